This is an optimization exercise on Yosys and OpenROAD, whose aim is small area and a short achievable clock period, not a production implementation.
Function was checked by simulation only, so behaviour that the tests miss may differ from the original.
The runs stand in the order in which they began. Some may have run side by side, so a run need not build on the results above it, and the first need not be the original design.
The series may have gaps, and a smaller design here may also do less where the tests do not look.
Power is estimated from default activity; no workload was simulated.

File: flow/constraint.sdc
create_clock -name core_clock -period 6.0 [get_ports {clk}]
set_input_delay 1.2000 -clock core_clock [delete_from_list [all_inputs] [get_ports {clk}]]
set_output_delay 1.2000 -clock core_clock [all_outputs]
set_load 0.01 [all_outputs]
File: flow/config.mk
export PLATFORM = sky130hd
export DESIGN_NAME = mem_port_arbiter
export DESIGN_NICKNAME = mem_port_arbiter
export VERILOG_FILES = /design/flow/design.v
export SDC_FILE = /design/flow/constraint.sdc
export NUM_CORES = 4
export LEC_CHECK = 0
export CAP_MARGIN = 20
export CORE_MARGIN = 2
export CORE_UTILIZATION = 40
export SLEW_MARGIN = 20
File: flow/run.sh
#!/bin/bash
# synth_recipe.tcl (not shown) runs the flow's synth.tcl, then flattens the netlist and writes it again
# the make line also repeats each setting of config.mk as NAME=value (left out here)
make -C /OpenROAD-flow-scripts/flow DESIGN_CONFIG=/design/flow/config.mk WORK_HOME=/design/flow/orfs CLKGATE_MAP_FILE= SYNTH_SCRIPT=/design/flow/synth_recipe.tcl finish
File: flow/design.v
module mem_port_arbiter #(
  parameter int unsigned IN_DEPTH    = 16,
  parameter int unsigned AFULL_SLACK = 4,
  parameter int unsigned TAG_DEPTH   = 64
) (
  input  logic        clk,
  input  logic        rst,
  input  logic        req_0_vld_in,
  input  logic [47:0] req_0_address_in,
  output logic        req_0_afull_out,
  input  logic        req_1_vld_in,
  input  logic [47:0] req_1_address_in,
  output logic        req_1_afull_out,
  input  logic        req_2_vld_in,
  input  logic [47:0] req_2_address_in,
  output logic        req_2_afull_out,
  input  logic        rsp_0_afull_in,
  output logic        rsp_0_write_en_out,
  output logic [63:0] rsp_0_data_out,
  input  logic        rsp_1_afull_in,
  output logic        rsp_1_write_en_out,
  output logic [63:0] rsp_1_data_out,
  input  logic        rsp_2_afull_in,
  output logic        rsp_2_write_en_out,
  output logic [63:0] rsp_2_data_out,
  input  logic        mem_rq_afull_in,
  output logic        mem_rq_vld_out,
  output logic [47:0] mem_rq_address_out,
  output logic        mem_rs_afull_out,
  input  logic        mem_rs_write_en_in,
  input  logic [63:0] mem_rs_data_in,
  output logic        idle_out,
  output logic        err_out
);
  localparam int unsigned NREQ      = 3;
  localparam int unsigned ID_W      = 2;
  localparam int unsigned AW        = 48;
  localparam int unsigned DW        = 64;
  localparam int unsigned IN_PW     = $clog2(IN_DEPTH);
  localparam int unsigned IN_CW     = IN_PW + 1;
  localparam int unsigned TAG_PW    = $clog2(TAG_DEPTH);
  localparam int unsigned TAG_CW    = TAG_PW + 1;
  localparam int unsigned AFULL_LVL = IN_DEPTH - AFULL_SLACK;
  logic [NREQ-1:0] push_vld;
  logic [AW-1:0]   push_addr [NREQ];
  logic [NREQ-1:0] rsp_afull;
  assign push_vld     = {req_2_vld_in, req_1_vld_in, req_0_vld_in};
  assign push_addr[0] = req_0_address_in;
  assign push_addr[1] = req_1_address_in;
  assign push_addr[2] = req_2_address_in;
  assign rsp_afull    = {rsp_2_afull_in, rsp_1_afull_in, rsp_0_afull_in};
  logic [AW-1:0]    in_mem     [NREQ][IN_DEPTH];
  logic [IN_PW-1:0] in_wr_ptr  [NREQ];
  logic [IN_PW-1:0] in_rd_ptr  [NREQ];
  logic [IN_CW-1:0] in_cnt     [NREQ];
  logic [IN_CW-1:0] in_cnt_nxt [NREQ];
  logic [NREQ-1:0]  in_nonempty;
  logic [NREQ-1:0]  in_full;
  logic [NREQ-1:0]  push_ok;
  logic [NREQ-1:0]  push_drop;
  logic [NREQ-1:0]  pop;
  logic [NREQ-1:0]  req_afull;
  logic             in_all_empty_nxt;
  logic [ID_W-1:0]  last_id;
  logic [ID_W-1:0]  grant_id;
  logic [ID_W-1:0]  cand;
  logic             grant_vld;
  logic             issue_ok;
  logic [AW-1:0]    pop_addr;
  logic             rq_vld;
  logic [AW-1:0]    rq_addr;
  logic [ID_W-1:0]   tag_mem [TAG_DEPTH];
  logic [TAG_PW-1:0] tag_wr_ptr;
  logic [TAG_PW-1:0] tag_rd_ptr;
  logic [TAG_CW-1:0] tag_cnt;
  logic [TAG_CW-1:0] tag_cnt_nxt;
  logic [ID_W-1:0]   tag_head;
  logic              tag_pop;
  logic              rs_orphan;
  logic [NREQ-1:0] rsp_we;
  logic [DW-1:0]   rsp_data [NREQ];
  logic            err;
  logic            rs_afull;
  logic            idle;
  always_comb begin
    for (int unsigned r = 0; r < NREQ; r++) begin
      in_nonempty[r] = (in_cnt[r] != '0);
      in_full[r]     = (in_cnt[r] == IN_CW'(IN_DEPTH));
      push_ok[r]     = push_vld[r] && !in_full[r];
      push_drop[r]   = push_vld[r] && in_full[r];
    end
  end
  always_comb begin
    grant_vld = 1'b0;
    grant_id  = '0;
    cand      = '0;
    issue_ok  = !mem_rq_afull_in && (tag_cnt < TAG_CW'(TAG_DEPTH));
    for (int unsigned k = 1; k <= NREQ; k++) begin
      cand = ID_W'((32'(last_id) + k) % NREQ);
      if (issue_ok && !grant_vld && in_nonempty[cand]) begin
        grant_vld = 1'b1;
        grant_id  = cand;
      end
    end
  end
  assign pop_addr = in_mem[grant_id][in_rd_ptr[grant_id]];
  always_comb begin
    in_all_empty_nxt = 1'b1;
    for (int unsigned r = 0; r < NREQ; r++) begin
      pop[r]        = grant_vld && (grant_id == ID_W'(r));
      in_cnt_nxt[r] = in_cnt[r] + IN_CW'(push_ok[r]) - IN_CW'(pop[r]);
      if (in_cnt_nxt[r] != '0) begin
        in_all_empty_nxt = 1'b0;
      end
    end
  end
  always_ff @(posedge clk) begin
    for (int unsigned r = 0; r < NREQ; r++) begin
      if (push_ok[r]) begin
        in_mem[r][in_wr_ptr[r]] <= push_addr[r];
      end
    end
  end
  always_ff @(posedge clk) begin
    if (rst) begin
      for (int unsigned r = 0; r < NREQ; r++) begin
        in_wr_ptr[r] <= '0;
        in_rd_ptr[r] <= '0;
        in_cnt[r]    <= '0;
      end
      req_afull <= '0;
    end else begin
      for (int unsigned r = 0; r < NREQ; r++) begin
        if (push_ok[r]) begin
          in_wr_ptr[r] <= in_wr_ptr[r] + IN_PW'(1);
        end
        if (pop[r]) begin
          in_rd_ptr[r] <= in_rd_ptr[r] + IN_PW'(1);
        end
        in_cnt[r]    <= in_cnt_nxt[r];
        req_afull[r] <= (in_cnt_nxt[r] >= IN_CW'(AFULL_LVL));
      end
    end
  end
  always_ff @(posedge clk) begin
    if (rst) begin
      rq_vld  <= 1'b0;
      rq_addr <= '0;
      last_id <= ID_W'(NREQ - 1);
    end else begin
      rq_vld <= grant_vld;
      if (grant_vld) begin
        rq_addr <= pop_addr;
        last_id <= grant_id;
      end
    end
  end
  assign tag_pop     = mem_rs_write_en_in && (tag_cnt != '0);
  assign rs_orphan   = mem_rs_write_en_in && (tag_cnt == '0);
  assign tag_head    = tag_mem[tag_rd_ptr];
  assign tag_cnt_nxt = tag_cnt + TAG_CW'(grant_vld) - TAG_CW'(tag_pop);
  always_ff @(posedge clk) begin
    if (grant_vld) begin
      tag_mem[tag_wr_ptr] <= grant_id;
    end
  end
  always_ff @(posedge clk) begin
    if (rst) begin
      tag_wr_ptr <= '0;
      tag_rd_ptr <= '0;
      tag_cnt    <= '0;
    end else begin
      if (grant_vld) begin
        tag_wr_ptr <= tag_wr_ptr + TAG_PW'(1);
      end
      if (tag_pop) begin
        tag_rd_ptr <= tag_rd_ptr + TAG_PW'(1);
      end
      tag_cnt <= tag_cnt_nxt;
    end
  end
  always_ff @(posedge clk) begin
    if (rst) begin
      rsp_we <= '0;
      for (int unsigned r = 0; r < NREQ; r++) begin
        rsp_data[r] <= '0;
      end
    end else begin
      for (int unsigned r = 0; r < NREQ; r++) begin
        rsp_we[r] <= tag_pop && (tag_head == ID_W'(r));
        if (tag_pop && (tag_head == ID_W'(r))) begin
          rsp_data[r] <= mem_rs_data_in;
        end
      end
    end
  end
  always_ff @(posedge clk) begin
    if (rst) begin
      err      <= 1'b0;
      rs_afull <= 1'b0;
      idle     <= 1'b1;
    end else begin
      err      <= err | (|push_drop) | rs_orphan;
      rs_afull <= |rsp_afull;
      idle     <= in_all_empty_nxt && (tag_cnt_nxt == '0) && !tag_pop;
    end
  end
  assign req_0_afull_out    = req_afull[0];
  assign req_1_afull_out    = req_afull[1];
  assign req_2_afull_out    = req_afull[2];
  assign rsp_0_write_en_out = rsp_we[0];
  assign rsp_1_write_en_out = rsp_we[1];
  assign rsp_2_write_en_out = rsp_we[2];
  assign rsp_0_data_out     = rsp_data[0];
  assign rsp_1_data_out     = rsp_data[1];
  assign rsp_2_data_out     = rsp_data[2];
  assign mem_rq_vld_out     = rq_vld;
  assign mem_rq_address_out = rq_addr;
  assign mem_rs_afull_out   = rs_afull;
  assign idle_out           = idle;
  assign err_out            = err;
endmodule
==> notes.md, run 1 <==
Mean Syn Cell Area -> 15.6 um2
Skew-Pair Late Insertion Delay -> 0.97 ns
Seq/Total Area, Yosys -> 74.7%
Post CTS Setup Buffer Count -> 0
Final min period -> 5.30 ns
port bufs -> 467
slowest stage delay, CP -> 0.81 ns
clock slew at reported path FFs -> 0.06 ns
Placed Instances -> 10,654
CTS tree -> done
f_max -> 189 MHz
first-pass GRT wire length -> 455,000 um
count of final max-slew check failures -> 0
Async SR Flop Fraction -> 0%
CTS Hold Bufs -> 0
Detail Route Antenna Nets -> 0
Final setup viols -> 0
total gr overflow -> 0
H-tree Lvls -> 5
Sink Count -> 2,748
critical path's most frequent cell -> buf_12
finished layout cell area -> 126,000 um2
DRC violations left -> 0
Static Leak -> 42.1 nW
crit path max-delay cell type -> a21oi_1
power per cell area -> 483 nW/um2
initial core utilization -> 40.2%
CP Launch Type -> flip-flop
Layout Utilization -> 47.7%
number of flops mapped to enable cells by yosys -> 2,432
Setup Crit Path Kind -> flip-flop to flip-flop
cell-by-cell trace of the critical path -> inv_1, ha_1, nor4b_4, a211oi_1, or3_1, inv_2, o311ai_4, buf_12, buf_12, buf_12, mux4_2, a211o_1, a21oi_1, a31oi_1
maximum number of pins on one net before global-route repair -> 116
Clock Root Buffer -> clkbuf_16
Net Count, Synth -> 7,076
drt pass-1 iters -> 8
Worst EP required -> 6.78 ns
IO Pins -> 468
Post-DP HPWL -> 197,000 um
status -> finished clean
number of vias per cell -> 5.67
Final Non-Filler Cells -> 11,193
vias in the first global route -> 61,506
xor/xnor share of the synthesized area -> 0.313%
cell row count -> 189
Synth Cell Area -> 106,000 um2
CTS Buf Count -> 303
initial antenna violation count -> 53
Final Hold Viols -> 0
Crit path arrival time -> 6.08 ns
clock skew -> 0.0965 ns
slew margin rel. -> 19.7%
DR WL/cell -> 28.8 um
Worst Tran Pin Value -> 1.20 ns
hold slack -> 0.491 ns
post-synthesis adder-cell area fraction -> 0.582%
Synth cell types -> 75
Synth warnings -> 7
post-CTS resize count -> 0
setup_tns -> 0 ns
Compound-Gate Fraction of Synth Area -> 4.85%
WL final -> 322,000 um
Synth Register Bits -> 2,748
clk buf depth -> 4
ratio of cells with drive above 1 in the final layout -> 12.4%
Die X -> 519 um
Max Cap Viol -> 0
die height -> 519 um
Final period util -> 88.3%
die area -> 270,000 um2
simple-gate portion of the synthesized area -> 7.63%
Synth-to-Final Area Change -> 18.8%
Syn Inst Count -> 6,811
IR drop worst, VDD -> 0.600 mV
unrepaired setup endpoints after global routing -> false
nets -> 7,692
Total GRT Usage -> 23.3%
ys flop type -> edfxtp_1
total vias in the final route -> 63,481
initial DRC count -> 7,543
Core ar. -> 265,000 um2
dpl cell area -> 117,000 um2
Max FO, Critical Path -> 43
Hold Crit Class -> flip-flop to flip-flop
Placer Congestion -> 0.839
CP Capture Type -> flip-flop
largest family of logic cells by synthesized area -> multiplexers
post-synthesis mux area share -> 9.95%
[kinds of logic (layout without fill, tap and decap cells)]
family	after synthesis	count (layout)
AOI/OAI and AO/OA	782	782
xor gates and xnor gates	38	38
adders and majority gates	47	47
buffers and inverters	447	1278
DFF	2748	2748
muxes	837	837
other	0	18
and+or+nand+nor	1912	1912
[placed cells by master, fill, tap and decap left out, types with 71 or more instances in the layout]
| cell type | Yosys | final |
|---|---|---|
| dfxtp_1 | 316 | 314 |
| clkdlybuf4s50_1 | 0 | 466 |
| edfxtp_1 | 2432 | 2432 |
| mux4_2 | 175 | 175 |
| mux2i_1 | 662 | 662 |
| nand2_1 | 1046 | 1043 |
| clkbuf_16 | 0 | 309 |
| a31oi_1 | 106 | 106 |
| o22ai_1 | 105 | 105 |
| a211oi_1 | 72 | 72 |
| nand3_1 | 319 | 313 |
| nor2_1 | 366 | 328 |
| buf_12 | 0 | 71 |
| buf_4 | 47 | 178 |
| a21oi_1 | 247 | 247 |
[routing by layer]
metal	track usage, %	part of all wire, %	vias up
li1	-	-	27205
met1	31.9	41	32589
met2	36.8	46	3056
met3	5.14	9.4	597
met4	8.06	3.6	34
met5	0	0.075	-
[sequential cells by signal (all words and copies together), names as in the netlist, 7 cells and up, named ones only]
signal / flops
in_cnt: 15
in_mem: 2304
in_rd_ptr: 12
in_wr_ptr: 12
rq_addr: 48
rsp_data: 192
tag_cnt: 7
tag_mem: 128
[worst max-delay path: cells and delay by family, from the launching register on]
kind                       cells  cell delay, ns
buffers and inverters          5            1.02
AOI/OAI and AO/OA              5            2.14
muxes                          1            0.57
DFF                            1            0.34
adders and majority gates      1            0.23
and+or+nand+nor                2            0.76
[synth_stat cells, types with 19 or more instances]
master | number | area share (%)
nand3_1 | 319 | 1.5
a21oi_1 | 247 | 1.2
nor3_1 | 19 | 0.089
nor4_1 | 20 | 0.12
clkbuf_1 | 187 | 0.66
o21ai_0 | 46 | 0.22
dfxtp_1 | 316 | 6.0
ha_1 | 43 | 0.51
mux4_2 | 175 | 3.7
nor2_1 | 366 | 1.3
a21o_1 | 20 | 0.14
buf_4 | 47 | 0.33
xnor2_1 | 21 | 0.17
nand4_1 | 41 | 0.24
a211oi_1 | 72 | 0.51
a221oi_1 | 45 | 0.37
a31oi_1 | 106 | 0.62
a32oi_1 | 26 | 0.21
and3_1 | 21 | 0.12
buf_1 | 27 | 0.095
buf_2 | 133 | 0.63
o22ai_1 | 105 | 0.62
edfxtp_1 | 2432 | 69
nand2_1 | 1046 | 3.7
mux2i_1 | 662 | 6.2
inv_1 | 36 | 0.13
a211o_1 | 52 | 0.43
[power breakdown]
part	total (W)	internal [W]	switching, W
logic	0.0202	0.00773	0.0125
clock network	0.0181	0.0107	0.00739
registers	0.0227	0.0220	0.000730
[final cells by class]
type	count	area, um2
Inverter	40	150
Sequential cell	2748	79400
Antenna cell	18	45.0
Timing Repair Buffer	718	7470
Tap cell	3533	4420
Clock inverter	119	1170
Fill cell	22212	138000
Multi-Input combinational cell	3616	25300
Clock buffer	401	8370
[stage by stage]
step | setup slack, ns | total power (W)
finish | 0.699 | 0.0610
global route | 0.400 | 0.0634
CTS | 0.820 | 0.0612
detailed placement | -0.140 | 0.0433
global placement | -0.0944 | 0.0431
floorplan | 0.396 | 0.0355
[worst paths after layout]
check	startpoint	to	slack, ns	depth (start not counted)
setup / recovery	in_cnt[0][2]	rq_addr[47]	0.70	14
hold / removal	rsp_data[0][35]	rsp_data[0][35]	0.49	2
setup reg to reg	in_cnt[0][2]	rq_addr[47]	0.70	14
hold reg to reg	rsp_data[0][35]	rsp_data[0][35]	0.49	2
==> run 2: changes to the inputs <==
==> flow/design.v (replaced) <==
module mem_port_arbiter (
  input  logic        clk,
  input  logic        rst,
  input  logic        req_0_vld_in,
  input  logic [47:0] req_0_address_in,
  output logic        req_0_afull_out,
  input  logic        req_1_vld_in,
  input  logic [47:0] req_1_address_in,
  output logic        req_1_afull_out,
  input  logic        req_2_vld_in,
  input  logic [47:0] req_2_address_in,
  output logic        req_2_afull_out,
  input  logic        rsp_0_afull_in,
  output logic        rsp_0_write_en_out,
  output logic [63:0] rsp_0_data_out,
  input  logic        rsp_1_afull_in,
  output logic        rsp_1_write_en_out,
  output logic [63:0] rsp_1_data_out,
  input  logic        rsp_2_afull_in,
  output logic        rsp_2_write_en_out,
  output logic [63:0] rsp_2_data_out,
  input  logic        mem_rq_afull_in,
  output logic        mem_rq_vld_out,
  output logic [47:0] mem_rq_address_out,
  output logic        mem_rs_afull_out,
  input  logic        mem_rs_write_en_in,
  input  logic [63:0] mem_rs_data_in,
  output logic        idle_out,
  output logic        err_out
);
  localparam int NREQ = 3;
  localparam int AW   = 48;
  localparam int DW   = 64;
  localparam int IND  = 16;
  localparam int TAGD = 64;
  logic [NREQ-1:0] push_vld;
  logic [AW-1:0]   push_addr [NREQ];
  assign push_vld     = {req_2_vld_in, req_1_vld_in, req_0_vld_in};
  assign push_addr[0] = req_0_address_in;
  assign push_addr[1] = req_1_address_in;
  assign push_addr[2] = req_2_address_in;
  logic [AW-1:0] in_mem [NREQ][IND];
  logic [3:0]    in_wr_ptr [NREQ];
  logic [3:0]    in_rd_ptr [NREQ];
  logic [4:0]    in_cnt    [NREQ];
  logic [4:0]    in_cnt_nxt[NREQ];
  logic [NREQ-1:0] in_nonempty, in_full, push_ok, pop, req_afull;
  always_comb begin
    for (int r = 0; r < NREQ; r++) begin
      in_nonempty[r] = (in_cnt[r] != 5'd0);
      in_full[r]     = in_cnt[r][4];
      push_ok[r]     = push_vld[r] & ~in_full[r];
    end
  end
  logic [1:0] last_id;
  logic [1:0] cand;
  logic [NREQ-1:0] cand_oh;
  logic       any_nonempty;
  logic       grant_vld;
  logic [6:0] tag_cnt;
  logic       issue_ok;
  always_comb begin
    case (last_id)
      2'd0:    cand = in_nonempty[1] ? 2'd1 : (in_nonempty[2] ? 2'd2 : 2'd0);
      2'd1:    cand = in_nonempty[2] ? 2'd2 : (in_nonempty[0] ? 2'd0 : 2'd1);
      default: cand = in_nonempty[0] ? 2'd0 : (in_nonempty[1] ? 2'd1 : 2'd2);
    endcase
    for (int r = 0; r < NREQ; r++) cand_oh[r] = (cand == 2'(r));
  end
  assign any_nonempty = |in_nonempty;
  assign issue_ok     = ~mem_rq_afull_in & ~tag_cnt[6];
  assign grant_vld    = issue_ok & any_nonempty;
  always_comb begin
    for (int r = 0; r < NREQ; r++) begin
      pop[r]        = grant_vld & cand_oh[r];
      in_cnt_nxt[r] = in_cnt[r] + 5'(push_ok[r]) - 5'(pop[r]);
    end
  end
  always_ff @(posedge clk) begin
    for (int r = 0; r < NREQ; r++) begin
      for (int e = 0; e < IND; e++) begin
        if (push_ok[r] && in_wr_ptr[r] == 4'(e)) in_mem[r][e] <= push_addr[r];
      end
    end
  end
  always_ff @(posedge clk) begin
    if (rst) begin
      for (int r = 0; r < NREQ; r++) begin
        in_wr_ptr[r] <= '0;
        in_rd_ptr[r] <= '0;
        in_cnt[r]    <= '0;
      end
      req_afull <= '0;
    end else begin
      for (int r = 0; r < NREQ; r++) begin
        if (push_ok[r]) in_wr_ptr[r] <= in_wr_ptr[r] + 4'd1;
        if (pop[r])     in_rd_ptr[r] <= in_rd_ptr[r] + 4'd1;
        in_cnt[r]    <= in_cnt_nxt[r];
        req_afull[r] <= (in_cnt_nxt[r] >= 5'd12);
      end
    end
  end
  logic [AW-1:0] head [NREQ];
  logic [AW-1:0] pick;
  always_comb begin
    pick = '0;
    for (int r = 0; r < NREQ; r++) begin
      head[r] = '0;
      for (int e = 0; e < IND; e++) begin
        head[r] = head[r] | ({AW{in_rd_ptr[r] == 4'(e)}} & in_mem[r][e]);
      end
      pick = pick | ({AW{cand_oh[r]}} & head[r]);
    end
  end
  logic          rq_vld;
  logic [AW-1:0] rq_addr;
  always_ff @(posedge clk) begin
    rq_addr <= pick;
  end
  always_ff @(posedge clk) begin
    if (rst) begin
      rq_vld  <= 1'b0;
      last_id <= 2'd2;
    end else begin
      rq_vld <= grant_vld;
      if (grant_vld) last_id <= cand;
    end
  end
  logic [1:0] tag_mem [TAGD];
  logic [5:0] tag_wr_ptr, tag_rd_ptr;
  logic       tag_nonempty, tag_pop, rs_orphan;
  logic [1:0] tag_head;
  assign tag_nonempty = (tag_cnt != 7'd0);
  assign tag_pop      = mem_rs_write_en_in & tag_nonempty;
  assign rs_orphan    = mem_rs_write_en_in & ~tag_nonempty;
  assign tag_head     = tag_mem[tag_rd_ptr];
  always_ff @(posedge clk) begin
    if (grant_vld) tag_mem[tag_wr_ptr] <= cand;
  end
  always_ff @(posedge clk) begin
    if (rst) begin
      tag_wr_ptr <= '0;
      tag_rd_ptr <= '0;
      tag_cnt    <= '0;
    end else begin
      if (grant_vld) tag_wr_ptr <= tag_wr_ptr + 6'd1;
      if (tag_pop)   tag_rd_ptr <= tag_rd_ptr + 6'd1;
      tag_cnt <= tag_cnt + 7'(grant_vld) - 7'(tag_pop);
    end
  end
  logic [NREQ-1:0] rsp_we;
  logic [DW-1:0]   rsp_data;
  logic            err, rs_afull, idle;
  always_ff @(posedge clk) begin
    rsp_data <= mem_rs_data_in;
  end
  always_ff @(posedge clk) begin
    if (rst) begin
      rsp_we   <= '0;
      err      <= 1'b0;
      rs_afull <= 1'b0;
      idle     <= 1'b1;
    end else begin
      for (int r = 0; r < NREQ; r++) rsp_we[r] <= tag_pop & (tag_head == 2'(r));
      err      <= err | (|(push_vld & in_full)) | rs_orphan;
      rs_afull <= rsp_0_afull_in | rsp_1_afull_in | rsp_2_afull_in;
      idle     <= ~tag_nonempty & ~any_nonempty & ~(|push_vld);
    end
  end
  assign req_0_afull_out    = req_afull[0];
  assign req_1_afull_out    = req_afull[1];
  assign req_2_afull_out    = req_afull[2];
  assign rsp_0_write_en_out = rsp_we[0];
  assign rsp_1_write_en_out = rsp_we[1];
  assign rsp_2_write_en_out = rsp_we[2];
  assign rsp_0_data_out     = rsp_data;
  assign rsp_1_data_out     = rsp_data;
  assign rsp_2_data_out     = rsp_data;
  assign mem_rq_vld_out     = rq_vld;
  assign mem_rq_address_out = rq_addr;
  assign mem_rs_afull_out   = rs_afull;
  assign idle_out           = idle;
  assign err_out            = err;
endmodule
==> run 2 against run 1 <==
  * Still clean
  * Cell count decreased by 13%
  * Synthesized area decreased by 7.0%
  * Sequential share of layout area increased by 3.3 points
  * First-iteration DRC count increased by 19%
  * Critical endpoint is now req_afull[0]
  * Highest routed layer unchanged
==> notes.md, run 2 <==
post-CTS resize count -> 0 (unchanged)
first-pass GRT wire length -> 429,000 um (-5.7%)
Clock power frac -> 35.8% (+6.2 points)
IR drop worst, VDD -> 0.350 mV (-42%)
Max Cap Viol -> 0 (unchanged)
Sink Count -> 2,620 (-4.7%)
cell-by-cell trace of the critical path -> inv_1, ha_1, nor4b_4, nor2_1, o31ai_4, clkinv_2, nor3_2, ha_1, inv_1, ha_1, fa_1, a21oi_1, nor2_1, nor2_1, xnor2_1, o21ai_0
Area contributors post-synth -> edfxtp_1, dfxtp_1, a22oi_1
Post-DP HPWL -> 180,000 um (-8.6%)
status -> finished clean
max FFs per register -> 2,304 (unchanged)
Core ar. -> 246,000 um2 (-7.1%)
Skew-Pair Late Insertion Delay -> 0.96 ns (about the same)
Mean Syn Cell Area -> 16.9 um2 (+8.5%)
total gr overflow -> 0 (unchanged)
maximum number of pins on one net before global-route repair -> 92 (-21%)
total vias in the final route -> 59,203 (-6.7%)
Final period util -> 67.3% (-21 points)
ratio of cells with drive above 1 in the final layout -> 12.4% (-0.020 points)
most frequent cells after synthesis -> edfxtp_1, a22oi_1, a21oi_1
Post CTS Setup Buffer Count -> 0 (unchanged)
Static Leak -> 36.5 nW (-13%)
Total GRT Usage -> 23.8% (+0.44 points)
Synth cell types -> 79 (+5.3%)
Setup Crit Path Kind -> flip-flop to flip-flop
initial core utilization -> 40.2% (+0.047 points)
most frequent cells in the layout -> edfxtp_1, clkdlybuf4s50_1, clkbuf_16
unrepaired setup endpoints after global routing -> false
Die X -> 501 um (-3.5%)
number of flops mapped to enable cells by yosys -> 2,432 (unchanged)
crit path max-delay cell type -> clkinv_2
DR WL/cell -> 31.7 um (+10%)
slew margin rel. -> 15.7% (-4.0 points)
CTS tree -> done
die area -> 251,000 um2 (-6.9%)
Synth Cell Area -> 98,900 um2 (-7.0%)
ys flop type -> edfxtp_1
Clock Root Buffer -> clkbuf_16
CTS Hold Bufs -> 0 (unchanged)
most area-hungry cell type in the Yosys netlist -> edfxtp_1
Hold Crit Class -> flip-flop to flip-flop
Syn Inst Count -> 5,841 (-14%)
H-tree Lvls -> 5 (unchanged)
Final Hold Viols -> 0 (unchanged)
top-count cell post-synth -> edfxtp_1
clock slew at reported path FFs -> 0.06 ns (about the same)
drt pass-1 iters -> 7 (-1)
share of Yosys cell area claimed by the top area cell type -> 73.9% (+5.1 points)
CP Launch Type -> flip-flop
Final setup viols -> 0 (unchanged)
initial antenna violation count -> 51 (-3.8%)
logic gate share of total power -> 18.9% (-14 points)
Sw Ratio -> 28.8% (-5.0 points)
Int Power -> 0.0338 W (-16%)
cell row count -> 182 (-3.7%)
CTS Buf Count -> 291 (-4.0%)
initial DRC count -> 8,947 (+19%)
Final min period -> 4.04 ns (-1.26 ns)
clk buf depth -> 4 (unchanged)
IO Pins -> 468 (unchanged)
P_sw -> 0.0137 W (-34%)
number of vias per cell -> 6.11 (+7.7%)
Async SR Flop Fraction -> 0% (unchanged)
Worst EP required -> 6.72 ns (-0.06 ns)
WL final -> 307,000 um (-4.6%)
nets -> 6,523 (-15%)
f_max -> 248 MHz (+31%)
Net Count, Synth -> 6,116 (-14%)
Synth warnings -> 8 (+1)
Detail Route Antenna Nets -> 0 (unchanged)
Synth Register Bits -> 2,620 (-4.7%)
count of final max-slew check failures -> 0 (unchanged)
Placer Congestion -> 0.821 (-2.2%)
CP Capture Type -> flip-flop
Crit path arrival time -> 4.75 ns (-1.33 ns)
clock skew -> 0.0915 ns (-0.00500 ns)
DRC violations left -> 0 (unchanged)
slowest stage delay, CP -> 0.56 ns (-0.25 ns)
dpl cell area -> 107,000 um2 (-8.1%)
power per cell area -> 409 nW/um2 (-15%)
finished layout cell area -> 116,000 um2 (-8.0%)
Synth-to-Final Area Change -> 17.5%
Seq/Total Area, Yosys -> 77.7% (+3.0 points)
most common cell after layout, fill and taps aside -> edfxtp_1
die height -> 501 um (-3.5%)
setup_tns -> 0 ns (unchanged)
Worst Tran Pin Value -> 1.26 ns (+0.0646 ns)
vias in the first global route -> 56,686 (-7.8%)
port bufs -> 467 (unchanged)
Reg power frac -> 45.3% (+8.1 points)
Max FO, Critical Path -> 24 (-44%)
run 2: changes by cell type in the layout (fill, tap and decap cells not counted), sizes merged, moves of 128 or more:
| cell | previous run | this run |
|---|---|---|
| a221oi | 48 | 194 |
| a222oi | 1 | 208 |
| a22oi | 1 | 289 |
| dfxtp | 316 | 188 |
| mux2i | 662 | 100 |
| nand2 | 1046 | 228 |
| nand3 | 320 | 88 |
run 2: cells by family (layout without fill, tap and decap cells):
logic type | count (synthesis) | in the layout | synth area share (%)
and+or+nand+nor | 749 | 749 | 3.50
buffers and inverters | 598 | 1211 | 2.95
DFF | 2620 | 2620 | 77.7
muxes | 218 | 218 | 2.96
adders and majority gates | 57 | 57 | 0.752
xor gates and xnor gates | 43 | 43 | 0.381
other | 0 | 16 | 0
AOI/OAI and AO/OA | 1556 | 1556 | 11.8
run 2: per-layer routing:
metal  global-route usage, %  share of wire (%)  up-vias
met5                       0              0.086        -
met4                    8.96                3.8       40
met3                    5.34                 11      540
met2                    37.3                 47     3642
met1                    32.3                 38    30437
li1                        -                  -    24544
run 2: worst paths after layout:
| kind | start | end | slack (ns) | cells after the start |
|---|---|---|---|---|
| setup / recovery | in_cnt[1][2] | req_afull[0] | 1.96 | 16 |
| hold / removal | tag_rd_ptr[5] | flip-flop | 0.53 | 2 |
| setup reg to reg | in_cnt[1][2] | req_afull[0] | 1.96 | 16 |
| hold reg to reg | tag_rd_ptr[5] | flip-flop | 0.53 | 2 |
run 2: power by group through the flow:
stage / Clock, W / Combinational (W) / Sequential, W
after floorplan: 0 / 0.00441 / 0.0217
after global placement: 0 / 0.00875 / 0.0219
after detailed placement: 0 / 0.00884 / 0.0219
after CTS: 0.0172 / 0.00888 / 0.0215
after global routing: 0.0179 / 0.00940 / 0.0215
final: 0.0170 / 0.00899 / 0.0215
run 2: area by class of cell:
type | count | area [um2]
diodes | 16 | 40.0
clock buffers | 376 | 7880
clock inverters | 123 | 1060
fillers | 20552 | 130000
inverters | 57 | 215
multi-input cells | 2623 | 19700
flip-flops and latches | 2620 | 76800
well taps | 3220 | 4030
repair buffers | 655 | 6440
run 2: worst max-delay path: cells and delay by family, from the launching register on:
| family | cells | cell delay (ns) |
|---|---|---|
| compound gates | 3 | 0.53 |
| flops | 1 | 0.32 |
| xor+xnor | 1 | 0.16 |
| buf+inv | 3 | 0.69 |
| fa+ha+maj | 4 | 1.00 |
| simple gates | 5 | 1.17 |
run 2: per-stage QoR:
stage | hold slack [ns] | total power [W] | std cells | util [%] | setup WS, ns
floorplan | 0.485 | 0.0261 | 5841 | - | 0.440
global placement | 0.509 | 0.0306 | 9173 | 43.6 | 1.30
detailed placement | 0.510 | 0.0307 | 9174 | 43.6 | 1.26
CTS | 0.535 | 0.0476 | 9673 | 47.2 | 1.92
global route | 0.571 | 0.0488 | 9681 | 47.2 | 1.62
finish | 0.531 | 0.0475 | 9690 | 47.2 | 1.96
==> run 3: changes to the inputs <==
--- a/flow/design.v
+++ b/flow/design.v
@@ -45,3 +45,2 @@
   logic [4:0]    in_cnt    [NREQ];
-  logic [4:0]    in_cnt_nxt[NREQ];
   logic [NREQ-1:0] in_nonempty, in_full, push_ok, pop, req_afull;
@@ -49,5 +48,3 @@
     for (int r = 0; r < NREQ; r++) begin
-      in_nonempty[r] = (in_cnt[r] != 5'd0);
-      in_full[r]     = in_cnt[r][4];
-      push_ok[r]     = push_vld[r] & ~in_full[r];
+      push_ok[r] = push_vld[r] & ~in_full[r];
     end
@@ -59,3 +56,3 @@
   logic       grant_vld;
-  logic [6:0] tag_cnt;
+  logic       tag_full;
   logic       issue_ok;
@@ -70,9 +67,6 @@
   assign any_nonempty = |in_nonempty;
-  assign issue_ok     = ~mem_rq_afull_in & ~tag_cnt[6];
+  assign issue_ok     = ~mem_rq_afull_in & ~tag_full;
   assign grant_vld    = issue_ok & any_nonempty;
   always_comb begin
-    for (int r = 0; r < NREQ; r++) begin
-      pop[r]        = grant_vld & cand_oh[r];
-      in_cnt_nxt[r] = in_cnt[r] + 5'(push_ok[r]) - 5'(pop[r]);
-    end
+    for (int r = 0; r < NREQ; r++) pop[r] = grant_vld & cand_oh[r];
   end
@@ -92,3 +86,5 @@
       end
-      req_afull <= '0;
+      in_nonempty <= '0;
+      in_full     <= '0;
+      req_afull   <= '0;
     end else begin
@@ -97,4 +93,15 @@
         if (pop[r])     in_rd_ptr[r] <= in_rd_ptr[r] + 4'd1;
-        in_cnt[r]    <= in_cnt_nxt[r];
-        req_afull[r] <= (in_cnt_nxt[r] >= 5'd12);
+        if (push_ok[r] && !pop[r]) begin
+          in_cnt[r]      <= in_cnt[r] + 5'd1;
+          in_nonempty[r] <= 1'b1;
+          in_full[r]     <= (in_cnt[r] == 5'd15);
+          req_afull[r]   <= (in_cnt[r] >= 5'd11);
+        end else if (pop[r] && !push_ok[r]) begin
+          in_cnt[r]      <= in_cnt[r] - 5'd1;
+          in_nonempty[r] <= (in_cnt[r] != 5'd1);
+          in_full[r]     <= 1'b0;
+          req_afull[r]   <= (in_cnt[r] >= 5'd13);
+        end else begin
+          req_afull[r]   <= (in_cnt[r] >= 5'd12);
+        end
       end
@@ -130,5 +137,5 @@
   logic [5:0] tag_wr_ptr, tag_rd_ptr;
+  logic [6:0] tag_cnt;
   logic       tag_nonempty, tag_pop, rs_orphan;
   logic [1:0] tag_head;
-  assign tag_nonempty = (tag_cnt != 7'd0);
   assign tag_pop      = mem_rs_write_en_in & tag_nonempty;
@@ -141,5 +148,7 @@
     if (rst) begin
-      tag_wr_ptr <= '0;
-      tag_rd_ptr <= '0;
-      tag_cnt    <= '0;
+      tag_wr_ptr   <= '0;
+      tag_rd_ptr   <= '0;
+      tag_cnt      <= '0;
+      tag_nonempty <= 1'b0;
+      tag_full     <= 1'b0;
     end else begin
@@ -147,3 +156,11 @@
       if (tag_pop)   tag_rd_ptr <= tag_rd_ptr + 6'd1;
-      tag_cnt <= tag_cnt + 7'(grant_vld) - 7'(tag_pop);
+      if (grant_vld && !tag_pop) begin
+        tag_cnt      <= tag_cnt + 7'd1;
+        tag_nonempty <= 1'b1;
+        tag_full     <= (tag_cnt == 7'd63);
+      end else if (tag_pop && !grant_vld) begin
+        tag_cnt      <= tag_cnt - 7'd1;
+        tag_nonempty <= (tag_cnt != 7'd1);
+        tag_full     <= 1'b0;
+      end
     end
==> run 3 against run 2 <==
  * Still clean
  * Clock power about the same
  * Count of clock-buffer cells in the layout down 1
  * Synthesized area up 0.70%
  * Fmax grew 6.4%
  * Design area rose by 0.68%
  * Wire length shrank 1.5%
  * Flip-flop and latch count is 8 higher
  * Register-to-register slack gained 0.24 ns
  * Worst setup slack improved by 0.24 ns
==> notes.md, run 3 <==
unrepaired setup endpoints after global routing -> false
Clock Root Buffer -> clkbuf_16
DR WL/cell -> 30.6 um (-3.6%)
die area -> 253,000 um2 (+0.70%)
Max Cap Viol -> 0 (unchanged)
critical path's most frequent cell -> a21oi_1
nets -> 6,605 (+1.3%)
Static Leak -> 36.5 nW (about the same)
ys flop type -> edfxtp_1
Register Area -> 77,000 um2 (+0.21%)
Crit path arrival time -> 4.49 ns (-0.26 ns)
ratio of cells with drive above 1 in the final layout -> 12.3% (-0.15 points)
setup_tns -> 0 ns (unchanged)
port bufs -> 467 (unchanged)
hold path cells -> 2 (unchanged)
first-pass GRT wire length -> 426,000 um (-0.91%)
power per cell area -> 357 nW/um2 (-13%)
Clock power frac -> 40.9% (+5.1 points)
most common cell after layout, fill and taps aside -> edfxtp_1
Syn Inst Count -> 5,957 (+2.0%)
Sw Ratio -> 23.6% (-5.2 points)
status -> finished clean
P_sw -> 0.00986 W (-28%)
slew margin rel. -> 14.4% (-1.3 points)
Final period util -> 63.2% (-4.1 points)
initial core utilization -> 40.1% (-0.050 points)
most frequent cells after synthesis -> edfxtp_1, nand2_1, a22oi_1
number of vias per cell -> 6.01 (-1.7%)
Max FO, Critical Path -> 104 (+330%)
finished layout cell area -> 117,000 um2 (+0.68%)
dpl cell area -> 108,000 um2 (+0.64%)
area occupied by multi-input gates -> 20,100 um2 (+2.3%)
Reg power frac -> 49.8% (+4.5 points)
Fillers -> 20,813 (+1.3%)
Core ar. -> 248,000 um2 (+0.83%)
die height -> 503 um (+0.35%)
DRC violations left -> 0 (unchanged)
most area-hungry cell type in the Yosys netlist -> edfxtp_1
Hold Crit Class -> flip-flop to flip-flop
crit path max-delay cell type -> a21oi_1
R2R Setup Slk -> 2.21 ns (+0.24 ns)
Synth warnings -> 7 (-1)
Worst EP required -> 6.69 ns (-0.03 ns)
initial antenna violation count -> 58 (+14%)
CTS Hold Bufs -> 0 (unchanged)
Int Power -> 0.0319 W (-5.6%)
initial DRC count -> 7,761 (-13%)
Synth-to-Final Area Change -> 17.5% (about the same)
cells on worst reg2reg path -> 9 (-7)
number of flops mapped to enable cells by yosys -> 2,432 (unchanged)
Placer Congestion -> 0.830 (+1.1%)
clk buf depth -> 4 (unchanged)
Synth cell types -> 80 (+1.3%)
logic gate share of total power -> 9.2% (-9.7 points)
Area contributors post-synth -> edfxtp_1, dfxtp_1, a222oi_1
most frequent cells in the layout -> edfxtp_1, clkdlybuf4s50_1, clkbuf_16
CTS Buf Count -> 289 (-0.69%)
max FFs per register -> 2,304 (unchanged)
CP Capture Type -> flip-flop
Final min period -> 3.79 ns (-0.244 ns)
cell-by-cell trace of the critical path -> inv_1, ha_4, buf_12, a22oi_1, a21oi_1, a311oi_1, a21oi_1, a21oi_1, o221ai_1
Async SR Flop Fraction -> 0% (unchanged)
drt pass-1 iters -> 9 (+2)
maximum number of pins on one net before global-route repair -> 111 (+21%)
slowest stage delay, CP -> 0.70 ns (+0.14 ns)
Final setup viols -> 0 (unchanged)
clock slew at reported path FFs -> 0.06 ns (about the same)
total vias in the final route -> 59,419 (+0.36%)
Net Count, Synth -> 6,226 (+1.8%)
IR drop worst, VDD -> 0.209 mV (-40%)
cell row count -> 183 (+0.55%)
Die X -> 503 um (+0.35%)
Synth Register Bits -> 2,628 (+0.31%)
Sink Count -> 2,628 (+0.31%)
total gr overflow -> 0 (unchanged)
Detail Route Antenna Nets -> 0 (unchanged)
Mean Syn Cell Area -> 16.7 um2 (-1.3%)
Seq/Total Area, Yosys -> 77.3% (-0.38 points)
Worst Tran Pin Value -> 1.27 ns (+0.00667 ns)
share of Yosys cell area claimed by the top area cell type -> 73.4% (-0.52 points)
Post CTS Setup Buffer Count -> 0 (unchanged)
vias in the first global route -> 57,030 (+0.61%)
WL final -> 302,000 um (-1.5%)
f_max -> 264 MHz (+6.4%)
clock skew -> 0.0628 ns (-0.0287 ns)
Setup Crit Path Kind -> flip-flop to flip-flop
Final Power -> 0.0418 W (-12%)
Total GRT Usage -> 23.3% (-0.43 points)
top-count cell post-synth -> edfxtp_1
CTS tree -> done
Post-DP HPWL -> 174,000 um (-3.0%)
count of final max-slew check failures -> 0 (unchanged)
IO Pins -> 468 (unchanged)
Final Hold Viols -> 0 (unchanged)
CP Launch Type -> flip-flop
Skew-Pair Late Insertion Delay -> 0.95 ns (about the same)
Synth Cell Area -> 99,600 um2 (+0.70%)
H-tree Lvls -> 5 (unchanged)
post-CTS resize count -> 0 (unchanged)
run 3: worst max-delay path, delay by kind of cell (launching register included):
family | cells | cell delay, ns
AO/OA/AOI/OAI | 6 | 2.02
flip-flops | 1 | 0.51
buffers and inverters | 2 | 0.49
adder cells (fa/ha/maj) | 1 | 0.37
run 3: cell type report:
type	instances	share of cell area [%]
multi-input cells	2728	17.2
clock buffers	375	6.77
diodes	24	0.0513
repair buffers	645	5.49
clock inverters	120	0.946
inverters	44	0.141
well taps	3330	3.56
flip-flops and latches	2628	65.8
run 3: final timing paths:
check | endpoint | start
worst min-delay path | tag_cnt[6] | tag_cnt[6]
worst min register to register | tag_cnt[6] | tag_cnt[6]
worst max-delay path | rq_addr[1] | in_rd_ptr[0][0]
worst max register to register | rq_addr[1] | in_rd_ptr[0][0]
run 3: cells by family after synthesis:
family	share of synthesized area (%)
flops	77.3
xor+xnor	0.369
simple gates	3.77
buf+inv	3.02
compound gates	11.7
fa+ha+maj	0.641
mux	3.19
run 3: power groups by stage:
stage	Combinational, W	Sequential, W	Clock, W
after floorplan	0.00171	0.0211	0
after detailed placement	0.00382	0.0212	0
after CTS	0.00384	0.0208	0.0173
after global routing	0.00406	0.0208	0.0180
final	0.00386	0.0208	0.0171
after global placement	0.00378	0.0212	0
run 3: routing by layer:
| layer | vias to the layer above | share of wire (%) | routed length (um) | global-route usage, % |
|---|---|---|---|---|
| met1 | 30532 | 39 | 119000 | 31.6 |
| met4 | 36 | 4.5 | 13700 | 10.3 |
| met2 | 3346 | 46 | 140000 | 36.2 |
| met3 | 576 | 10 | 30400 | 5.10 |
| li1 | 24929 | - | - | - |
| met5 | - | 0.066 | 200 | 0 |
run 3: metrics by stage:
stage | utilization [%] | worst slack (ns) | std cells | hold WS, ns
4_1_cts | 47.1 | 2.29 | 9869 | 0.510
5_1_grt | 47.2 | 2.17 | 9885 | 0.521
2_1_floorplan | - | 0.415 | 5957 | 0.459
3_3_place_gp | 43.5 | 1.47 | 9374 | 0.471
6_report | 47.2 | 2.21 | 9894 | 0.501
3_5_place_dp | 43.5 | 1.46 | 9374 | 0.496
==> run 4: changes to the inputs <==
--- a/flow/design.v
+++ b/flow/design.v
@@ -41,9 +41,10 @@
   assign push_addr[2] = req_2_address_in;
-  logic [AW-1:0] in_mem [NREQ][IND];
-  logic [3:0]    in_wr_ptr [NREQ];
-  logic [3:0]    in_rd_ptr [NREQ];
-  logic [4:0]    in_cnt    [NREQ];
-  logic [NREQ-1:0] in_nonempty, in_full, push_ok, pop, req_afull;
-  always_comb begin
-    for (int r = 0; r < NREQ; r++) begin
+  logic [AW-1:0]   in_mem [NREQ][IND];
+  logic [4:0]      in_wr_ptr [NREQ];
+  logic [4:0]      in_rd_ptr [NREQ];
+  logic [4:0]      in_occ    [NREQ];
+  logic [NREQ-1:0] in_nonempty, in_full, push_ok, pop, in_up, in_dn, req_afull;
+  always_comb begin
+    for (int r = 0; r < NREQ; r++) begin
+      in_occ[r]  = in_wr_ptr[r] - in_rd_ptr[r];
       push_ok[r] = push_vld[r] & ~in_full[r];
@@ -51,9 +52,8 @@
   end
-  logic [1:0] last_id;
-  logic [1:0] cand;
+  logic [1:0]      last_id;
+  logic [1:0]      cand;
   logic [NREQ-1:0] cand_oh;
-  logic       any_nonempty;
-  logic       grant_vld;
-  logic       tag_full;
-  logic       issue_ok;
+  logic            any_nonempty;
+  logic            grant_vld;
+  logic            tag_full;
   always_comb begin
@@ -67,6 +67,9 @@
   assign any_nonempty = |in_nonempty;
-  assign issue_ok     = ~mem_rq_afull_in & ~tag_full;
-  assign grant_vld    = issue_ok & any_nonempty;
-  always_comb begin
-    for (int r = 0; r < NREQ; r++) pop[r] = grant_vld & cand_oh[r];
+  assign grant_vld    = ~mem_rq_afull_in & ~tag_full & any_nonempty;
+  always_comb begin
+    for (int r = 0; r < NREQ; r++) begin
+      pop[r]   = ~mem_rq_afull_in & ~tag_full & cand_oh[r] & in_nonempty[r];
+      in_up[r] = push_ok[r] & ~pop[r];
+      in_dn[r] = pop[r] & ~push_ok[r];
+    end
   end
@@ -75,3 +78,3 @@
       for (int e = 0; e < IND; e++) begin
-        if (push_ok[r] && in_wr_ptr[r] == 4'(e)) in_mem[r][e] <= push_addr[r];
+        if (!in_full[r] && in_wr_ptr[r][3:0] == 4'(e)) in_mem[r][e] <= push_addr[r];
       end
@@ -84,3 +87,2 @@
         in_rd_ptr[r] <= '0;
-        in_cnt[r]    <= '0;
       end
@@ -91,16 +93,14 @@
       for (int r = 0; r < NREQ; r++) begin
-        if (push_ok[r]) in_wr_ptr[r] <= in_wr_ptr[r] + 4'd1;
-        if (pop[r])     in_rd_ptr[r] <= in_rd_ptr[r] + 4'd1;
-        if (push_ok[r] && !pop[r]) begin
-          in_cnt[r]      <= in_cnt[r] + 5'd1;
+        if (push_ok[r]) in_wr_ptr[r] <= in_wr_ptr[r] + 5'd1;
+        if (pop[r])     in_rd_ptr[r] <= in_rd_ptr[r] + 5'd1;
+        if (in_up[r]) begin
           in_nonempty[r] <= 1'b1;
-          in_full[r]     <= (in_cnt[r] == 5'd15);
-          req_afull[r]   <= (in_cnt[r] >= 5'd11);
-        end else if (pop[r] && !push_ok[r]) begin
-          in_cnt[r]      <= in_cnt[r] - 5'd1;
-          in_nonempty[r] <= (in_cnt[r] != 5'd1);
+          in_full[r]     <= (in_occ[r] == 5'd15);
+          req_afull[r]   <= (in_occ[r] >= 5'd11);
+        end else if (in_dn[r]) begin
+          in_nonempty[r] <= (in_occ[r] != 5'd1);
           in_full[r]     <= 1'b0;
-          req_afull[r]   <= (in_cnt[r] >= 5'd13);
+          req_afull[r]   <= (in_occ[r] >= 5'd13);
         end else begin
-          req_afull[r]   <= (in_cnt[r] >= 5'd12);
+          req_afull[r]   <= (in_occ[r] >= 5'd12);
         end
@@ -116,3 +116,3 @@
       for (int e = 0; e < IND; e++) begin
-        head[r] = head[r] | ({AW{in_rd_ptr[r] == 4'(e)}} & in_mem[r][e]);
+        head[r] = head[r] | ({AW{in_rd_ptr[r][3:0] == 4'(e)}} & in_mem[r][e]);
       end
@@ -136,11 +136,15 @@
   logic [1:0] tag_mem [TAGD];
-  logic [5:0] tag_wr_ptr, tag_rd_ptr;
-  logic [6:0] tag_cnt;
-  logic       tag_nonempty, tag_pop, rs_orphan;
+  logic [6:0] tag_wr_ptr, tag_rd_ptr, tag_occ;
+  logic       tag_nonempty, tag_pop, tag_up, tag_dn, rs_orphan;
   logic [1:0] tag_head;
-  assign tag_pop      = mem_rs_write_en_in & tag_nonempty;
-  assign rs_orphan    = mem_rs_write_en_in & ~tag_nonempty;
-  assign tag_head     = tag_mem[tag_rd_ptr];
-  always_ff @(posedge clk) begin
-    if (grant_vld) tag_mem[tag_wr_ptr] <= cand;
+  assign tag_occ   = tag_wr_ptr - tag_rd_ptr;
+  assign tag_pop   = mem_rs_write_en_in & tag_nonempty;
+  assign rs_orphan = mem_rs_write_en_in & ~tag_nonempty;
+  assign tag_up    = grant_vld & ~tag_pop;
+  assign tag_dn    = tag_pop & ~grant_vld;
+  assign tag_head  = tag_mem[tag_rd_ptr[5:0]];
+  always_ff @(posedge clk) begin
+    for (int e = 0; e < TAGD; e++) begin
+      if (!tag_full && tag_wr_ptr[5:0] == 6'(e)) tag_mem[e] <= cand;
+    end
   end
@@ -150,3 +154,2 @@
       tag_rd_ptr   <= '0;
-      tag_cnt      <= '0;
       tag_nonempty <= 1'b0;
@@ -154,11 +157,9 @@
     end else begin
-      if (grant_vld) tag_wr_ptr <= tag_wr_ptr + 6'd1;
-      if (tag_pop)   tag_rd_ptr <= tag_rd_ptr + 6'd1;
-      if (grant_vld && !tag_pop) begin
-        tag_cnt      <= tag_cnt + 7'd1;
+      if (grant_vld) tag_wr_ptr <= tag_wr_ptr + 7'd1;
+      if (tag_pop)   tag_rd_ptr <= tag_rd_ptr + 7'd1;
+      if (tag_up) begin
         tag_nonempty <= 1'b1;
-        tag_full     <= (tag_cnt == 7'd63);
-      end else if (tag_pop && !grant_vld) begin
-        tag_cnt      <= tag_cnt - 7'd1;
-        tag_nonempty <= (tag_cnt != 7'd1);
+        tag_full     <= (tag_occ == 7'd63);
+      end else if (tag_dn) begin
+        tag_nonempty <= (tag_occ != 7'd1);
         tag_full     <= 1'b0;
--- a/flow/config.mk
+++ b/flow/config.mk
@@ -9,3 +9,4 @@
 export CORE_MARGIN = 2
-export CORE_UTILIZATION = 40
+export CORE_UTILIZATION = 60
+export SETUP_SLACK_MARGIN = 4
 export SLEW_MARGIN = 20
==> run 4 against run 3 <==
  * Cell count decreased by 14%
  * Critical path type unchanged
  * Non-clock buffer count increased by 348
  * First-iteration DRC count increased by 20%
  * Still clean on timing, DRC and antenna
  * Highest routed layer unchanged
  * Synthesized cell count decreased by 10%
  * Sequential power about the same
  * Die area decreased by 36%
  * Register-to-register slack improved by 1.0 ns
  * Sequential share of layout area decreased by 2.0 points
  * Count of clock-buffer cells in the layout increased by 12
  * Critical endpoint is now rq_addr[3]
  * Combinational power decreased by 23%
==> notes.md, run 4 <==
Hold Crit Class -> flip-flop to flip-flop
ys flop type -> edfxtp_1
maximum number of pins on one net before global-route repair -> 66 (-41%)
power per cell area -> 330 nW/um2 (-7.6%)
Sink Count -> 2,608 (-0.76%)
status -> finished clean
clk buf depth -> 4 (unchanged)
slew margin rel. -> 37.7% (+23 points)
Net Count, Synth -> 5,639 (-9.4%)
count of final max-slew check failures -> 0 (unchanged)
Place WS -> 2.48 ns (+1.02 ns)
Area contributors post-synth -> edfxtp_1, dfxtp_1, a22oi_1
CTS tree -> done
Placed Instances -> 7,588 (-19%)
number of flops mapped to enable cells by yosys -> 2,432 (unchanged)
Detail Route Antenna Nets -> 0 (unchanged)
Worst Tran Pin Value -> 0.935 ns (-0.337 ns)
R2R Setup Slk -> 3.24 ns (+1.04 ns)
cell row count -> 146 (-20%)
Async SR Flop Fraction -> 0% (unchanged)
clock slew at reported path FFs -> 0.06 ns (about the same)
max FFs per register -> 2,304 (unchanged)
Placer Congestion -> 0.853 (+2.7%)
ratio of cells with drive above 1 in the final layout -> 29.5% (+17 points)
Final setup viols -> 0 (unchanged)
initial antenna violation count -> 34 (-41%)
Layout Utilization -> 76.4% (+29 points)
most frequent cells after synthesis -> edfxtp_1, a22oi_1, a221oi_1
Max FO, Critical Path -> 7 (-93%)
CTS Buf Count -> 281 (-2.8%)
share of Yosys cell area claimed by the top area cell type -> 76.6% (+3.2 points)
Synth Register Bits -> 2,608 (-0.76%)
unrepaired setup endpoints after global routing -> true
Final min period -> 2.76 ns (-1.04 ns)
CP Launch Type -> flip-flop
Synth-to-Final Area Change -> 26.7%
IR drop worst, VDD -> 0.337 mV (+62%)
Final period util -> 46.0% (-17 points)
total gr overflow -> 0 (unchanged)
WL final -> 325,000 um (+7.6%)
Crit path arrival time -> 3.54 ns (-0.95 ns)
Final Non-Filler Cells -> 8,507 (-14%)
Static Leak -> 39.7 nW (+8.8%)
Seq/Total Area, Yosys -> 80.3% (+3.0 points)
Synth warnings -> 8 (+1)
most common cell after layout, fill and taps aside -> edfxtp_1
total vias in the final route -> 60,236 (+1.4%)
CP Capture Type -> flip-flop
PnR worst setup slack -> 3.24 ns (+1.04 ns)
Synth Cell Area -> 95,400 um2 (-4.2%)
drt pass-1 iters -> 8 (-1)
Max Cap Viol -> 0 (unchanged)
hold path cells -> 2 (unchanged)
Die X -> 403 um (-20%)
Core ar. -> 158,000 um2 (-36%)
setup_tns -> 0 ns (unchanged)
initial core utilization -> 60.3% (+20 points)
DRC violations left -> 0 (unchanged)
top-count cell post-synth -> edfxtp_1
f_max -> 362 MHz (+38%)
Fillers -> 8,825 (-58%)
Skew-Pair Late Insertion Delay -> 0.92 ns (-0.03 ns)
Worst EP required -> 6.78 ns (+0.09 ns)
Setup Crit Path Kind -> flip-flop to flip-flop
Final Power -> 0.0399 W (-4.6%)
H-tree Lvls -> 5 (unchanged)
most frequent cells in the layout -> edfxtp_1, a22oi_1, a22o_1
Mean Syn Cell Area -> 17.8 um2 (+6.4%)
die height -> 403 um (-20%)
Synth cell types -> 67 (-16%)
clock skew -> 0.0564 ns (-0.00644 ns)
vias in the first global route -> 57,032 (+0.0035%)
nets -> 6,503 (-1.5%)
Post-DP HPWL -> 154,000 um (-12%)
most area-hungry cell type in the Yosys netlist -> edfxtp_1
Clock Root Buffer -> clkbuf_16
Total GRT Usage -> 39.7% (+16 points)
number of vias per cell -> 7.08 (+18%)
IO Pins -> 468 (unchanged)
cells on worst reg2reg path -> 10 (+1)
first-pass GRT wire length -> 447,000 um (+5.0%)
port bufs -> 467 (unchanged)
DR WL/cell -> 38.2 um (+25%)
initial DRC count -> 9,327 (+20%)
Syn Inst Count -> 5,360 (-10%)
Final Hold Viols -> 0 (unchanged)
die area -> 162,000 um2 (-36%)
## run 4: cell types whose count changed after synthesis, sizes merged, moves of 128 or more
cell and delta:
buf -171, a22oi +179, nand2 -198, a222oi -217
o21ai -128, a221oi +186, a22o +245, a21oi -207
## run 4: metal layers
layer	vias up	track usage [%]	share of wire, %
met5	-	0	0.069
met4	28	19.0	5.5
met3	845	11.4	14
met2	4766	58.4	45
met1	30641	55.1	35
li1	23956	-	-
## run 4: power by group
group / internal, W / total (W) / switching, W
logic: 0.00117 / 0.00296 / 0.00179
clock network: 0.00935 / 0.0161 / 0.00676
registers: 0.0204 / 0.0208 / 0.000349
total: 0.0310 / 0.0399 / 0.00890
## run 4: worst max-delay path, stage by stage (launching register included)
cell and delay (ns):
dfxtp_4 0.38, buf_12 0.13, ha_4 0.16, and3_4 0.26
buf_12 0.16, buf_16 0.14, buf_4 0.15, a22o_1 0.19
a221oi_2 0.18, nand4_1 0.46, a221o_1 0.45
## run 4: repair_timing
item	4_1_cts	5_1_grt
resized for setup	2293	217
setup endpoints to repair	2598	845
hold buffers	0	0
setup buffers	290	54
cloned	77	4
pin swaps	307	149
## run 4: kinds of logic (layout without fill, tap and decap cells)
kind of cell / after synthesis / count (layout) / share of synthesized area (%)
compound gates: 1439 / 1441 / 12.0
simple gates: 692 / 719 / 3.75
other cells: 0 / 20 / 0
flops: 2608 / 2608 / 80.3
buf+inv: 493 / 1519 / 2.49
fa+ha+maj: 61 / 61 / 0.832
mux: 13 / 13 / 0.142
xor+xnor: 54 / 54 / 0.496
## run 4: worst paths after layout
kind / end / startpoint
min reg2reg: last_id[0] / last_id[0]
max reg2reg: rq_addr[3] / in_rd_ptr[1][0]
max: rq_addr[3] / in_rd_ptr[1][0]
min: last_id[0] / last_id[0]
## run 4: area by class of cell
type	instances	area, um2	share of cell area (%)
Timing Repair inverter	2	32.5	0.0269
Antenna cell	20	50.0	0.0414
Inverter	50	272	0.225
Clock inverter	87	664	0.550
Clock buffer	387	7730	6.40
Sequential cell	2608	77000	63.8
Timing Repair Buffer	993	11900	9.88
Multi-Input combinational cell	2288	20500	17.0
Tap cell	2072	2590	2.15
## run 4: through the flow
| stage | area (um2) | hold WS [ns] |
|---|---|---|
| 3_5_place_dp | 102000 | 0.477 |
| 4_1_cts | 119000 | 0.503 |
| 5_1_grt | 121000 | 0.545 |
| 6_report | 121000 | 0.518 |
| 2_1_floorplan | 96400 | 0.455 |
| 3_3_place_gp | 102000 | 0.484 |
==> run 5: changes to the inputs <==
--- a/flow/design.v
+++ b/flow/design.v
@@ -109,4 +109,11 @@
   end
-  logic [AW-1:0] head [NREQ];
-  logic [AW-1:0] pick;
+  logic [IND-1:0] rd_oh [NREQ];
+  logic [AW-1:0]  head  [NREQ];
+  logic [AW-1:0]  pick;
+  always_ff @(posedge clk) begin
+    for (int r = 0; r < NREQ; r++) begin
+      if (rst)         rd_oh[r] <= IND'(1);
+      else if (pop[r]) rd_oh[r] <= {rd_oh[r][IND-2:0], rd_oh[r][IND-1]};
+    end
+  end
   always_comb begin
@@ -116,3 +123,3 @@
       for (int e = 0; e < IND; e++) begin
-        head[r] = head[r] | ({AW{in_rd_ptr[r][3:0] == 4'(e)}} & in_mem[r][e]);
+        head[r] = head[r] | ({AW{rd_oh[r][e]}} & in_mem[r][e]);
       end
--- a/flow/config.mk
+++ b/flow/config.mk
@@ -7,2 +7,3 @@
 export LEC_CHECK = 0
+export ABC_AREA = 1
 export CAP_MARGIN = 20
@@ -10,2 +11,4 @@
 export CORE_UTILIZATION = 60
+export CTS_CLUSTER_DIAMETER = 150
+export CTS_CLUSTER_SIZE = 30
 export SETUP_SLACK_MARGIN = 4
==> run 5 against run 4 <==
  * Worst hold slack got worse by 0.030 ns
  * Flip-flop and latch count increased by 48
  * Core utilization down 6.1 points
  * Wire length down 3.8%
  * Die area rose by 4.0%
  * Synthesized cell count increased by 33%
  * First-iteration DRC count shrank 6.0%
  * Synthesized area rose by 4.0%
  * Largest cell class unchanged
==> notes.md, run 5 <==
status -> finished clean
Worst EP required -> 4.80 ns (-1.98 ns)
number of flops mapped to enable cells by yosys -> 2,432 (unchanged)
Compound-Gate Fraction of Synth Area -> 5.02% (-7.0 points)
highest routed layer -> met5
Layout Utilization -> 70.4% (-6.1 points)
Core ar. -> 165,000 um2 (+4.2%)
CTS tree -> done
IR drop worst, VDD -> 0.376 mV (+12%)
metal2 WL -> 144,000 um (-1.0%)
most frequent cells in the layout -> edfxtp_1, nand2_1, nand4_1
max FFs per register -> 2,304 (unchanged)
Setup Crit Path Kind -> flip-flop to primary output
f_max -> 395 MHz (+9.0%)
Area contributors post-synth -> edfxtp_1, nand2_1, dfxtp_1
ratio of cells with drive above 1 in the final layout -> 16.9% (-13 points)
post-synthesis adder-cell area fraction -> 0.686% (-0.15 points)
DR WL/cell -> 31.4 um (-18%)
Detail Route Antenna Nets -> 0 (unchanged)
setup_tns -> 0 ns (unchanged)
count of final max-slew check failures -> 0 (unchanged)
slowest stage delay, CP -> 0.44 ns (-0.02 ns)
most common cell after layout, fill and taps aside -> edfxtp_1
Synth cell types -> 47 (-30%)
slew margin rel. -> 44.3% (+6.6 points)
cell row count -> 149 (+2.1%)
Total GRT Usage -> 35.6% (-4.1 points)
Max FO, Critical Path -> 1 (-6)
Net Count, Synth -> 7,407 (+31%)
number of vias per cell -> 6.36 (-10%)
total vias in the final route -> 63,446 (+5.3%)
Seq/Total Area, Yosys -> 78.2% (-2.1 points)
Crit path arrival time -> 1.33 ns (-2.21 ns)
port bufs -> 467 (unchanged)
Mean Syn Cell Area -> 13.9 um2 (-22%)
top-count cell post-synth -> edfxtp_1
CP Capture Type -> primary output
Synth Cell Area -> 99,200 um2 (+4.0%)
initial DRC count -> 8,769 (-6.0%)
clk buf depth -> 3 (-1)
die area -> 169,000 um2 (+4.0%)
DRC violations left -> 0 (unchanged)
clock slew at reported path FFs -> 0.12 ns (+0.06 ns)
drt pass-1 iters -> 6 (-2)
Post-DP HPWL -> 161,000 um (+4.5%)
Worst Tran Pin Value -> 0.832 ns (-0.102 ns)
Max Cap Viol -> 0 (unchanged)
Met1 Routed Length -> 117,000 um (+1.3%)
IO Pins -> 468 (unchanged)
Die X -> 411 um (+2.0%)
Synth Register Bits -> 2,656 (+1.8%)
simple-gate portion of the synthesized area -> 12.9% (+9.1 points)
largest family of logic cells by synthesized area -> simple AND/OR/NAND/NOR gates
Synth warnings -> 9 (+1)
Skew-Pair Late Insertion Delay -> 0.78 ns (-0.14 ns)
met3 routed WL -> 37,300 um (-20%)
Hold Crit Class -> flip-flop to flip-flop
power per cell area -> 336 nW/um2 (+1.7%)
Final min period -> 2.53 ns (-0.228 ns)
Final setup viols -> 0 (unchanged)
CP Launch Type -> flip-flop
post-synthesis mux area share -> 0% (-0.14 points)
initial antenna violation count -> 50 (+47%)
Synth-to-Final Area Change -> 16.8%
WL final -> 313,000 um (-3.8%)
xor/xnor share of the synthesized area -> 0.168% (-0.33 points)
initial core utilization -> 60.2% (-0.11 points)
CTS Hold Bufs -> 0 (unchanged)
Static Leak -> 39.4 nW (-0.74%)
Placer Congestion -> 0.889 (+4.2%)
Worst path top cell family by delay -> flip-flops
nets -> 7,954 (+22%)
die height -> 411 um (+2.0%)
total gr overflow -> 0 (unchanged)
first-pass GRT wire length -> 424,000 um (-5.2%)
cell-by-cell trace of the critical path -> buf_6
ys flop type -> edfxtp_1
Clock Root Buffer -> clkbuf_16
CTS Buf Count -> 98 (-65%)
unrepaired setup endpoints after global routing -> true
Final Hold Viols -> 0 (unchanged)
clock skew -> 0.0309 ns (-0.0254 ns)
Async SR Flop Fraction -> 0% (unchanged)
Final period util -> 42.2% (-3.8 points)
most frequent cells after synthesis -> edfxtp_1, nand2_1, nand4_1
Final Non-Filler Cells -> 9,976 (+17%)
Sink Count -> 2,656 (+1.8%)
crit path max-delay cell type -> dfxtp_4
Syn Inst Count -> 7,137 (+33%)
vias in the first global route -> 57,077 (+0.079%)
most area-hungry cell type in the Yosys netlist -> edfxtp_1
Placed Instances -> 9,462 (+25%)
critical path buffer and inverter count -> 1 (-3)
maximum number of pins on one net before global-route repair -> 63 (-4.5%)
share of Yosys cell area claimed by the top area cell type -> 73.6% (-2.9 points)
H-tree Lvls -> 3 (-2)
-- run 5: cell count changes after synthesis, moves of 121 or more --
cell / previous run / this run
nand2_1: 86 / 2148
inv_1: 47 / 183
a22o_1: 362 / 101
a22oi_1: 460 / 0
nor2_1: 169 / 344
a221oi_1: 368 / 247
nand4_1: 137 / 354
-- run 5: cell families after synthesis --
family	after synthesis
DFF	2656
AOI/OAI and AO/OA	666
and+or+nand+nor	3079
buffers and inverters	665
adders and majority gates	52
xor gates and xnor gates	19
-- run 5: per-stage QoR --
step | hold slack, ns | total power (W) | setup WS (ns) | cell area, um2
after detailed placement | 0.468 | 0.0285 | 2.21 | 106000
final | 0.489 | 0.0389 | 3.47 | 116000
after floorplan | 0.443 | 0.0249 | 3.46 | 99800
after global routing | 0.504 | 0.0398 | 3.43 | 116000
after global placement | 0.458 | 0.0284 | 2.20 | 106000
after CTS | 0.487 | 0.0379 | 3.43 | 113000
-- run 5: worst paths after layout --
| kind | from | to | slack [ns] | cells past startpoint |
|---|---|---|---|---|
| worst max register to register | in_nonempty[2] | rq_addr[46] | 3.89 | 12 |
| worst min register to register | tag_rd_ptr[6] | tag_rd_ptr[6] | 0.49 | 2 |
| worst min-delay path | tag_rd_ptr[6] | tag_rd_ptr[6] | 0.49 | 2 |
| worst max-delay path | rq_addr[18] | mem_rq_address_out[18] | 3.47 | 1 |
-- run 5: metal layers --
| metal | track usage (%) | vias up |
|---|---|---|
| met1 | 50.0 | 31957 |
| met3 | 7.80 | 611 |
| li1 | - | 26956 |
| met4 | 14.0 | 38 |
| met5 | 0 | - |
| met2 | 55.0 | 3884 |
-- run 5: final cells by class --
class                           instances  area (um2)
Sequential cell                      2656       78100
Fill cell                           10931       48800
Multi-Input combinational cell       3833       20800
Timing Repair Buffer                  905       10600
Tap cell                             2189        2740
Clock buffer                          167        2730
Inverter                              190         778
Clock inverter                          6        88.8
Antenna cell                           30        75.1
-- run 5: timing repair --
action                                  in CTS  in global routing
endpoints found under the setup margin    2665               1814
gates cloned                                28                 17
gates resized for setup                   1807                353
setup buffers                              146                120
pin swaps                                   63                 86
-- run 5: where the power goes --
| part | switching (W) | internal [W] | leakage [nW] |
|---|---|---|---|
| combinational | 0.00546 | 0.00306 | 14.1 |
| sequential | 0.000612 | 0.0212 | 24.0 |
| clock | 0.00538 | 0.00318 | 1.34 |
==> run 6: changes to the inputs <==
--- a/flow/config.mk
+++ b/flow/config.mk
@@ -13,3 +13,3 @@
 export CTS_CLUSTER_SIZE = 30
-export SETUP_SLACK_MARGIN = 4
+export SETUP_SLACK_MARGIN = 3.7
 export SLEW_MARGIN = 20
==> run 6 against run 5 <==
  * Still clean on timing, DRC and antenna
  * Worst setup slack worse by 0.044 ns
  * First-iteration DRC count shrank 6.6%
  * Cell count fell by 1.7%
  * Count of clock-buffer cells in the layout is 11 higher
  * Combinational power down 19%
  * Global-route usage shrank 1.1 points
  * Core utilization down 2.2 points
  * Highest routed layer unchanged
==> notes.md, run 6 <==
Synth Cell Area -> 99,200 um2 (unchanged)
initial DRC count -> 8,193 (-6.6%)
Area contributors post-synth -> edfxtp_1, nand2_1, dfxtp_1
ys flop type -> edfxtp_1
Die X -> 411 um (unchanged)
CP Launch Type -> flip-flop
Hold Crit Class -> flip-flop to flip-flop
Compound-Gate Fraction of Synth Area -> 5.02% (unchanged)
Synth-to-Final Area Change -> 13.1%
PnR worst setup slack -> 3.43 ns (-0.0442 ns)
count of final max-slew check failures -> 0 (unchanged)
DRC violations left -> 0 (unchanged)
Synth Register Bits -> 2,656 (unchanged)
xor/xnor share of the synthesized area -> 0.168% (unchanged)
most common cell after layout, fill and taps aside -> edfxtp_1
port bufs -> 467 (unchanged)
WL final -> 297,000 um (-5.0%)
maximum number of pins on one net before global-route repair -> 82 (+30%)
CP Launch Point -> rsp_data[59]
nets -> 7,789 (-2.1%)
unrepaired setup endpoints after global routing -> true
die area -> 169,000 um2 (unchanged)
initial antenna violation count -> 37 (-26%)
number of flops mapped to enable cells by yosys -> 2,432 (unchanged)
Mean Syn Cell Area -> 13.9 um2 (unchanged)
slowest stage delay, CP -> 0.37 ns (-0.07 ns)
f_max -> 388 MHz (-1.7%)
total gr overflow -> 0 (unchanged)
vias in the first global route -> 56,766 (-0.54%)
Place WS -> 2.23 ns (+0.0266 ns)
largest family of logic cells by synthesized area -> simple AND/OR/NAND/NOR gates
Seq/Total Area, Yosys -> 78.2% (unchanged)
Int Power -> 0.0267 W (-2.8%)
Setup Crit Path Kind -> flip-flop to primary output
Detail Route Antenna Nets -> 0 (unchanged)
Synth warnings -> 9 (unchanged)
share of Yosys cell area claimed by the top area cell type -> 73.6% (unchanged)
IO Pins -> 468 (unchanged)
Post-DP HPWL -> 159,000 um (-0.88%)
Clock power frac -> 23.0% (+1.0 points)
most frequent cells after synthesis -> edfxtp_1, nand2_1, nand4_1
P_sw -> 0.0109 W (-5.2%)
Skew-Pair Late Insertion Delay -> 0.78 ns (about the same)
Reg power frac -> 58.6% (+2.5 points)
first-pass GRT wire length -> 412,000 um (-2.6%)
top-count cell post-synth -> edfxtp_1
Crit path arrival time -> 1.37 ns (+0.04 ns)
Crit Reg-Reg Startpoint -> in_wr_ptr[2][1]
drt pass-1 iters -> 6 (unchanged)
simple-gate portion of the synthesized area -> 12.9% (unchanged)
clock slew at reported path FFs -> 0.12 ns (about the same)
Max Cap Viol -> 0 (unchanged)
Final min period -> 2.57 ns (+0.0442 ns)
Syn Inst Count -> 7,137 (unchanged)
hold path startpoint -> in_wr_ptr[0][4]
Sink Count -> 2,656 (unchanged)
most area-hungry cell type in the Yosys netlist -> edfxtp_1
logic gate share of total power -> 18.4% (-3.5 points)
cell-by-cell trace of the critical path -> buf_4, buf_6
power per cell area -> 334 nW/um2 (-0.34%)
Final period util -> 42.9% (+0.74 points)
Worst Tran Pin Value -> 1.34 ns (+0.503 ns)
CP Capture Type -> primary output
Total GRT Usage -> 34.5% (-1.1 points)
initial core utilization -> 60.2% (unchanged)
ratio of cells with drive above 1 in the final layout -> 12.8% (-4.1 points)
cell row count -> 149 (unchanged)
Final Power -> 0.0375 W (-3.5%)
die height -> 411 um (unchanged)
post-synthesis mux area share -> 0% (unchanged)
clk buf depth -> 3 (unchanged)
Net Count, Synth -> 7,407 (unchanged)
dpl cell area -> 106,000 um2 (-0.24%)
clock skew -> 0.0362 ns (+0.00526 ns)
Async SR Flop Fraction -> 0% (unchanged)
Final Hold Viols -> 0 (unchanged)
post-synthesis adder-cell area fraction -> 0.686% (unchanged)
CTS Buf Count -> 98 (unchanged)
H-tree Lvls -> 3 (unchanged)
status -> finished clean
number of vias per cell -> 6.30 (-0.92%)
Final setup viols -> 0 (unchanged)
crit path max-delay cell type -> dfxtp_2
max FFs per register -> 2,304 (unchanged)
slew margin rel. -> 9.82% (-34 points)
Worst EP required -> 4.80 ns (about the same)
Placer Congestion -> 0.897 (+0.93%)
most frequent cells in the layout -> edfxtp_1, nand2_1, buf_6
Synth cell types -> 47 (unchanged)
finished layout cell area -> 112,000 um2 (-3.1%)
Max FO, Critical Path -> 3 (+2)
IR drop worst, VDD -> 0.277 mV (-26%)
Clock Root Buffer -> clkbuf_16
total vias in the final route -> 61,821 (-2.6%)
CTS tree -> done
Core ar. -> 165,000 um2 (unchanged)
CTS Hold Bufs -> 0 (unchanged)
DR WL/cell -> 30.3 um (-3.4%)
Sw Ratio -> 29.0% (-0.51 points)
setup_tns -> 0 ns (unchanged)
Static Leak -> 37.9 nW (-3.9%)
==> run 6: power groups by stage <==
stage / sequential, W / combinational, W / clock, W
6_report: 0.0220 / 0.00689 / 0.00863
5_1_grt: 0.0220 / 0.00721 / 0.00927
4_1_cts: 0.0220 / 0.00658 / 0.00868
3_5_place_dp: 0.0223 / 0.00617 / 0
3_3_place_gp: 0.0223 / 0.00610 / 0
2_1_floorplan: 0.0218 / 0.00303 / 0
==> run 6: path summary, 6_finish.rpt <==
check	end	slack, ns	depth (start not counted)
worst min-delay path	in_wr_ptr[0][4]	0.48	1
worst max-delay path	rsp_0_data_out[59]	3.43	2
worst min register to register	in_wr_ptr[0][4]	0.48	1
worst max register to register	in_mem[38][19]	3.54	3
==> run 6: final cells by class <==
cell class                      count  area [um2]
Antenna cell                       20        50.0
Clock buffer                      178        2800
Clock inverter                      5        87.6
Fill cell                       11476       52400
Inverter                          190         747
Multi-Input combinational cell   3823       19600
Sequential cell                  2656       78000
Tap cell                         2189        2740
Timing Repair Buffer              750        8170
==> run 6: through the flow <==
step,std cells,utilization (%),hold slack [ns]
floorplan,7137,-,0.443
global placement,9448,64.3,0.430
detailed placement,9450,64.3,0.448
CTS,9744,67.3,0.490
global route,9800,68.1,0.507
finish,9811,68.2,0.483
==> run 6: cells by family (layout without fill, tap and decap cells) <==
family / count (synthesis) / in the layout
and+or+nand+nor: 3079 / 3086
DFF: 2656 / 2656
AOI/OAI and AO/OA: 666 / 666
buffers and inverters: 665 / 1123
adders and majority gates: 52 / 52
xor gates and xnor gates: 19 / 19
other: 0 / 20
==> run 6: timing repair <==
action / in CTS / in global routing
setup buffers: 103 / 41
endpoints found under the setup margin: 1886 / 970
gates cloned: 8 / 6
resized for setup: 1560 / 235
pin swaps: 33 / 18
==> run 6: critical path: cells and delay by family (launching register included) <==
family	cells	cell delay, ns
buffers and inverters	2	0.25
DFF	1	0.37
==> run 6: metal layers <==
layer / vias up / track usage (%) / part of all wire (%)
li1: 26584 / - / -
met3: 479 / 5.80 / 10
met4: 30 / 11.6 / 3.7
met5: - / 0 / 0.068
met1: 31323 / 49.2 / 39
met2: 3405 / 54.5 / 47
==> run 7: changes to the inputs <==
==> flow/flow/run.sh (new file) <==
#!/bin/bash
# The standard layout (standard.sh, unchanged synthesis), except
# that the port buffers are the smallest buffer cell. Each stage's output
# goes to its own log file in this folder.
set -euo pipefail
PORTBUF="BUFFER_PORTS_ARGS=-buffer_cell sky130_fd_sc_hd__buf_1"
bash standard.sh synth > synth.log 2>&1
bash standard.sh "$PORTBUF" floorplan > floorplan.log 2>&1
bash standard.sh "$PORTBUF" place > place.log 2>&1
bash standard.sh "$PORTBUF" cts > cts.log 2>&1
bash standard.sh "$PORTBUF" route > route.log 2>&1
bash standard.sh "$PORTBUF" finish > finish.log 2>&1
test -f out/final.def
==> flow/standard.sh (new file) <==
#!/bin/bash
# synth_recipe.tcl (not shown) runs the flow's synth.tcl, then flattens the netlist and writes it again
# the make line also repeats each setting of config.mk as NAME=value (left out here)
make -C /OpenROAD-flow-scripts/flow DESIGN_CONFIG=/design/flow/config.mk WORK_HOME=/design/flow/orfs CLKGATE_MAP_FILE= SYNTH_SCRIPT=/design/flow/synth_recipe.tcl "${@:-finish}"
removed: flow/run.sh
==> run 7 against run 6 <==
  * Clock skew shrank 0.0082 ns
  * Count of clock-buffer cells in the layout down 14
  * Sequential share of layout area up 1.5 points
  * Power decreased by 0.55%
  * Highest routed layer unchanged
  * Design area is 2.1% lower
  * Combinational power shrank 1%
  * Clock power is 1% lower
  * Still clean
  * Synthesized area did not move
  * Die area stayed put
  * Sequential power hardly changed
==> notes.md, run 7 <==
area occupied by multi-input gates -> 19,600 um2 (-0.27%)
setup_tns -> 0 ns (unchanged)
Total GRT Usage -> 34.6% (+0.15 points)
Synth Register Bits -> 2,656 (unchanged)
Die X -> 411 um (unchanged)
DRC violations left -> 0 (unchanged)
unrepaired setup endpoints after global routing -> true
Hold Crit Endpoint -> in_wr_ptr[2][4]
cells on worst reg2reg path -> 4 (+1)
Synth cell types -> 47 (unchanged)
slew margin rel. -> 25.7% (+16 points)
Async SR Flop Fraction -> 0% (unchanged)
Most Used Layer, Global Route -> met2
Worst path top cell family by delay -> flip-flops
WL final -> 298,000 um (+0.36%)
count of final max-slew check failures -> 0 (unchanged)
PnR worst setup slack -> 3.46 ns (+0.0380 ns)
most frequent cells in the layout -> edfxtp_1, nand2_1, nand4_1
drt pass-1 iters -> 8 (+2)
CP Capture Type -> primary output
cell-by-cell trace of the critical path -> buf_6
Setup Crit Path Kind -> flip-flop to primary output
power per cell area -> 340 nW/um2 (+1.6%)
initial DRC count -> 7,819 (-4.6%)
initial antenna violation count -> 29 (-22%)
max FFs per register -> 2,304 (unchanged)
f_max -> 394 MHz (+1.5%)
clock skew -> 0.0280 ns (-0.00819 ns)
Area contributors post-synth -> edfxtp_1, nand2_1, dfxtp_1
initial core utilization -> 60.2% (unchanged)
Mean Syn Cell Area -> 13.9 um2 (unchanged)
nets -> 7,726 (-0.81%)
Synth warnings -> 9 (unchanged)
hold slack -> 0.488 ns (+0.00470 ns)
simple-gate portion of the synthesized area -> 12.9% (unchanged)
Register Area -> 78,000 um2 (about the same)
port bufs -> 467 (unchanged)
vias in the first global route -> 56,525 (-0.42%)
most area-hungry cell type in the Yosys netlist -> edfxtp_1
crit path max-delay cell type -> dfxtp_4
Placer Congestion -> 0.895 (-0.19%)
critical path buffer and inverter count -> 1 (-1)
CTS Buf Count -> 98 (unchanged)
Final period util -> 42.3% (-0.63 points)
Net Count, Synth -> 7,407 (unchanged)
dpl cell area -> 103,000 um2 (-2.7%)
Fillers -> 11,738 (+2.3%)
clk buf depth -> 3 (unchanged)
CTS tree -> done
Place WS -> 2.38 ns (+0.140 ns)
first-pass GRT wire length -> 413,000 um (+0.20%)
die area -> 169,000 um2 (unchanged)
die height -> 411 um (unchanged)
Seq/Total Area, Yosys -> 78.2% (unchanged)
Final setup viols -> 0 (unchanged)
Synth-to-Final Area Change -> 10.7%
number of flops mapped to enable cells by yosys -> 2,432 (unchanged)
total vias in the final route -> 61,303 (-0.84%)
xor/xnor share of the synthesized area -> 0.168% (unchanged)
hold path startpoint -> in_wr_ptr[2][4]
Placed Instances -> 9,456 (+0.063%)
R2R Setup Slk -> 3.53 ns (about the same)
clock slew at reported path FFs -> 0.12 ns (about the same)
hold path cells -> 1 (unchanged)
post-synthesis mux area share -> 0% (unchanged)
Post-DP HPWL -> 160,000 um (+0.78%)
Core ar. -> 165,000 um2 (unchanged)
largest family of logic cells by synthesized area -> simple AND/OR/NAND/NOR gates
DR WL/cell -> 30.7 um (+1.2%)
slowest stage delay, CP -> 0.45 ns (+0.08 ns)
Crit path arrival time -> 1.34 ns (-0.03 ns)
GR met3 Demand/Resource -> 5.79% (-0.015 points)
Syn Inst Count -> 7,137 (unchanged)
status -> finished clean
IR drop worst, VDD -> 0.267 mV (-3.7%)
ys flop type -> edfxtp_1
finished layout cell area -> 110,000 um2 (-2.1%)
ratio of cells with drive above 1 in the final layout -> 11.8% (-1.0 points)
H-tree Lvls -> 3 (unchanged)
maximum number of pins on one net before global-route repair -> 51 (-38%)
Final Hold Viols -> 0 (unchanged)
Skew-Pair Late Insertion Delay -> 0.77 ns (about the same)
Clock Root Buffer -> clkbuf_16
Compound-Gate Fraction of Synth Area -> 5.02% (unchanged)
top-count cell post-synth -> edfxtp_1
Max Cap Viol -> 0 (unchanged)
Final min period -> 2.54 ns (-0.0380 ns)
Synth Cell Area -> 99,200 um2 (unchanged)
GRT met2 Usage -> 55.1% (+0.59 points)
share of Yosys cell area claimed by the top area cell type -> 73.6% (unchanged)
cell row count -> 149 (unchanged)
CP Launch Type -> flip-flop
CTS Hold Bufs -> 0 (unchanged)
Final Non-Filler Cells -> 9,729 (-0.84%)
Static Leak -> 36.8 nW (-2.9%)
post-synthesis adder-cell area fraction -> 0.686% (unchanged)
most common cell after layout, fill and taps aside -> edfxtp_1
total gr overflow -> 0 (unchanged)
Detail Route Antenna Nets -> 0 (unchanged)
IO Pins -> 468 (unchanged)
Worst EP required -> 4.80 ns (about the same)
GR Util met1 -> 49.6% (+0.36 points)
most frequent cells after synthesis -> edfxtp_1, nand2_1, nand4_1
Max FO, Critical Path -> 1 (-2)
Sink Count -> 2,656 (unchanged)
number of vias per cell -> 6.30 (about the same)
Worst Tran Pin Value -> 1.11 ns (-0.222 ns)
reg-to-reg critical path endpoint -> in_mem[0][4]
Crit Reg-Reg Startpoint -> in_wr_ptr[0][0]
Hold Crit Class -> flip-flop to flip-flop
run 7: kinds of logic after synthesis:
group | Yosys count
simple gates | 3079
xor+xnor | 19
flops | 2656
buf+inv | 665
compound gates | 666
fa+ha+maj | 52
run 7: layer usage:
layer | share of wire (%) | routed length [um] | vias to the layer above
li1 | - | - | 26440
met1 | 39 | 117000 | 31217
met2 | 47 | 141000 | 3191
met3 | 10 | 29700 | 433
met4 | 3.3 | 9850 | 22
met5 | 0.044 | 130 | -
run 7: how the worst max path moves through the flow:
stage / from / slack [ns] / depth (start not counted) / to
floorplan: mem_rq_afull_in / 3.46 / 10 / tag_full
global placement: in_nonempty[1] / 2.47 / 10 / in_nonempty[0]
detailed placement: in_nonempty[1] / 2.38 / 11 / in_nonempty[0]
CTS: in_wr_ptr[2][3] / 3.17 / 4 / in_mem[37][21]
global route: in_wr_ptr[0][0] / 3.43 / 4 / in_mem[0][21]
finish: rq_addr[25] / 3.46 / 1 / mem_rq_address_out[25]
run 7: repair_timing:
action | in CTS | in global routing
setup endpoints to repair | 1621 | 1358
cloned | 9 | 10
gates resized for setup | 801 | 125
setup buffers | 27 | 43
pin swaps | 31 | 16
run 7: area by class of cell:
type,count,share of cell area (%)
Tap cell,2189,2.49
Inverter,190,0.676
Multi-Input combinational cell,3829,17.8
Clock buffer,164,2.48
Clock inverter,3,0.0444
Antenna cell,17,0.0387
Timing Repair Buffer,681,5.41
Sequential cell,2656,71.0
run 7: where the power goes:
| part | total [W] | internal, W | switching (W) |
|---|---|---|---|
| clock | 0.00851 | 0.00316 | 0.00535 |
| combinational | 0.00680 | 0.00212 | 0.00468 |
| sequential | 0.0220 | 0.0212 | 0.000826 |
| total | 0.0373 | 0.0265 | 0.0109 |
run 7: through the flow:
| step | utilization, % | total power [W] |
|---|---|---|
| after detailed placement | 62.6 | 0.0282 |
| final | 66.7 | 0.0373 |
| after global routing | 66.7 | 0.0383 |
| after CTS | 66.1 | 0.0371 |
| after global placement | 62.6 | 0.0281 |
| after floorplan | - | 0.0248 |
==> run 8: changes to the inputs <==
==> flow/run.sh (new file) <==
#!/bin/bash
# synth_recipe.tcl (not shown) runs the flow's synth.tcl, then flattens the netlist and writes it again
# the make line also repeats each setting of config.mk as NAME=value (left out here)
make -C /OpenROAD-flow-scripts/flow DESIGN_CONFIG=/design/flow/config.mk WORK_HOME=/design/flow/orfs CLKGATE_MAP_FILE= SYNTH_SCRIPT=/design/flow/synth_recipe.tcl finish
--- a/flow/config.mk
+++ b/flow/config.mk
@@ -10,5 +10,6 @@
 export CORE_MARGIN = 2
-export CORE_UTILIZATION = 60
+export CORE_UTILIZATION = 70
 export CTS_CLUSTER_DIAMETER = 150
 export CTS_CLUSTER_SIZE = 30
+export PLACE_DENSITY = 0.75
 export SETUP_SLACK_MARGIN = 3.7
removed: flow/flow/run.sh
removed: flow/standard.sh
==> run 8 against run 7 <==
  * Count of clock-buffer cells in the layout is 3 higher
  * Register-to-register slack gained 0.14 ns
  * Clock power about the same
  * Fmax down 1.9%
  * Highest routed layer unchanged
  * Critical endpoint is now rsp_0_data_out[28]
  * Die area down 14%
  * Synthesized cell count unchanged
  * Critical path type unchanged
  * Sequential power barely moved
  * Wire length decreased by 2.6%
  * Flip-flop and latch count did not move
  * Core utilization grew 12 points
  * Global-route usage grew 4.9 points
==> notes.md, run 8 <==
IR drop worst, VDD -> 0.275 mV (+2.8%)
Layout Utilization -> 79.1% (+12 points)
number of vias per cell -> 6.64 (+5.4%)
Setup Crit Path Kind -> flip-flop to primary output
first-pass GRT wire length -> 408,000 um (-1.3%)
clock skew -> 0.0340 ns (+0.00603 ns)
Final min period -> 2.59 ns (+0.0488 ns)
status -> finished clean
f_max -> 387 MHz (-1.9%)
Synth Cell Area -> 99,200 um2 (unchanged)
initial core utilization -> 70.3% (+10 points)
count of final max-slew check failures -> 0 (unchanged)
die height -> 380 um (-7.3%)
Worst EP required -> 4.80 ns (about the same)
Int Power -> 0.0266 W (+0.58%)
Synth cell types -> 47 (unchanged)
Fillers -> 7,979 (-32%)
top-count cell post-synth -> edfxtp_1
Net Count, Synth -> 7,407 (unchanged)
Seq/Total Area, Yosys -> 78.2% (unchanged)
Final setup viols -> 0 (unchanged)
Place WS -> 2.30 ns (-0.0744 ns)
Clock power frac -> 22.9% (about the same)
Final period util -> 43.1% (+0.81 points)
clock slew at reported path FFs -> 0.12 ns (about the same)
Static Leak -> 37.8 nW (+2.6%)
Sink Count -> 2,656 (unchanged)
port bufs -> 467 (unchanged)
number of flops mapped to enable cells by yosys -> 2,432 (unchanged)
most frequent cells in the layout -> edfxtp_1, nand2_1, buf_6
Reg power frac -> 59.2% (+0.2 points)
Post-DP HPWL -> 155,000 um (-3.1%)
critical path's most frequent cell -> buf_6
Total GRT Usage -> 39.5% (+4.9 points)
H-tree Lvls -> 3 (unchanged)
Synth warnings -> 9 (unchanged)
R2R Setup Slk -> 3.67 ns (+0.14 ns)
vias in the first global route -> 58,787 (+4.0%)
die area -> 145,000 um2 (-14%)
Placer Congestion -> 0.901 (+0.59%)
Skew-Pair Late Insertion Delay -> 0.77 ns (about the same)
logic gate share of total power -> 18.0% (-0.2 points)
Clock Root Buffer -> clkbuf_16
Final Hold Viols -> 0 (unchanged)
Max Cap Viol -> 0 (unchanged)
Mean Syn Cell Area -> 13.9 um2 (unchanged)
critical path buffer and inverter count -> 2 (+1)
drt pass-1 iters -> 6 (-2)
power per cell area -> 334 nW/um2 (-1.7%)
Die X -> 380 um (-7.3%)
CTS tree -> done
total gr overflow -> 0 (unchanged)
cell row count -> 138 (-7.4%)
Synth-to-Final Area Change -> 12.6%
ratio of cells with drive above 1 in the final layout -> 12.7% (+0.84 points)
total vias in the final route -> 63,098 (+2.9%)
Syn Inst Count -> 7,137 (unchanged)
cell-by-cell trace of the critical path -> buf_6, buf_6
Crit path arrival time -> 1.39 ns (+0.05 ns)
DRC violations left -> 0 (unchanged)
initial antenna violation count -> 43 (+48%)
Sw Ratio -> 28.6% (-0.45 points)
nets -> 7,777 (+0.66%)
most frequent cells after synthesis -> edfxtp_1, nand2_1, nand4_1
IO Pins -> 468 (unchanged)
Worst Tran Pin Value -> 1.12 ns (+0.0108 ns)
maximum number of pins on one net before global-route repair -> 67 (+31%)
setup_tns -> 0 ns (unchanged)
CP Launch Type -> flip-flop
initial DRC count -> 9,819 (+26%)
CP Capture Type -> primary output
Area contributors post-synth -> edfxtp_1, nand2_1, dfxtp_1
clk buf depth -> 3 (unchanged)
WL final -> 291,000 um (-2.6%)
crit path max-delay cell type -> dfxtp_4
CTS Buf Count -> 98 (unchanged)
Core ar. -> 141,000 um2 (-14%)
ys flop type -> edfxtp_1
Detail Route Antenna Nets -> 0 (unchanged)
DR WL/cell -> 30.6 um (-0.28%)
most area-hungry cell type in the Yosys netlist -> edfxtp_1
max FFs per register -> 2,304 (unchanged)
Hold Crit Class -> flip-flop to flip-flop
P_sw -> 0.0107 W (-1.6%)
Synth Register Bits -> 2,656 (unchanged)
slowest stage delay, CP -> 0.39 ns (-0.06 ns)
unrepaired setup endpoints after global routing -> true
CTS Hold Bufs -> 0 (unchanged)
slew margin rel. -> 24.1% (-1.6 points)
Async SR Flop Fraction -> 0% (unchanged)
most common cell after layout, fill and taps aside -> edfxtp_1
PnR worst setup slack -> 3.41 ns (-0.0488 ns)
Max FO, Critical Path -> 3 (+2)
Worst path top cell family by delay -> flip-flops
share of Yosys cell area claimed by the top area cell type -> 73.6% (unchanged)
## run 8: cell counts after synthesis
No cell type changed its count.
## run 8: cell families (layout without fill, tap and decap cells)
family / Yosys count / count (layout) / synth area share, %
AND/OR/NAND/NOR: 3079 / 3093 / 12.9
other: 0 / 35 / 0
AO/OA/AOI/OAI: 666 / 666 / 5.02
XOR/XNOR: 19 / 19 / 0.168
flip-flops: 2656 / 2656 / 78.2
adder cells (fa/ha/maj): 52 / 52 / 0.686
buffers and inverters: 665 / 1092 / 3.07
## run 8: layout make-up
cell class                 count  area [um2]  share of cell area, %
clock buffer                 167        2800                   2.51
sequential                  2656       78000                   69.9
inverter                     190         753                  0.675
tap                         1890        2360                   2.12
timing repair buffer         731        7900                   7.07
clock inverter                 4        75.1                 0.0673
antenna                       35        87.6                 0.0785
multi-input combinational   3830       19700                   17.6
## run 8: what timing repair did
item,CTS,global route
gates cloned,16,1
endpoints found under the setup margin,1490,1424
setup buffers,103,22
pin swaps,35,9
gates resized for setup,1513,247
endpoints found under the hold margin,0,0
## run 8: power by group through the flow
stage / sequential [W] / clock [W] / combinational [W]
after global routing: 0.0221 / 0.00909 / 0.00697
after detailed placement: 0.0223 / 0 / 0.00601
after floorplan: 0.0218 / 0 / 0.00303
final: 0.0221 / 0.00853 / 0.00670
after CTS: 0.0220 / 0.00850 / 0.00634
after global placement: 0.0223 / 0 / 0.00589
## run 8: worst reg2reg max path: cells and delay by family (launching register included)
family,cells,cell delay (ns)
buffers and inverters,1,0.58
and+or+nand+nor,4,0.54
AOI/OAI and AO/OA,2,0.19
DFF,1,0.97
## run 8: per-stage QoR
stage / hold slack (ns) / area [um2] / total power (W) / std cells
after floorplan: 0.443 / 99700 / 0.0248 / 7137
after global placement: 0.458 / 106000 / 0.0282 / 9154
after detailed placement: 0.466 / 106000 / 0.0283 / 9155
after CTS: 0.486 / 110000 / 0.0369 / 9445
after global routing: 0.506 / 112000 / 0.0381 / 9484
final: 0.483 / 112000 / 0.0373 / 9503
## run 8: path summary, 6_finish.rpt
kind | start | to | depth (start not counted)
setup / recovery | rsp_data[28] | rsp_0_data_out[28] | 2
hold / removal | in_wr_ptr[1][4] | in_wr_ptr[1][4] | 1
hold reg to reg | in_wr_ptr[1][4] | in_wr_ptr[1][4] | 1
setup reg to reg | rd_oh[1][1] | rq_addr[5] | 7
## run 8: layer usage
metal | wire length [um] | up-vias | GRT usage, %
li1 | - | 26576 | -
met3 | 43100 | 727 | 9.73
met5 | 193 | - | 0
met2 | 134000 | 4842 | 60.3
met1 | 99300 | 30923 | 55.0
met4 | 14300 | 30 | 17.5
==> run 9: changes to the inputs <==
==> flow/flow/run.sh (new file) <==
#!/bin/bash
# The standard layout (standard.sh, synthesis unchanged) with two
# changes: the port buffers are the smallest buffer cell, and after global
# placement each flip-flop that only feeds output-port buffers is moved next
# to those buffers (pull_out_flops.tcl) before legalization. Each step's
# output goes to its own log file in this folder.
set -euo pipefail
PORTBUF="BUFFER_PORTS_ARGS=-buffer_cell sky130_fd_sc_hd__buf_1"
RES="$PWD/orfs/results/${FLOW_PLATFORM}/mem_port_arbiter/base"
bash standard.sh synth > synth.log 2>&1
bash standard.sh "$PORTBUF" floorplan > floorplan.log 2>&1
bash standard.sh "$PORTBUF" "$RES/3_3_place_gp.odb" > place_gp.log 2>&1
cp "$RES/3_3_place_gp.odb" "$RES/3_3_place_gp.unpulled.odb"
ODB_IN="$RES/3_3_place_gp.unpulled.odb" ODB_OUT="$RES/3_3_place_gp.odb" \
  openroad -no_init -exit flow/pull_out_flops.tcl > pull_out_flops.log 2>&1
bash standard.sh "$PORTBUF" place > place.log 2>&1
bash standard.sh "$PORTBUF" cts > cts.log 2>&1
bash standard.sh "$PORTBUF" route > route.log 2>&1
bash standard.sh "$PORTBUF" finish > finish.log 2>&1
test -f out/final.def
==> flow/flow/pull_out_flops.tcl (new file) <==
# Move each flip-flop whose output feeds only output-port buffers next to
# those buffers (their centroid), before legalization.
read_db $::env(ODB_IN)
set block [ord::get_db_block]
set moved 0
foreach bt [$block getBTerms] {
  if {[$bt getIoType] ne "OUTPUT"} continue
  set net [$bt getNet]
  if {$net eq "NULL"} continue
  # the output buffer driving this port
  set buf ""
  foreach it [$net getITerms] { if {[$it isOutputSignal]} { set buf [$it getInst] } }
  if {$buf eq ""} continue
  # the buffer's input net and its driver
  set in_net ""
  foreach it [$buf getITerms] { if {[$it isInputSignal]} { set in_net [$it getNet] } }
  if {$in_net eq "" || $in_net eq "NULL"} continue
  set drv ""
  foreach it [$in_net getITerms] { if {[$it isOutputSignal]} { set drv [$it getInst] } }
  if {$drv eq ""} continue
  if {![[$drv getMaster] isSequential]} continue
  set key [$drv getName]
  if {[info exists seen($key)]} continue
  set seen($key) 1
  # all loads must be port buffers
  set xs 0; set ys 0; set n 0; set ok 1
  foreach it [$in_net getITerms] {
    if {[$it isOutputSignal]} continue
    set li [$it getInst]
    set onet ""
    foreach jt [$li getITerms] { if {[$jt isOutputSignal]} { set onet [$jt getNet] } }
    if {$onet eq "" || $onet eq "NULL" || [llength [$onet getBTerms]] == 0} { set ok 0; break }
    set bb [$li getBBox]
    set xs [expr {$xs + ([$bb xMin] + [$bb xMax]) / 2}]
    set ys [expr {$ys + ([$bb yMin] + [$bb yMax]) / 2}]
    incr n
  }
  if {!$ok || $n == 0} continue
  set w [[$drv getMaster] getWidth]; set h [[$drv getMaster] getHeight]
  $drv setLocation [expr {$xs / $n - $w / 2}] [expr {$ys / $n - $h / 2}]
  incr moved
}
puts "pull_out_flops: moved $moved flip-flops"
write_db $::env(ODB_OUT)
==> flow/standard.sh (new file) <==
#!/bin/bash
# synth_recipe.tcl (not shown) runs the flow's synth.tcl, then flattens the netlist and writes it again
# the make line also repeats each setting of config.mk as NAME=value (left out here)
make -C /OpenROAD-flow-scripts/flow DESIGN_CONFIG=/design/flow/config.mk WORK_HOME=/design/flow/orfs CLKGATE_MAP_FILE= SYNTH_SCRIPT=/design/flow/synth_recipe.tcl "${@:-finish}"
--- a/flow/config.mk
+++ b/flow/config.mk
@@ -10,6 +10,5 @@
 export CORE_MARGIN = 2
-export CORE_UTILIZATION = 70
+export CORE_UTILIZATION = 60
 export CTS_CLUSTER_DIAMETER = 150
 export CTS_CLUSTER_SIZE = 30
-export PLACE_DENSITY = 0.75
 export SETUP_SLACK_MARGIN = 3.7
removed: flow/run.sh
==> run 9 against run 8 <==
  * Still clean on timing, DRC and antenna
  * Cell count rose by 2.6%
  * Flip-flop and latch count did not move
  * Core utilization fell by 12 points
  * Design area fell by 1.3%
  * Largest power group unchanged
==> notes.md, run 9 <==
status -> finished clean
drt pass-1 iters -> 6 (unchanged)
logic gate share of total power -> 19.3% (+1.3 points)
slowest stage delay, CP -> 0.39 ns (about the same)
clk buf depth -> 3 (unchanged)
IR drop worst, VDD -> 0.342 mV (+24%)
unrepaired setup endpoints after global routing -> true
Place WS -> 2.35 ns (+0.0538 ns)
Net Count, Synth -> 7,407 (unchanged)
Worst path top cell family by delay -> flip-flops
R2R Setup Slk -> 3.59 ns (-0.08 ns)
Placer Congestion -> 0.895 (-0.59%)
Core ar. -> 165,000 um2 (+17%)
vias in the first global route -> 56,935 (-3.2%)
CP Launch Type -> flip-flop
DR WL/cell -> 30.8 um (+0.55%)
cell row count -> 149 (+8.0%)
power per cell area -> 340 nW/um2 (+1.9%)
most frequent cells after synthesis -> edfxtp_1, nand2_1, nand4_1
finished layout cell area -> 110,000 um2 (-1.3%)
die height -> 411 um (+7.9%)
initial core utilization -> 60.2% (-10 points)
port bufs -> 467 (unchanged)
hold slack -> 0.486 ns (+0.00290 ns)
clock slew at reported path FFs -> 0.12 ns (about the same)
Synth warnings -> 9 (unchanged)
dpl cell area -> 103,000 um2 (-2.4%)
Fillers -> 11,637 (+46%)
Max Cap Viol -> 0 (unchanged)
number of vias per cell -> 6.30 (-5.1%)
Area contributors post-synth -> edfxtp_1, nand2_1, dfxtp_1
max FFs per register -> 2,304 (unchanged)
Synth-to-Final Area Change -> 11.1%
first-pass GRT wire length -> 416,000 um (+2.0%)
Clock Root Buffer -> clkbuf_16
CP Capture Type -> primary output
total gr overflow -> 0 (unchanged)
P_sw -> 0.0111 W (+3.6%)
Final Hold Viols -> 0 (unchanged)
clock skew -> 0.0327 ns (-0.00136 ns)
Seq/Total Area, Yosys -> 78.2% (unchanged)
Mean Syn Cell Area -> 13.9 um2 (unchanged)
Die X -> 411 um (+7.9%)
WL final -> 300,000 um (+3.1%)
most common cell after layout, fill and taps aside -> edfxtp_1
Synth Cell Area -> 99,200 um2 (unchanged)
crit path max-delay cell type -> dfxtp_4
Reg power frac -> 57.9% (-1.3 points)
Skew-Pair Late Insertion Delay -> 0.79 ns (+0.02 ns)
Setup Crit Path Kind -> flip-flop to primary output
Final min period -> 2.49 ns (-0.0997 ns)
top-count cell post-synth -> edfxtp_1
Sw Ratio -> 29.5% (+0.86 points)
Synth Register Bits -> 2,656 (unchanged)
number of flops mapped to enable cells by yosys -> 2,432 (unchanged)
Final period util -> 41.4% (-1.7 points)
CTS tree -> done
share of Yosys cell area claimed by the top area cell type -> 73.6% (unchanged)
Detail Route Antenna Nets -> 0 (unchanged)
count of final max-slew check failures -> 0 (unchanged)
Syn Inst Count -> 7,137 (unchanged)
Crit path arrival time -> 1.29 ns (-0.10 ns)
PnR worst setup slack -> 3.51 ns (+0.0997 ns)
H-tree Lvls -> 3 (unchanged)
Worst EP required -> 4.80 ns (about the same)
initial DRC count -> 7,818 (-20%)
Post-DP HPWL -> 161,000 um (+3.5%)
Synth cell types -> 47 (unchanged)
Sink Count -> 2,656 (unchanged)
Total GRT Usage -> 34.8% (-4.7 points)
Worst Tran Pin Value -> 1.12 ns (-0.00119 ns)
critical path buffer and inverter count -> 1 (-1)
CTS Buf Count -> 98 (unchanged)
setup_tns -> 0 ns (unchanged)
Static Leak -> 37.0 nW (-2.0%)
Int Power -> 0.0264 W (-0.64%)
Clock power frac -> 22.8% (about the same)
DRC violations left -> 0 (unchanged)
Placed Instances -> 9,456 (+3.3%)
Async SR Flop Fraction -> 0% (unchanged)
ratio of cells with drive above 1 in the final layout -> 12.3% (-0.40 points)
f_max -> 402 MHz (+4.0%)
Final setup viols -> 0 (unchanged)
CTS Hold Bufs -> 0 (unchanged)
die area -> 169,000 um2 (+16%)
most frequent cells in the layout -> edfxtp_1, nand2_1, nand4_1
most area-hungry cell type in the Yosys netlist -> edfxtp_1
initial antenna violation count -> 35 (-19%)
total vias in the final route -> 61,410 (-2.7%)
Final Non-Filler Cells -> 9,746 (+2.6%)
Hold Crit Class -> flip-flop to flip-flop
ys flop type -> edfxtp_1
slew margin rel. -> 25.1% (+0.98 points)
cell-by-cell trace of the critical path -> buf_6
IO Pins -> 468 (unchanged)
maximum number of pins on one net before global-route repair -> 51 (-24%)
Max FO, Critical Path -> 2 (-1)
nets -> 7,738 (-0.50%)
-- run 9: cell counts after synthesis --
Identical to the previous run, type by type.
-- run 9: final cells by class --
type	instances	area (um2)	share of cell area [%]
Multi-Input combinational cell	3830	19900	18.0
Sequential cell	2656	77900	70.7
Clock buffer	165	2730	2.47
Timing Repair Buffer	692	6030	5.47
Inverter	190	749	0.680
Antenna cell	18	45.0	0.0409
Clock inverter	6	88.8	0.0806
Tap cell	2189	2740	2.49
-- run 9: cells by family (layout without fill, tap and decap cells) --
family / count (synthesis) / after routing / share of synthesized area [%]
simple gates: 3079 / 3093 / 12.9
flops: 2656 / 2656 / 78.2
compound gates: 666 / 666 / 5.02
buf+inv: 665 / 1053 / 3.07
fa+ha+maj: 52 / 52 / 0.686
xor+xnor: 19 / 19 / 0.168
other cells: 0 / 18 / 0
-- run 9: power by group through the flow --
stage	Clock [W]	Combinational [W]	Sequential, W
detailed placement	0	0.00614	0.0221
floorplan	0	0.00303	0.0218
finish	0.00856	0.00722	0.0217
CTS	0.00862	0.00682	0.0217
global placement	0	0.00582	0.0223
global route	0.00921	0.00753	0.0218
-- run 9: routing by layer --
layer,track usage (%),up-vias,wire length [um]
met1,49.5,31156,117000
met3,5.95,437,30300
met4,10.5,32,9860
met2,55.7,3304,142000
li1,-,26481,-
met5,0,-,194
-- run 9: repair_timing --
action | in CTS | in global routing
hold endpoints to repair | 0 | 0
gates cloned | 8 | 11
resized for setup | 773 | 180
setup endpoints to repair | 1634 | 1303
pin swaps | 42 | 25
setup buffers | 24 | 58
-- run 9: per-stage QoR --
step / utilization, % / total power, W
2_1_floorplan: - / 0.0248
3_3_place_gp: 62.6 / 0.0281
3_5_place_dp: 62.6 / 0.0282
4_1_cts: 66.1 / 0.0371
5_1_grt: 66.9 / 0.0385
6_report: 66.9 / 0.0375
-- run 9: path summary, 6_finish.rpt --
kind,from,to,cells after the start
setup / recovery,err,err_out,1
hold / removal,in_rd_ptr[2][4],in_rd_ptr[2][4],2
setup reg to reg,in_wr_ptr[2][3],in_mem[37][19],3
hold reg to reg,in_rd_ptr[2][4],in_rd_ptr[2][4],2
-- run 9: worst register-to-register path, stage by stage, from the launching register on --
cell and delay (ns):
dfxtp_1 0.37, inv_1 0.11, nand2_1 0.53, nor2_2 1.04
==> run 10: changes to the inputs <==
--- a/flow/config.mk
+++ b/flow/config.mk
@@ -12,3 +12,3 @@
 export CTS_CLUSTER_DIAMETER = 150
-export CTS_CLUSTER_SIZE = 30
+export CTS_CLUSTER_SIZE = 25
 export SETUP_SLACK_MARGIN = 3.7
==> run 10 against run 9 <==
  * Still clean
  * Power rose by 1.8%
  * Clock power rose by 8.2%
  * Die area did not move
  * Critical path depth did not move
  * Worst setup slack got worse by 0.019 ns
  * Worst hold slack got worse by 0.0022 ns
  * Register-to-register slack got worse by 0.02 ns
  * Sequential share of layout area fell by 0.26 points
  * Critical path type unchanged
  * Largest cell class unchanged
==> notes.md, run 10 <==
Max FO, Critical Path -> 3 (+1)
IO Pins -> 468 (unchanged)
total gr overflow -> 0 (unchanged)
Placed Instances -> 9,456 (unchanged)
Area contributors post-synth -> edfxtp_1, nand2_1, dfxtp_1
IR drop worst, VDD -> 0.322 mV (-5.9%)
Final min period -> 2.51 ns (+0.0192 ns)
crit path to -> rsp_0_data_out[19]
Crit path arrival time -> 1.31 ns (+0.02 ns)
Sw Ratio -> 29.3% (-0.18 points)
Clock Root Buffer -> clkbuf_16
Int Power -> 0.0270 W (+2.1%)
WL final -> 300,000 um (about the same)
slowest stage delay, CP -> 0.40 ns (about the same)
top-count cell post-synth -> edfxtp_1
CTS tree -> done
most common cell after layout, fill and taps aside -> edfxtp_1
die area -> 169,000 um2 (unchanged)
GR met3 Demand/Resource -> 6.23% (+0.28 points)
DR WL/cell -> 30.7 um (-0.23%)
initial DRC count -> 7,872 (+0.69%)
maximum number of pins on one net before global-route repair -> 51 (unchanged)
most area-hungry cell type in the Yosys netlist -> edfxtp_1
Net Count, Synth -> 7,407 (unchanged)
CP Capture Type -> primary output
CTS Hold Bufs -> 0 (unchanged)
most frequent cells after synthesis -> edfxtp_1, nand2_1, nand4_1
status -> finished clean
R2R Setup Slk -> 3.57 ns (-0.02 ns)
Total GRT Usage -> 34.9% (+0.10 points)
PnR worst setup slack -> 3.49 ns (-0.0192 ns)
vias in the first global route -> 57,129 (+0.34%)
drt pass-1 iters -> 6 (unchanged)
die height -> 411 um (unchanged)
CP Launch Type -> flip-flop
crit path max-delay cell type -> dfxtp_4
Synth Register Bits -> 2,656 (unchanged)
Synth warnings -> 9 (unchanged)
max FFs per register -> 2,304 (unchanged)
ys flop type -> edfxtp_1
slew margin rel. -> 24.1% (-0.93 points)
Mean Syn Cell Area -> 13.9 um2 (unchanged)
clock skew -> 0.0239 ns (-0.00880 ns)
unrepaired setup endpoints after global routing -> true
Post-DP HPWL -> 161,000 um (unchanged)
Hold Crit Class -> flip-flop to flip-flop
DRC violations left -> 0 (unchanged)
Most Used Layer, Global Route -> met2
Worst EP required -> 4.80 ns (about the same)
Static Leak -> 37.2 nW (+0.46%)
Worst Tran Pin Value -> 1.14 ns (+0.0140 ns)
most frequent cells in the layout -> edfxtp_1, nand2_1, nand4_1
power per cell area -> 345 nW/um2 (+1.4%)
GRT met2 Usage -> 55.6% (-0.10 points)
CP Depth -> 1 (unchanged)
GR Util met1 -> 49.5% (about the same)
Seq/Total Area, Yosys -> 78.2% (unchanged)
hold slack -> 0.484 ns (-0.00215 ns)
Final Power -> 0.0382 W (+1.8%)
number of vias per cell -> 6.30 (about the same)
logic gate share of total power -> 18.8% (-0.5 points)
Synth-to-Final Area Change -> 11.5%
Worst path top cell family by delay -> flip-flops
CTS Buf Count -> 116 (+18%)
Syn Inst Count -> 7,137 (unchanged)
Core ar. -> 165,000 um2 (unchanged)
setup_tns -> 0 ns (unchanged)
Fillers -> 11,551 (-0.74%)
nets -> 7,742 (+0.052%)
P_sw -> 0.0112 W (+1.2%)
first-pass GRT wire length -> 417,000 um (+0.30%)
f_max -> 399 MHz (-0.77%)
reg-to-reg critical path endpoint -> in_mem[12][36]
clock slew at reported path FFs -> 0.10 ns (-0.02 ns)
Final Hold Viols -> 0 (unchanged)
cell-by-cell trace of the critical path -> buf_6
Async SR Flop Fraction -> 0% (unchanged)
initial antenna violation count -> 35 (unchanged)
Skew-Pair Late Insertion Delay -> 0.80 ns (about the same)
ratio of cells with drive above 1 in the final layout -> 12.3% (+0.070 points)
Place WS -> 2.35 ns (unchanged)
initial core utilization -> 60.2% (unchanged)
Clock power frac -> 24.3% (+1.5 points)
Crit Reg-Reg Startpoint -> in_wr_ptr[0][1]
share of Yosys cell area claimed by the top area cell type -> 73.6% (unchanged)
H-tree Lvls -> 3 (unchanged)
Synth cell types -> 47 (unchanged)
number of flops mapped to enable cells by yosys -> 2,432 (unchanged)
Final period util -> 41.8% (+0.32 points)
cells on worst reg2reg path -> 4 (+1)
critical path buffer and inverter count -> 1 (unchanged)
Max Cap Viol -> 0 (unchanged)
Final Non-Filler Cells -> 9,762 (+0.16%)
Detail Route Antenna Nets -> 0 (unchanged)
clk buf depth -> 3 (unchanged)
Setup Crit Path Kind -> flip-flop to primary output
hold path startpoint -> in_rd_ptr[2][4]
total vias in the final route -> 61,516 (+0.17%)
Final setup viols -> 0 (unchanged)
port bufs -> 467 (unchanged)
Placer Congestion -> 0.895 (unchanged)
Synth Cell Area -> 99,200 um2 (unchanged)
count of final max-slew check failures -> 0 (unchanged)
CP Launch Point -> rsp_data[19]
Die X -> 411 um (unchanged)
cell row count -> 149 (unchanged)
Sink Count -> 2,656 (unchanged)
Reg power frac -> 56.9% (-1.0 points)
-- run 10: area by class of cell --
| cell class | count | area, um2 | area share [%] |
|---|---|---|---|
| inverter | 190 | 742 | 0.671 |
| antenna | 12 | 30.0 | 0.0272 |
| tap | 2189 | 2740 | 2.48 |
| timing repair buffer | 679 | 5920 | 5.36 |
| clock buffer | 200 | 3240 | 2.93 |
| sequential | 2656 | 77900 | 70.5 |
| clock inverter | 7 | 120 | 0.109 |
| multi-input combinational | 3829 | 19900 | 18.0 |
-- run 10: power groups by stage --
stage	Clock, W	Sequential [W]	Combinational, W
finish	0.00926	0.0217	0.00719
global route	0.00993	0.0218	0.00750
CTS	0.00934	0.0217	0.00687
detailed placement	0	0.0221	0.00614
global placement	0	0.0223	0.00582
floorplan	0	0.0218	0.00303
-- run 10: per-stage QoR --
step | area, um2 | util (%)
after floorplan | 99700 | -
after global routing | 111000 | 67.2
final | 111000 | 67.2
after global placement | 103000 | 62.6
after CTS | 109000 | 66.5
after detailed placement | 103000 | 62.6
-- run 10: cells by family after synthesis --
| logic type | Yosys count | share of synthesized area, % |
|---|---|---|
| simple gates | 3079 | 12.9 |
| flops | 2656 | 78.2 |
| compound gates | 666 | 5.02 |
| buf+inv | 665 | 3.07 |
| fa+ha+maj | 52 | 0.686 |
| xor+xnor | 19 | 0.168 |
-- run 10: worst min-delay path by stage --
stage,cells after the start,endpoint
finish,2,in_rd_ptr[2][4]
global route,1,rsp_data[33]
CTS,1,rsp_data[52]
detailed placement,1,in_wr_ptr[2][4]
global placement,1,in_wr_ptr[2][4]
floorplan,1,in_wr_ptr[2][4]
-- run 10: routing by layer --
metal	vias to the layer above	wire, um
met4	32	10300
met5	-	201
met3	462	31200
li1	26507	-
met2	3344	141000
met1	31171	117000
-- run 10: repair_timing --
item	in CTS	in global routing
endpoints found under the hold margin	0	0
pin swaps	43	21
setup buffers	29	39
cloned	10	9
endpoints found under the setup margin	1522	1206
resized for setup	769	173
==> run 11: changes to the inputs <==
--- a/flow/design.v
+++ b/flow/design.v
@@ -75,2 +75,19 @@
   end
+  logic [IND-1:0] we_q   [NREQ];
+  logic [IND-1:0] wr_dec [NREQ];
+  logic [NREQ-1:0] full_nxt;
+  always_comb begin
+    for (int r = 0; r < NREQ; r++) begin
+      for (int e = 0; e < IND; e++) wr_dec[r][e] = (in_wr_ptr[r][3:0] == 4'(e));
+      full_nxt[r] = in_up[r] ? (in_occ[r] == 5'd15) : (in_dn[r] ? 1'b0 : in_full[r]);
+    end
+  end
+  always_ff @(posedge clk) begin
+    for (int r = 0; r < NREQ; r++) begin
+      if (rst)             we_q[r] <= IND'(1);
+      else if (full_nxt[r]) we_q[r] <= '0;
+      else if (push_ok[r]) we_q[r] <= {wr_dec[r][IND-2:0], wr_dec[r][IND-1]};
+      else                 we_q[r] <= wr_dec[r];
+    end
+  end
   always_ff @(posedge clk) begin
@@ -78,3 +95,3 @@
       for (int e = 0; e < IND; e++) begin
-        if (!in_full[r] && in_wr_ptr[r][3:0] == 4'(e)) in_mem[r][e] <= push_addr[r];
+        if (we_q[r][e]) in_mem[r][e] <= push_addr[r];
       end
==> run 11 against run 10 <==
  * Still clean on timing, DRC and antenna
  * Combinational power decreased by 34%
  * Design area is 0.62% higher
  * Synthesized cell count increased by 2.5%
  * Synthesized area up 1.7%
  * Clock skew decreased by 0.0036 ns
  * Core utilization down 0.56 points
  * Power shrank 5.4%
  * Fmax down 0.81%
  * Critical path type unchanged
  * Critical endpoint is now rsp_1_data_out[9]
  * Largest power group unchanged
  * Highest routed layer unchanged
==> notes.md, run 11 <==
IO Pins -> 468 (unchanged)
initial core utilization -> 60.4% (+0.14 points)
setup_tns -> 0 ns (unchanged)
Place WS -> 2.11 ns (-0.245 ns)
Synth Cell Area -> 101,000 um2 (+1.7%)
top-count cell post-synth -> edfxtp_1
slew margin rel. -> 20.0% (-4.1 points)
Reg power frac -> 60.4% (+3.5 points)
most frequent cells after synthesis -> edfxtp_1, nand2_1, nor2_1
Worst path top cell family by delay -> flip-flops
status -> finished clean
Clock power frac -> 26.4% (+2.1 points)
number of flops mapped to enable cells by yosys -> 2,432 (unchanged)
Async SR Flop Fraction -> 0% (unchanged)
Synth cell types -> 42 (-11%)
Fillers -> 11,943 (+3.4%)
Placer Congestion -> 0.922 (+2.9%)
finished layout cell area -> 111,000 um2 (+0.62%)
Net Count, Synth -> 7,587 (+2.4%)
Worst Tran Pin Value -> 1.20 ns (+0.0630 ns)
Area contributors post-synth -> edfxtp_1, nand2_1, dfxtp_1
PnR worst setup slack -> 3.47 ns (-0.0206 ns)
Worst EP required -> 4.80 ns (about the same)
count of final max-slew check failures -> 0 (unchanged)
Final setup viols -> 0 (unchanged)
Total GRT Usage -> 34.4% (-0.48 points)
DR WL/cell -> 30.2 um (-1.5%)
Detail Route Antenna Nets -> 0 (unchanged)
Seq/Total Area, Yosys -> 77.8% (-0.36 points)
Int Power -> 0.0265 W (-1.8%)
share of Yosys cell area claimed by the top area cell type -> 72.4% (-1.2 points)
Sink Count -> 2,704 (+1.8%)
Die X -> 414 um (+0.84%)
Max Cap Viol -> 0 (unchanged)
clk buf depth -> 3 (unchanged)
Syn Inst Count -> 7,317 (+2.5%)
initial DRC count -> 8,145 (+3.5%)
Crit path arrival time -> 1.33 ns (+0.02 ns)
Static Leak -> 37.5 nW (+1.0%)
Clock Root Buffer -> clkbuf_16
Final Hold Viols -> 0 (unchanged)
Synth-to-Final Area Change -> 10.3%
total vias in the final route -> 62,079 (+0.92%)
first-pass GRT wire length -> 416,000 um (-0.34%)
Skew-Pair Late Insertion Delay -> 0.83 ns (+0.03 ns)
clock slew at reported path FFs -> 0.10 ns (about the same)
clock skew -> 0.0202 ns (-0.00363 ns)
Synth Register Bits -> 2,704 (+1.8%)
die height -> 414 um (+0.84%)
CTS Hold Bufs -> 0 (unchanged)
WL final -> 299,000 um (-0.14%)
total gr overflow -> 0 (unchanged)
Max FO, Critical Path -> 3 (unchanged)
most frequent cells in the layout -> edfxtp_1, nand2_1, nor2_1
Synth warnings -> 11 (+2)
nets -> 7,828 (+1.1%)
most area-hungry cell type in the Yosys netlist -> edfxtp_1
die area -> 171,000 um2 (+1.7%)
slowest stage delay, CP -> 0.37 ns (-0.03 ns)
most common cell after layout, fill and taps aside -> edfxtp_1
Post-DP HPWL -> 158,000 um (-2.1%)
maximum number of pins on one net before global-route repair -> 74 (+45%)
Mean Syn Cell Area -> 13.8 um2 (-0.79%)
CP Capture Type -> primary output
CTS Buf Count -> 118 (+1.7%)
DRC violations left -> 0 (unchanged)
Setup Crit Path Kind -> flip-flop to primary output
max FFs per register -> 2,304 (unchanged)
Final period util -> 42.1% (+0.34 points)
dpl cell area -> 104,000 um2 (+1.1%)
critical path buffer and inverter count -> 1 (unchanged)
H-tree Lvls -> 3 (unchanged)
number of vias per cell -> 6.28 (-0.41%)
CP Launch Type -> flip-flop
Final min period -> 2.53 ns (+0.0206 ns)
IR drop worst, VDD -> 0.299 mV (-7.1%)
drt pass-1 iters -> 6 (unchanged)
initial antenna violation count -> 48 (+37%)
cell row count -> 150 (+0.67%)
power per cell area -> 324 nW/um2 (-6.0%)
unrepaired setup endpoints after global routing -> true
Sw Ratio -> 26.6% (-2.7 points)
crit path max-delay cell type -> dfxtp_2
logic gate share of total power -> 13.2% (-5.6 points)
vias in the first global route -> 56,752 (-0.66%)
ratio of cells with drive above 1 in the final layout -> 11.6% (-0.69 points)
Hold Crit Class -> primary input to flip-flop
ys flop type -> edfxtp_1
CTS tree -> done
Core ar. -> 167,000 um2 (+1.5%)
P_sw -> 0.00961 W (-14%)
port bufs -> 467 (unchanged)
cell-by-cell trace of the critical path -> buf_2
f_max -> 396 MHz (-0.81%)
==> run 11: cell types whose count changed in the layout (fill, tap and decap cells not counted), moves of 45 or more <==
cell and delta:
buf_6 -55, dfxtp_4 +45, inv_1 +57, nand2_1 -85, nand3_1 +45, nor2_1 +56, nor2_4 -48
==> run 11: cell families after synthesis <==
group | after synthesis | synth area share [%]
flops | 2704 | 77.8
compound gates | 746 | 5.50
fa+ha+maj | 52 | 0.675
buf+inv | 739 | 3.26
xor+xnor | 19 | 0.165
simple gates | 3057 | 12.6
==> run 11: stage by stage <==
step / util [%] / hold slack (ns) / power [W] / std cells
2_1_floorplan: - / 0.442 / 0.0239 / 7317
3_3_place_gp: 62.4 / 0.456 / 0.0262 / 9591
3_5_place_dp: 62.4 / 0.465 / 0.0262 / 9592
4_1_cts: 65.8 / 0.407 / 0.0359 / 9844
5_1_grt: 66.6 / 0.419 / 0.0371 / 9884
6_report: 66.6 / 0.467 / 0.0361 / 9892
==> run 11: final timing paths <==
check                           slack (ns)                 to  cells past startpoint               start
worst max-delay path                  3.47  rsp_1_data_out[9]                      1         rsp_data[9]
worst min-delay path                  0.47       rsp_data[14]                      1  mem_rs_data_in[14]
worst max register to register        3.65        rq_addr[17]                      7         rd_oh[0][8]
worst min register to register        0.49    in_rd_ptr[2][4]                      2     in_rd_ptr[2][4]
==> run 11: area by class of cell <==
class / instances / area [um2] / area share, %
Clock inverter: 6 / 118 / 0.106
Clock buffer: 220 / 3380 / 3.04
Sequential cell: 2704 / 79100 / 71.1
Timing Repair Buffer: 602 / 4770 / 4.29
Antenna cell: 24 / 60.1 / 0.0540
Tap cell: 2204 / 2760 / 2.48
Multi-Input combinational cell: 3878 / 20100 / 18.1
Inverter: 254 / 1010 / 0.908
==> run 11: repair_timing <==
action	4_1_cts	5_1_grt
pin swaps	19	29
cloned	6	2
endpoints found under the setup margin	488	342
resized for setup	674	268
setup buffers	20	22
==> run 11: per-layer routing <==
metal / share of wire, % / up-vias / wire, um / global-route usage [%]
met4: 3.9 / 22 / 11800 / 12.1
met2: 47 / 3299 / 140000 / 54.2
met3: 9.6 / 465 / 28700 / 5.39
met5: 0.049 / - / 148 / 0
met1: 39 / 31305 / 118000 / 49.4
li1: - / 26988 / - / -
==> run 11: worst reg2reg max path, stage by stage (launching register included) <==
cell and delay [ns]:
dfxtp_4 0.48, buf_12 0.28, nand2_1 0.09, nand2_1 0.05, a221oi_1 0.23, nand4_1 0.58, nand2_1 0.34, nand3_2 0.14
==> run 11: power groups by stage <==
stage               clock network [W]  logic [W]  registers, W
floorplan                           0    0.00204        0.0218
global placement                    0    0.00389        0.0223
detailed placement                  0    0.00406        0.0222
CTS                           0.00959    0.00457        0.0218
global route                   0.0102    0.00502        0.0219
finish                        0.00954    0.00476        0.0218

## what the ideal ports hide
No port has a modelled driver above. Below, the same layouts with a new extraction and two added sets of constraints. Step 1 sets driving cells, clkbuf_16 on the clock port and buf_2 on the other inputs (assumed; they add their load-dependent delay and slew). Step 2 times the ports against the registers' clock, not the clock port: input delays grow and output delays shrink by t, the midpoint of the rising clock arrivals with the driver on. a / b / c = ideal / step 1 / step 2; a / b = the first two.
run	t (ns)	slack for setup (ns)	worst setup path at the end	clock arrival spread, ns	cell pins on the clock port's net
run 1	1.022	0.699 / 0.699 / -0.294	input to register	0.108 / 0.108	1
run 2	1.002	1.961 / 1.961 / 1.175	input to register	0.096 / 0.096	1
run 3	1.010	2.205 / 2.205 / 1.494	input to register	0.067 / 0.067	1
run 4	0.986	3.241 / 3.241 / 2.829	input to register	0.060 / 0.059	1
run 5	0.851	3.469 / 3.386 / 3.216	input to register	0.034 / 0.034	1
run 6	0.853	3.425 / 3.332 / 2.967	input to register	0.042 / 0.041	1
run 7	0.853	3.463 / 3.370 / 3.084	input to register	0.031 / 0.032	1
run 8	0.847	3.414 / 3.322 / 2.933	input to register	0.039 / 0.039	1
run 9	0.863	3.514 / 3.421 / 3.072	input to register	0.038 / 0.037	1
run 10	0.877	3.495 / 3.402 / 3.084	input to register	0.031 / 0.031	1
run 11	0.897	3.474 / 3.390 / 2.877	input to register	0.025 / 0.026	1
With both steps, setup timing fails in run 1, where it was met with ideal ports. For run 1, which loses most, drivers alone change the setup slack by 0.000 ns; drivers and shift together by -0.993 ns.
